What follows belongs to an exercise in optimizing a design on an open flow for small area; a production flow would make more cautious choices.
Function was checked by simulation only, so behaviour that the tests miss may differ from the original.
Runs are listed by start time; runs that overlapped did not see each other's results, and the first one shown may already differ from the original design.
Not every run is shown, and edits may drop behaviour that the tests do not exercise.
Power is estimated from default activity; no workload was simulated.

<file path="design/flow/design.v">
package video_pkg;
	typedef logic [31:0] pixel_t;
	typedef logic [7:0] luma_t;
	typedef logic [15:0] dim_t;
	typedef logic [31:0] block_count_t;
	typedef logic [0:0] reg_addr_t;
	localparam int blue_lsb = 0;
	localparam int green_lsb = 8;
	localparam int red_lsb = 16;
	localparam int channel_width = 8;
	localparam int block_size = 8;
	localparam int samples_per_block = block_size * block_size;
	localparam int block_shift = $clog2(samples_per_block);
	localparam reg_addr_t reg_addr_width = 1'b0;
	localparam reg_addr_t reg_addr_height = 1'b1;
endpackage
package noise_pkg;
	typedef logic [13:0] sum_t;
	typedef logic [21:0] sum_sq_t;
	typedef logic [15:0] variance_t;
	typedef struct packed {
		logic sof;
		logic [7:0] luma;  
	} luma_sample_t;
	typedef struct packed {
		logic [15:0] width;  
		logic [15:0] height;  
		logic [31:0] blocks;  
	} frame_cfg_t;
	typedef struct packed {
		variance_t variance;
	} block_result_t;
	typedef enum logic [1:0] {
		idle,
		collect,
		report
	} estimator_state_t;
endpackage
`timescale 1ns/1ns
module frame_config_regs (
	input logic clk,
	input logic reset,
	input logic reg_wr_en,
	input video_pkg::reg_addr_t reg_addr,
	input video_pkg::dim_t reg_wdata,
	input video_pkg::reg_addr_t reg_rd_addr,
	output video_pkg::dim_t reg_rdata,
	output noise_pkg::frame_cfg_t cfg
);
	video_pkg::dim_t width_reg;
	video_pkg::dim_t height_reg;
	video_pkg::block_count_t blocks_reg;
	always_ff @(posedge clk) begin
		if (reset) begin
			width_reg <= '0;
			height_reg <= '0;
		end else if (reg_wr_en) begin
			case (reg_addr)
				video_pkg::reg_addr_width: width_reg <= reg_wdata;
				video_pkg::reg_addr_height: height_reg <= reg_wdata;
				default: width_reg <= width_reg;
			endcase
		end
	end
	always_ff @(posedge clk) begin
		if (reset) begin
			blocks_reg <= '0;
		end else begin
			blocks_reg <= (video_pkg::block_count_t'(width_reg) * video_pkg::block_count_t'(height_reg))
				>> video_pkg::block_shift;
		end
	end
	assign reg_rdata = (reg_rd_addr == video_pkg::reg_addr_width) ? width_reg : height_reg;
	assign cfg = {width_reg, height_reg, blocks_reg};
endmodule
`timescale 1ns/1ns
module pixel_ingest (
	input logic clk,
	input logic reset,
	input video_pkg::pixel_t s_axis_tdata,
	input logic s_axis_tvalid,
	input logic s_axis_tuser,
	output logic s_axis_tready,
	output noise_pkg::luma_sample_t sample,
	output logic sample_valid
);
	logic accept;
	logic [9:0] rgb_sum;
	assign accept = s_axis_tvalid & s_axis_tready;
	assign rgb_sum = 10'(s_axis_tdata[video_pkg::red_lsb +: video_pkg::channel_width])
		+ 10'(s_axis_tdata[video_pkg::green_lsb +: video_pkg::channel_width])
		+ 10'(s_axis_tdata[video_pkg::blue_lsb +: video_pkg::channel_width]);
	always_ff @(posedge clk) begin
		if (reset) begin
			s_axis_tready <= 1'b0;
		end else begin
			s_axis_tready <= 1'b1;
		end
	end
	always_ff @(posedge clk) begin
		if (reset) begin
			sample_valid <= 1'b0;
		end else begin
			sample_valid <= accept;
		end
	end
	always_ff @(posedge clk) begin
		if (accept) begin
			sample.luma <= video_pkg::luma_t'(rgb_sum / 10'd3);
			sample.sof <= s_axis_tuser;
		end
	end
endmodule
`timescale 1ns/1ns
module block_stats (
	input logic clk,
	input logic reset,
	input noise_pkg::luma_sample_t sample,
	input logic sample_valid,
	output logic frame_start,
	output noise_pkg::block_result_t result,
	output logic result_valid
);
	logic [video_pkg::block_shift-1:0] sample_count;
	logic last_sample;
	logic [15:0] luma_sq;
	noise_pkg::sum_t acc_sum;
	noise_pkg::sum_sq_t acc_sum_sq;
	noise_pkg::sum_t blk_sum;
	noise_pkg::sum_sq_t blk_sum_sq;
	logic blk_valid;
	logic sof_d1;
	video_pkg::luma_t blk_mean;
	noise_pkg::variance_t blk_mean_sq;
	noise_pkg::variance_t mean_squared;
	assign luma_sq = sample.luma * sample.luma;
	assign last_sample = (sample_count == video_pkg::samples_per_block - 1);
	always_ff @(posedge clk) begin
		if (reset) begin
			sample_count <= '0;
			acc_sum <= '0;
			acc_sum_sq <= '0;
		end else if (sample_valid) begin
			if (sample.sof) begin
				sample_count <= video_pkg::block_shift'(1);
				acc_sum <= noise_pkg::sum_t'(sample.luma);
				acc_sum_sq <= noise_pkg::sum_sq_t'(luma_sq);
			end else if (last_sample) begin
				sample_count <= '0;
				acc_sum <= '0;
				acc_sum_sq <= '0;
			end else begin
				sample_count <= sample_count + 1'b1;
				acc_sum <= acc_sum + noise_pkg::sum_t'(sample.luma);
				acc_sum_sq <= acc_sum_sq + noise_pkg::sum_sq_t'(luma_sq);
			end
		end
	end
	always_ff @(posedge clk) begin
		if (sample_valid && last_sample) begin
			blk_sum <= acc_sum + noise_pkg::sum_t'(sample.luma);
			blk_sum_sq <= acc_sum_sq + noise_pkg::sum_sq_t'(luma_sq);
		end
	end
	assign blk_mean = video_pkg::luma_t'(blk_sum >> video_pkg::block_shift);
	assign blk_mean_sq = noise_pkg::variance_t'(blk_sum_sq >> video_pkg::block_shift);
	assign mean_squared = blk_mean * blk_mean;
	always_ff @(posedge clk) begin
		if (blk_valid) begin
			result.variance <= blk_mean_sq - mean_squared;
		end
	end
	always_ff @(posedge clk) begin
		if (reset) begin
			blk_valid <= 1'b0;
			result_valid <= 1'b0;
			sof_d1 <= 1'b0;
			frame_start <= 1'b0;
		end else begin
			blk_valid <= sample_valid & last_sample & ~sample.sof;
			result_valid <= blk_valid;
			sof_d1 <= sample_valid & sample.sof;
			frame_start <= sof_d1;
		end
	end
endmodule
`timescale 1ns/1ns
module noise_estimator (
	input logic clk,
	input logic reset,
	input noise_pkg::frame_cfg_t cfg,
	input logic frame_start,
	input noise_pkg::block_result_t result,
	input logic result_valid,
	output noise_pkg::variance_t estimated_noise,
	output logic estimated_noise_ready
);
	noise_pkg::estimator_state_t state;
	video_pkg::block_count_t blk_count;
	video_pkg::block_count_t blk_count_next;
	noise_pkg::variance_t min_var;
	noise_pkg::variance_t min_next;
	logic take_result;
	logic frame_done;
	assign blk_count_next = blk_count + video_pkg::block_count_t'(1);
	assign min_next = (result.variance < min_var) ? result.variance : min_var;
	assign take_result = (state == noise_pkg::collect) && result_valid && !frame_start;
	assign frame_done = take_result && (blk_count_next == cfg.blocks);
	always_ff @(posedge clk) begin
		if (reset) begin
			state <= noise_pkg::idle;
			blk_count <= '0;
		end else begin
			case (state)
				noise_pkg::idle: begin
					if (frame_start) begin
						state <= noise_pkg::collect;
						blk_count <= '0;
					end
				end
				noise_pkg::collect: begin
					if (frame_start) begin
						blk_count <= '0;
					end else if (take_result) begin
						blk_count <= blk_count_next;
						if (frame_done)
							state <= noise_pkg::report;
					end
				end
				noise_pkg::report: begin
					if (frame_start) begin
						state <= noise_pkg::collect;
						blk_count <= '0;
					end else begin
						state <= noise_pkg::idle;
					end
				end
				default: state <= noise_pkg::idle;
			endcase
		end
	end
	always_ff @(posedge clk) begin
		if (frame_start)
			min_var <= '1;
		else if (take_result)
			min_var <= min_next;
		if (frame_done)
			estimated_noise <= min_next;
	end
	assign estimated_noise_ready = (state == noise_pkg::report);
endmodule
`timescale 1ns/1ns
module noise_top (
	input logic clk,
	input logic reset,
	input logic reg_wr_en,
	input video_pkg::reg_addr_t reg_addr,
	input video_pkg::dim_t reg_wdata,
	input video_pkg::reg_addr_t reg_rd_addr,
	output video_pkg::dim_t reg_rdata,
	input video_pkg::pixel_t s_axis_tdata,
	input logic s_axis_tvalid,
	input logic s_axis_tuser,
	output logic s_axis_tready,
	output noise_pkg::variance_t estimated_noise,
	output logic estimated_noise_ready
);
	noise_pkg::frame_cfg_t cfg;
	noise_pkg::luma_sample_t sample;
	logic sample_valid;
	logic frame_start;
	noise_pkg::block_result_t result;
	logic result_valid;
	frame_config_regs u_regs (
		.clk(clk),
		.reset(reset),
		.reg_wr_en(reg_wr_en),
		.reg_addr(reg_addr),
		.reg_wdata(reg_wdata),
		.reg_rd_addr(reg_rd_addr),
		.reg_rdata(reg_rdata),
		.cfg(cfg)
	);
	pixel_ingest u_ingest (
		.clk(clk),
		.reset(reset),
		.s_axis_tdata(s_axis_tdata),
		.s_axis_tvalid(s_axis_tvalid),
		.s_axis_tuser(s_axis_tuser),
		.s_axis_tready(s_axis_tready),
		.sample(sample),
		.sample_valid(sample_valid)
	);
	block_stats u_stats (
		.clk(clk),
		.reset(reset),
		.sample(sample),
		.sample_valid(sample_valid),
		.frame_start(frame_start),
		.result(result),
		.result_valid(result_valid)
	);
	noise_estimator u_estimator (
		.clk(clk),
		.reset(reset),
		.cfg(cfg),
		.frame_start(frame_start),
		.result(result),
		.result_valid(result_valid),
		.estimated_noise(estimated_noise),
		.estimated_noise_ready(estimated_noise_ready)
	);
endmodule
</file>
<file path="design/flow/run.sh">
#!/bin/bash
# synth_recipe.tcl (not shown) runs the flow's synth.tcl, then flattens the netlist and writes it again
# the make line also repeats each setting of config.mk as NAME=value (left out here)
make -C /OpenROAD-flow-scripts/flow DESIGN_CONFIG=/design/flow/config.mk WORK_HOME=/design/flow/orfs CLKGATE_MAP_FILE= SYNTH_SCRIPT=/design/flow/synth_recipe.tcl finish
</file>
<file path="design/flow/config.mk">
export PLATFORM = sky130hd
export DESIGN_NAME = noise_top
export DESIGN_NICKNAME = noise_top
export VERILOG_FILES = /design/flow/design.v
export SDC_FILE = /design/flow/constraint.sdc
export NUM_CORES = 4
export LEC_CHECK = 0
export CAP_MARGIN = 20
export CORE_MARGIN = 2
export CORE_UTILIZATION = 40
export SLEW_MARGIN = 20
</file>
<file path="design/flow/constraint.sdc">
create_clock -name core_clock -period 10.0 [get_ports {clk}]
set_input_delay 2.0000 -clock core_clock [delete_from_list [all_inputs] [get_ports {clk}]]
set_output_delay 2.0000 -clock core_clock [all_outputs]
set_load 0.01 [all_outputs]
</file>
==> results by group, run 1 <==
Setup path
  – Critical path arrival: about 8 ns
  – Cell repeated most along the worst path: nor2_1
  – Worst path slowest cell: clkdlybuf4s50_1
  – Crit Path Max Fanout: 11
  – Delay-heaviest family, CP: compound AO/OA/AOI/OAI gates
  – CP required: between 10 and 15 ns
  – Bufs and invs on worst path: 5
  – Setup CP Type: in2reg
  – Crit end category: flip-flop
  – Setup crit start kind: input pin
  – Max incr delay on CP: 0.46 ns

Run
  – Max Cap Viol: 0

GRT
  – Largest net degree at the start of global routing: 82
  – Vias in the first global route: 18200
  – Global Route Usage Sum: 0.182
  – Grt total ovfl: 0
  – Initial antenna violation count: 0
  – First-pass GRT wire length: roughly 91000 um

Logic synthesis
  – Most frequent cell after synthesis: inv_1
  – Post-synth EDFFs: 65
  – Commonest cells post-synth: inv_1 (360), nand2_1 (353), fa_1 (257)
  – Async SR Flop Fraction: 0
  – Area fraction of the dominant cell type after synthesis: 0.221
  – Synth Warn #: 4
  – Synth area leader: fa_1
  – Yosys cell types: 86
  – Ys flop type: dfxtp_1
  – Synth area leaders: fa_1 (22%), dfxtp_1 (13%), ha_1 (12%)
  – FF+latch count, synth: ~220
  – Synth Instances: 2650
  – Post-synthesis sequential area ratio: 0.218
  – Syn Nets: 3192
  – Mean Syn Cell Area: approximately 8.8 sq um
  – Synth Cell Area: 23300 sq um

Drt
  – DR pass1 iterations: 5
  – Total number of vias: between 15000 and 20000
  – Wirelength, routed: 53900 um
  – Post-route ant nets: 0
  – Final routed DRC violation total: 0
  – Initial drt markers: between 1000 and 1500
  – Vias/cell: 5.21
  – DR WL/cell: roughly 16 um

STA
  – Final setup viols: 0
  – Fin Clk Skew: about 0.011 ns
  – Final-report hold violation count: 0
  – Max Slew Vio Count: 0
  – RSZ-0062 raised after global routing: false
  – Worst Tran Pin Value: 0.984 ns
  – Fin crit period: 7.87 ns
  – Worst setup margin: around 2.1 ns
  – Worst slew margin: 0.343
  – Max Clk Rate: ~130 MHz
  – Setup TNS: 0 ns
  – Period Utilization, post-route: 0.787

Placement
  – Post-place setup slack: between 1.5 and 2 ns
  – DP HPWL: 40100 um
  – GP Congestion: 0.854
  – Input/output buffers: 80
  – # placed instances: 3380

Floorplan
  – Area of the die: between 60000 and 70000 sq um
  – Num rows: 88
  – Die H: 246 um
  – Die Span X: roughly 250 um
  – Initial Util: 0.404
  – Ports: 89
  – Core Box Area: just under 60000 sq um

Clock network
  – Root Buffer: clkbuf_16
  – Post-CTS sizing: 0
  – CTS tree: built
  – Clock latency on the worst-skew pair: 0.56 ns
  – CTS Hold Buffers Added: 0
  – CTS Buffer Depth: 3
  – CTS Sinks: around 220
  – CTS Buf Count: 26
  – H-Tree Depth: 1
  – Reg clk slew, reported paths: roughly 0.06 ns
  – Setup Buffers After CTS: 0

Cells and area
  – Layout fillers: approximately 5600
  – ANT cells: 0
  – Share of layout cells above drive strength 1: 0.0436
  – Number of flip-flops in the largest register: 32
  – Post-Layout Cell Count: approximately 3400
  – Synth-to-Final Area Change: 9.44%
  – Final nets: between 3000 and 4000

Worst hold path
  – Hold WC Path Type: reg2reg

Power
  – VDD IR max: 0.000392 V
  – Total power: roughly 5700 uW
  – Pwr per Cell Area: roughly 220 nW/um^2
  – Leakage Power: 0.0117 uW

Outcome
  – Status: finished clean
per-stage QoR:
stage                     instance area [sq um]  hold slack (ns)   util
final                                     25500            0.464  0.443
after CTS                                 25500            0.465  0.442
after global routing                      25500            0.493  0.443
after detailed placement                  24700            0.457  0.428
after floorplan                           23300            0.414      -
after global placement                    24700            0.446  0.428
layout by cell type (no fill, tap or decap), types with 19 or more instances in the layout:
master           Yosys  layout
inv_1              360     360
nand2_1            353     353
fa_1               257     257
ha_1               230     230
nor2_1             167     167
dfxtp_1            156     156
a21oi_1            142     142
and2_1             108     108
xnor2_1             95      95
clkdlybuf4s50_1      0      79
o21ai_0             77      77
nor3_1              71      69
edfxtp_1            65      65
xor2_1              52      52
a21o_1              41      41
nand3_1             38      38
mux2_2              34      34
clkbuf_16            0      26
nor2b_1             25      24
and3_1              19      19
path summary, 6_finish.rpt:
path                                         start                          endpoint  slack, ns  cells past startpoint
setup / recovery                   s_axis_tdata[8]      u_ingest.sample[0]$_DFFE_PP_       2.13                     30
hold reg to reg   u_regs.width_reg[9]$_SDFFE_PP0P_  u_regs.width_reg[9]$_SDFFE_PP0P_       0.46                      2
setup reg to reg  u_regs.width_reg[8]$_SDFFE_PP0P_  u_regs.blocks_reg[24]$_SDFF_PP0_       2.59                     25
hold / removal    u_regs.width_reg[9]$_SDFFE_PP0P_  u_regs.width_reg[9]$_SDFFE_PP0P_       0.46                      2
report_power, final:
part	total, uW	internal (uW)	switching [uW]
clock network	924	532	392
logic	3560	1480	2070
registers	1190	1100	92.6
total	5680	3120	2560
worst min-delay path, cell delays in order, from the launching register on:
cell and delay (ns):
dfxtp_1 0.31, nand2_1 0.05, a21oi_1 0.05
metal layers:
metal  track usage  wire length, um
met5             0                0
met4        0.0371              994
met3        0.0254             2770
met2         0.299            24700
met1         0.255            25500
layout make-up:
class	count	area, sq um	area share
Clock inverter	13	118	0.00461
Timing Repair Buffer	92	888	0.0348
Tap cell	765	957	0.0375
Inverter	362	1360	0.0532
Clock buffer	35	714	0.0280
Multi-Input combinational cell	1940	16400	0.643
Sequential cell	221	5070	0.199
kinds of logic (layout without fill, tap and decap cells):
family / Yosys count / in the layout / synth area share
simple gates: 847 / 847 / 0.167
compound gates: 421 / 421 / 0.119
xor+xnor: 147 / 147 / 0.0552
buf+inv: 489 / 502 / 0.0792
fa+ha+maj: 488 / 488 / 0.344
mux: 37 / 37 / 0.0177
flops: 221 / 221 / 0.218
==> inputs of run 2 (changes only) <==
==> design/flow/design.v (replaced) <==
package video_pkg;
	typedef logic [31:0] pixel_t;
	typedef logic [7:0] luma_t;
	typedef logic [15:0] dim_t;
	typedef logic [31:0] block_count_t;
	typedef logic [0:0] reg_addr_t;
	localparam int blue_lsb = 0;
	localparam int green_lsb = 8;
	localparam int red_lsb = 16;
	localparam int channel_width = 8;
	localparam int block_size = 8;
	localparam int samples_per_block = block_size * block_size;
	localparam int block_shift = $clog2(samples_per_block);
	localparam reg_addr_t reg_addr_width = 1'b0;
	localparam reg_addr_t reg_addr_height = 1'b1;
endpackage
package noise_pkg;
	typedef logic [13:0] sum_t;
	typedef logic [21:0] sum_sq_t;
	typedef logic [15:0] variance_t;
	typedef struct packed {
		logic sof;
		logic [7:0] luma;  
	} luma_sample_t;
	typedef struct packed {
		logic [15:0] width;  
		logic [15:0] height;  
		logic [31:0] blocks;  
	} frame_cfg_t;
	typedef struct packed {
		variance_t variance;
	} block_result_t;
	typedef enum logic [1:0] {
		idle,
		collect,
		report
	} estimator_state_t;
endpackage
`timescale 1ns/1ns
module noise_top (
	input logic clk,
	input logic reset,
	input logic reg_wr_en,
	input logic [0:0] reg_addr,
	input logic [15:0] reg_wdata,
	input logic [0:0] reg_rd_addr,
	output logic [15:0] reg_rdata,
	input logic [31:0] s_axis_tdata,
	input logic s_axis_tvalid,
	input logic s_axis_tuser,
	output logic s_axis_tready,
	output logic [15:0] estimated_noise,
	output logic estimated_noise_ready
);
	logic [15:0] width_reg;
	logic [15:0] height_reg;
	logic accept;
	logic [9:0] rgb_sum;
	logic [7:0] luma_next;
	logic [7:0] luma;
	logic sof;
	logic sample_valid;
	logic [5:0] count;
	logic [5:0] count_inc;
	logic block_first;
	logic block_done;
	logic [13:0] acc_sum;
	logic [13:0] sum_in;
	logic [13:0] acc_sum_next;
	logic [21:0] acc_sq;
	logic [21:0] sq_in;
	logic [21:0] acc_sq_next;
	logic [7:0] mean;
	logic [15:0] variance;
	logic [16:0] lt_chain;
	logic var_lt;
	logic in_frame;
	logic first;
	logic [25:0] prod;
	logic [15:0] addend;
	logic [16:0] step_sum;
	logic mult_step;
	logic rot_step;
	logic top_bit;
	logic borrow;
	logic rem_hi_zero;
	logic take;
	logic frame_done;
	logic done_d;
	logic [15:0] min_var;
	logic rgb_1;
	logic rgb_2;
	logic rgb_3;
	logic rgb_4;
	logic rgb_5;
	logic rgb_6;
	logic rgb_7;
	logic rgb_8;
	logic rgb_9;
	logic rgb_10;
	logic rgb_11;
	logic rgb_12;
	logic rgb_13;
	logic rgb_14;
	logic rgb_15;
	logic rgb_16;
	logic rgb_17;
	logic rgb_18;
	logic rgb_19;
	logic rgb_20;
	logic rgb_21;
	logic rgb_22;
	logic rgb_23;
	logic rgb_24;
	logic rgb_25;
	logic rgb_26;
	logic rgb_27;
	logic rgb_28;
	logic rgb_29;
	logic rgb_30;
	logic rgb_31;
	logic rgb_32;
	logic as_1;
	logic as_2;
	logic as_3;
	logic as_4;
	logic as_5;
	logic as_6;
	logic as_7;
	logic as_8;
	logic as_9;
	logic as_10;
	logic as_11;
	logic as_12;
	logic as_13;
	logic as_14;
	logic as_15;
	logic as_16;
	logic as_17;
	logic as_18;
	logic as_19;
	logic as_20;
	logic as_21;
	logic as_22;
	logic as_23;
	logic as_24;
	logic as_25;
	logic as_26;
	logic as_27;
	logic as_28;
	logic aq_1;
	logic aq_2;
	logic aq_3;
	logic aq_4;
	logic aq_5;
	logic aq_6;
	logic aq_7;
	logic aq_8;
	logic aq_9;
	logic aq_10;
	logic aq_11;
	logic aq_12;
	logic aq_13;
	logic aq_14;
	logic aq_15;
	logic aq_16;
	logic aq_17;
	logic aq_18;
	logic aq_19;
	logic aq_20;
	logic aq_21;
	logic aq_22;
	logic aq_23;
	logic aq_24;
	logic aq_25;
	logic aq_26;
	logic aq_27;
	logic aq_28;
	logic aq_29;
	logic aq_30;
	logic aq_31;
	logic aq_32;
	logic aq_33;
	logic aq_34;
	logic aq_35;
	logic aq_36;
	logic aq_37;
	logic aq_38;
	logic aq_39;
	logic aq_40;
	logic aq_41;
	logic aq_42;
	logic aq_43;
	logic aq_44;
	logic aq_45;
	logic aq_46;
	logic aq_47;
	logic aq_48;
	logic aq_49;
	logic aq_50;
	logic aq_51;
	logic aq_52;
	logic aq_53;
	logic aq_54;
	logic aq_55;
	logic aq_56;
	logic aq_57;
	logic aq_58;
	logic aq_59;
	logic aq_60;
	logic aq_61;
	logic aq_62;
	logic aq_63;
	logic aq_64;
	logic aq_65;
	logic aq_66;
	logic aq_67;
	logic aq_68;
	logic aq_69;
	logic aq_70;
	logic aq_71;
	logic aq_72;
	logic aq_73;
	logic aq_74;
	logic aq_75;
	logic aq_76;
	logic aq_77;
	logic aq_78;
	logic aq_79;
	logic aq_80;
	logic aq_81;
	logic aq_82;
	logic aq_83;
	logic aq_84;
	logic aq_85;
	logic aq_86;
	logic aq_87;
	logic aq_88;
	logic aq_89;
	logic aq_90;
	logic aq_91;
	logic aq_92;
	logic aq_93;
	logic aq_94;
	logic aq_95;
	logic aq_96;
	logic aq_97;
	logic aq_98;
	logic vr_1;
	logic vr_2;
	logic vr_3;
	logic vr_4;
	logic vr_5;
	logic vr_6;
	logic vr_7;
	logic vr_8;
	logic vr_9;
	logic vr_10;
	logic vr_11;
	logic vr_12;
	logic vr_13;
	logic vr_14;
	logic vr_15;
	logic vr_16;
	logic vr_17;
	logic vr_18;
	logic vr_19;
	logic vr_20;
	logic vr_21;
	logic vr_22;
	logic vr_23;
	logic vr_24;
	logic vr_25;
	logic vr_26;
	logic vr_27;
	logic vr_28;
	logic vr_29;
	logic vr_30;
	logic vr_31;
	logic vr_32;
	logic vr_33;
	logic vr_34;
	logic vr_35;
	logic vr_36;
	logic vr_37;
	logic vr_38;
	logic vr_39;
	logic vr_40;
	logic vr_41;
	logic vr_42;
	logic vr_43;
	logic vr_44;
	logic vr_45;
	logic vr_46;
	logic vr_47;
	logic vr_48;
	logic vr_49;
	logic vr_50;
	logic vr_51;
	logic vr_52;
	logic vr_53;
	logic vr_54;
	logic vr_55;
	logic vr_56;
	logic vr_57;
	logic vr_58;
	logic vr_59;
	logic vr_60;
	logic vr_61;
	logic vr_62;
	logic vr_63;
	logic vr_64;
	logic vr_65;
	logic vr_66;
	logic vr_67;
	logic vr_68;
	logic vr_69;
	logic vr_70;
	logic vr_71;
	logic vr_72;
	logic vr_73;
	logic vr_74;
	logic vr_75;
	logic vr_76;
	logic vr_77;
	logic vr_78;
	logic vr_79;
	logic vr_80;
	logic vr_81;
	logic vr_82;
	logic vr_83;
	logic vr_84;
	logic vr_85;
	logic vr_86;
	logic mu_1;
	logic mu_2;
	logic mu_3;
	logic mu_4;
	logic mu_5;
	logic mu_6;
	logic mu_7;
	logic mu_8;
	logic mu_9;
	logic mu_10;
	logic mu_11;
	logic mu_12;
	logic mu_13;
	logic mu_14;
	logic mu_15;
	logic mu_16;
	logic mu_17;
	logic mu_18;
	logic mu_19;
	logic mu_20;
	logic mu_21;
	logic mu_22;
	logic mu_23;
	logic mu_24;
	logic mu_25;
	logic mu_26;
	logic mu_27;
	logic mu_28;
	logic mu_29;
	logic mu_30;
	logic mu_31;
	logic mu_32;
	logic ci_1;
	logic ci_2;
	logic ci_3;
	logic ci_4;
	logic ci_5;
	logic ci_6;
	logic ci_7;
	logic ci_8;
	logic ci_9;
	logic ci_10;
	logic ci_11;
	logic ci_12;
	always_ff @(posedge clk) begin
		if (reset) begin
			width_reg <= '0;
			height_reg <= '0;
		end else if (reg_wr_en) begin
			if (reg_addr)
				height_reg <= reg_wdata;
			else
				width_reg <= reg_wdata;
		end
	end
	assign reg_rdata = reg_rd_addr ? height_reg : width_reg;
	assign accept = s_axis_tvalid & s_axis_tready;
	always_comb begin
		logic [1:0] r;
		logic [2:0] t;
		r = 2'd0;
		for (int i = 9; i >= 0; i--) begin
			t = {r, rgb_sum[i]};
			if (i < 8)
				luma_next[i] = (t >= 3'd3);
			r = (t >= 3'd3) ? 2'(t - 3'd3) : t[1:0];
		end
	end
	always_ff @(posedge clk) begin
		s_axis_tready <= ~reset;
		sample_valid <= accept & ~reset;
		if (accept) begin
			luma <= luma_next;
			sof <= s_axis_tuser;
		end
	end
	assign block_first = sof | (count == 6'd0);
	assign sum_in = acc_sum & {14{~block_first}};
	assign sq_in = acc_sq & {22{~block_first}};
	always_ff @(posedge clk) begin
		if (reset)
			count <= '0;
		else if (sample_valid)
			count <= sof ? 6'd1 : count_inc;
		if (sample_valid) begin
			acc_sum <= acc_sum_next;
			acc_sq <= acc_sq_next;
		end
		block_done <= sample_valid & ~sof & (count == 6'd63) & ~reset;
	end
	assign mean = acc_sum[13:6];
	assign lt_chain[0] = 1'b0;
	for (genvar i = 0; i < 16; i++) begin : g_lt
		assign lt_chain[i+1] = (~variance[i] & min_var[i]) | (~variance[i] & lt_chain[i]) | (min_var[i] & lt_chain[i]);
	end
	assign var_lt = lt_chain[16];
	assign mult_step = sample_valid & ~sof & first & (count[5:4] == 2'b01);
	assign rot_step = sample_valid & ~sof & ~first & count[5] & ~(count[4] & count[3] & (count[2] | count[1]));
	assign addend = width_reg & {16{mult_step & height_reg[count[3:0]]}};
	assign top_bit = mult_step ? step_sum[16] : (prod[0] ^ borrow);
	assign rem_hi_zero = (prod[25:1] == 25'd0);
	assign take = block_done & in_frame;
	assign frame_done = take & rem_hi_zero & prod[0];
	always_ff @(posedge clk) begin
		if (sample_valid & sof)
			prod[25:10] <= '0;
		else if (mult_step | rot_step)
			prod <= {top_bit, step_sum[15:0], prod[9:1]};
		if (block_done)
			borrow <= in_frame & ~(rem_hi_zero & ~prod[0]);
		else if (rot_step)
			borrow <= borrow & ~prod[0];
		if (sample_valid & sof)
			first <= 1'b1;
		else if (block_done)
			first <= 1'b0;
		if (reset)
			in_frame <= 1'b0;
		else if (sample_valid & sof)
			in_frame <= 1'b1;
		else if (frame_done)
			in_frame <= 1'b0;
		if (take & (first | var_lt))
			min_var <= variance;
		done_d <= frame_done & ~reset;
		estimated_noise_ready <= done_d & ~reset;
	end
	assign estimated_noise = min_var;
	assign rgb_1 = s_axis_tdata[16] ^ s_axis_tdata[8] ^ s_axis_tdata[0];
	assign rgb_2 = (s_axis_tdata[16] & s_axis_tdata[8]) | (s_axis_tdata[16] & s_axis_tdata[0]) | (s_axis_tdata[8] & s_axis_tdata[0]);
	assign rgb_3 = s_axis_tdata[17] ^ s_axis_tdata[9] ^ s_axis_tdata[1];
	assign rgb_4 = (s_axis_tdata[17] & s_axis_tdata[9]) | (s_axis_tdata[17] & s_axis_tdata[1]) | (s_axis_tdata[9] & s_axis_tdata[1]);
	assign rgb_5 = rgb_2 ^ rgb_3;
	assign rgb_6 = rgb_2 & rgb_3;
	assign rgb_7 = s_axis_tdata[18] ^ s_axis_tdata[10] ^ s_axis_tdata[2];
	assign rgb_8 = (s_axis_tdata[18] & s_axis_tdata[10]) | (s_axis_tdata[18] & s_axis_tdata[2]) | (s_axis_tdata[10] & s_axis_tdata[2]);
	assign rgb_9 = rgb_4 ^ rgb_7 ^ rgb_6;
	assign rgb_10 = (rgb_4 & rgb_7) | (rgb_4 & rgb_6) | (rgb_7 & rgb_6);
	assign rgb_11 = s_axis_tdata[19] ^ s_axis_tdata[11] ^ s_axis_tdata[3];
	assign rgb_12 = (s_axis_tdata[19] & s_axis_tdata[11]) | (s_axis_tdata[19] & s_axis_tdata[3]) | (s_axis_tdata[11] & s_axis_tdata[3]);
	assign rgb_13 = rgb_8 ^ rgb_11 ^ rgb_10;
	assign rgb_14 = (rgb_8 & rgb_11) | (rgb_8 & rgb_10) | (rgb_11 & rgb_10);
	assign rgb_15 = s_axis_tdata[20] ^ s_axis_tdata[12] ^ s_axis_tdata[4];
	assign rgb_16 = (s_axis_tdata[20] & s_axis_tdata[12]) | (s_axis_tdata[20] & s_axis_tdata[4]) | (s_axis_tdata[12] & s_axis_tdata[4]);
	assign rgb_17 = rgb_12 ^ rgb_15 ^ rgb_14;
	assign rgb_18 = (rgb_12 & rgb_15) | (rgb_12 & rgb_14) | (rgb_15 & rgb_14);
	assign rgb_19 = s_axis_tdata[21] ^ s_axis_tdata[13] ^ s_axis_tdata[5];
	assign rgb_20 = (s_axis_tdata[21] & s_axis_tdata[13]) | (s_axis_tdata[21] & s_axis_tdata[5]) | (s_axis_tdata[13] & s_axis_tdata[5]);
	assign rgb_21 = rgb_16 ^ rgb_19 ^ rgb_18;
	assign rgb_22 = (rgb_16 & rgb_19) | (rgb_16 & rgb_18) | (rgb_19 & rgb_18);
	assign rgb_23 = s_axis_tdata[22] ^ s_axis_tdata[14] ^ s_axis_tdata[6];
	assign rgb_24 = (s_axis_tdata[22] & s_axis_tdata[14]) | (s_axis_tdata[22] & s_axis_tdata[6]) | (s_axis_tdata[14] & s_axis_tdata[6]);
	assign rgb_25 = rgb_20 ^ rgb_23 ^ rgb_22;
	assign rgb_26 = (rgb_20 & rgb_23) | (rgb_20 & rgb_22) | (rgb_23 & rgb_22);
	assign rgb_27 = s_axis_tdata[23] ^ s_axis_tdata[15] ^ s_axis_tdata[7];
	assign rgb_28 = (s_axis_tdata[23] & s_axis_tdata[15]) | (s_axis_tdata[23] & s_axis_tdata[7]) | (s_axis_tdata[15] & s_axis_tdata[7]);
	assign rgb_29 = rgb_24 ^ rgb_27 ^ rgb_26;
	assign rgb_30 = (rgb_24 & rgb_27) | (rgb_24 & rgb_26) | (rgb_27 & rgb_26);
	assign rgb_31 = rgb_28 ^ rgb_30;
	assign rgb_32 = rgb_28 & rgb_30;
	assign rgb_sum = {rgb_32, rgb_31, rgb_29, rgb_25, rgb_21, rgb_17, rgb_13, rgb_9, rgb_5, rgb_1};
	assign as_1 = sum_in[0] ^ luma[0];
	assign as_2 = sum_in[0] & luma[0];
	assign as_3 = sum_in[1] ^ luma[1] ^ as_2;
	assign as_4 = (sum_in[1] & luma[1]) | (sum_in[1] & as_2) | (luma[1] & as_2);
	assign as_5 = sum_in[2] ^ luma[2] ^ as_4;
	assign as_6 = (sum_in[2] & luma[2]) | (sum_in[2] & as_4) | (luma[2] & as_4);
	assign as_7 = sum_in[3] ^ luma[3] ^ as_6;
	assign as_8 = (sum_in[3] & luma[3]) | (sum_in[3] & as_6) | (luma[3] & as_6);
	assign as_9 = sum_in[4] ^ luma[4] ^ as_8;
	assign as_10 = (sum_in[4] & luma[4]) | (sum_in[4] & as_8) | (luma[4] & as_8);
	assign as_11 = sum_in[5] ^ luma[5] ^ as_10;
	assign as_12 = (sum_in[5] & luma[5]) | (sum_in[5] & as_10) | (luma[5] & as_10);
	assign as_13 = sum_in[6] ^ luma[6] ^ as_12;
	assign as_14 = (sum_in[6] & luma[6]) | (sum_in[6] & as_12) | (luma[6] & as_12);
	assign as_15 = sum_in[7] ^ luma[7] ^ as_14;
	assign as_16 = (sum_in[7] & luma[7]) | (sum_in[7] & as_14) | (luma[7] & as_14);
	assign as_17 = sum_in[8] ^ as_16;
	assign as_18 = sum_in[8] & as_16;
	assign as_19 = sum_in[9] ^ as_18;
	assign as_20 = sum_in[9] & as_18;
	assign as_21 = sum_in[10] ^ as_20;
	assign as_22 = sum_in[10] & as_20;
	assign as_23 = sum_in[11] ^ as_22;
	assign as_24 = sum_in[11] & as_22;
	assign as_25 = sum_in[12] ^ as_24;
	assign as_26 = sum_in[12] & as_24;
	assign as_27 = sum_in[13] ^ as_26;
	assign as_28 = sum_in[13] & as_26;
	assign acc_sum_next = {as_27, as_25, as_23, as_21, as_19, as_17, as_15, as_13, as_11, as_9, as_7, as_5, as_3, as_1};
	assign aq_1 = sq_in[0] ^ luma[0];
	assign aq_2 = sq_in[0] & luma[0];
	assign aq_3 = sq_in[1] ^ aq_2;
	assign aq_4 = sq_in[1] & aq_2;
	assign aq_5 = sq_in[2] ^ (luma[1] & ~luma[0]) ^ aq_4;
	assign aq_6 = (sq_in[2] & (luma[1] & ~luma[0])) | (sq_in[2] & aq_4) | ((luma[1] & ~luma[0]) & aq_4);
	assign aq_7 = sq_in[3] ^ (luma[1] & luma[0]) ^ (luma[0] & luma[2]);
	assign aq_8 = (sq_in[3] & (luma[1] & luma[0])) | (sq_in[3] & (luma[0] & luma[2])) | ((luma[1] & luma[0]) & (luma[0] & luma[2]));
	assign aq_9 = aq_7 ^ aq_6;
	assign aq_10 = aq_7 & aq_6;
	assign aq_11 = sq_in[4] ^ (luma[2] & ~luma[1]) ^ (luma[0] & luma[3]);
	assign aq_12 = (sq_in[4] & (luma[2] & ~luma[1])) | (sq_in[4] & (luma[0] & luma[3])) | ((luma[2] & ~luma[1]) & (luma[0] & luma[3]));
	assign aq_13 = aq_8 ^ aq_11 ^ aq_10;
	assign aq_14 = (aq_8 & aq_11) | (aq_8 & aq_10) | (aq_11 & aq_10);
	assign aq_15 = sq_in[5] ^ (luma[2] & luma[1]) ^ (luma[0] & luma[4]);
	assign aq_16 = (sq_in[5] & (luma[2] & luma[1])) | (sq_in[5] & (luma[0] & luma[4])) | ((luma[2] & luma[1]) & (luma[0] & luma[4]));
	assign aq_17 = (luma[1] & luma[3]) ^ aq_12 ^ aq_15;
	assign aq_18 = ((luma[1] & luma[3]) & aq_12) | ((luma[1] & luma[3]) & aq_15) | (aq_12 & aq_15);
	assign aq_19 = aq_17 ^ aq_14;
	assign aq_20 = aq_17 & aq_14;
	assign aq_21 = sq_in[6] ^ (luma[3] & ~luma[2]) ^ (luma[0] & luma[5]);
	assign aq_22 = (sq_in[6] & (luma[3] & ~luma[2])) | (sq_in[6] & (luma[0] & luma[5])) | ((luma[3] & ~luma[2]) & (luma[0] & luma[5]));
	assign aq_23 = (luma[1] & luma[4]) ^ aq_16 ^ aq_21;
	assign aq_24 = ((luma[1] & luma[4]) & aq_16) | ((luma[1] & luma[4]) & aq_21) | (aq_16 & aq_21);
	assign aq_25 = aq_18 ^ aq_23 ^ aq_20;
	assign aq_26 = (aq_18 & aq_23) | (aq_18 & aq_20) | (aq_23 & aq_20);
	assign aq_27 = sq_in[7] ^ (luma[3] & luma[2]) ^ (luma[0] & luma[6]);
	assign aq_28 = (sq_in[7] & (luma[3] & luma[2])) | (sq_in[7] & (luma[0] & luma[6])) | ((luma[3] & luma[2]) & (luma[0] & luma[6]));
	assign aq_29 = (luma[1] & luma[5]) ^ (luma[2] & luma[4]) ^ aq_22;
	assign aq_30 = ((luma[1] & luma[5]) & (luma[2] & luma[4])) | ((luma[1] & luma[5]) & aq_22) | ((luma[2] & luma[4]) & aq_22);
	assign aq_31 = aq_27 ^ aq_24 ^ aq_29;
	assign aq_32 = (aq_27 & aq_24) | (aq_27 & aq_29) | (aq_24 & aq_29);
	assign aq_33 = aq_31 ^ aq_26;
	assign aq_34 = aq_31 & aq_26;
	assign aq_35 = sq_in[8] ^ (luma[4] & ~luma[3]) ^ (luma[0] & luma[7]);
	assign aq_36 = (sq_in[8] & (luma[4] & ~luma[3])) | (sq_in[8] & (luma[0] & luma[7])) | ((luma[4] & ~luma[3]) & (luma[0] & luma[7]));
	assign aq_37 = (luma[1] & luma[6]) ^ (luma[2] & luma[5]) ^ aq_28;
	assign aq_38 = ((luma[1] & luma[6]) & (luma[2] & luma[5])) | ((luma[1] & luma[6]) & aq_28) | ((luma[2] & luma[5]) & aq_28);
	assign aq_39 = aq_35 ^ aq_30 ^ aq_37;
	assign aq_40 = (aq_35 & aq_30) | (aq_35 & aq_37) | (aq_30 & aq_37);
	assign aq_41 = aq_32 ^ aq_39 ^ aq_34;
	assign aq_42 = (aq_32 & aq_39) | (aq_32 & aq_34) | (aq_39 & aq_34);
	assign aq_43 = sq_in[9] ^ (luma[4] & luma[3]) ^ (luma[1] & luma[7]);
	assign aq_44 = (sq_in[9] & (luma[4] & luma[3])) | (sq_in[9] & (luma[1] & luma[7])) | ((luma[4] & luma[3]) & (luma[1] & luma[7]));
	assign aq_45 = (luma[2] & luma[6]) ^ (luma[3] & luma[5]) ^ aq_36;
	assign aq_46 = ((luma[2] & luma[6]) & (luma[3] & luma[5])) | ((luma[2] & luma[6]) & aq_36) | ((luma[3] & luma[5]) & aq_36);
	assign aq_47 = aq_43 ^ aq_38 ^ aq_45;
	assign aq_48 = (aq_43 & aq_38) | (aq_43 & aq_45) | (aq_38 & aq_45);
	assign aq_49 = aq_40 ^ aq_47 ^ aq_42;
	assign aq_50 = (aq_40 & aq_47) | (aq_40 & aq_42) | (aq_47 & aq_42);
	assign aq_51 = sq_in[10] ^ (luma[5] & ~luma[4]) ^ (luma[2] & luma[7]);
	assign aq_52 = (sq_in[10] & (luma[5] & ~luma[4])) | (sq_in[10] & (luma[2] & luma[7])) | ((luma[5] & ~luma[4]) & (luma[2] & luma[7]));
	assign aq_53 = (luma[3] & luma[6]) ^ aq_44 ^ aq_51;
	assign aq_54 = ((luma[3] & luma[6]) & aq_44) | ((luma[3] & luma[6]) & aq_51) | (aq_44 & aq_51);
	assign aq_55 = aq_46 ^ aq_53 ^ aq_48;
	assign aq_56 = (aq_46 & aq_53) | (aq_46 & aq_48) | (aq_53 & aq_48);
	assign aq_57 = aq_55 ^ aq_50;
	assign aq_58 = aq_55 & aq_50;
	assign aq_59 = sq_in[11] ^ (luma[5] & luma[4]) ^ (luma[3] & luma[7]);
	assign aq_60 = (sq_in[11] & (luma[5] & luma[4])) | (sq_in[11] & (luma[3] & luma[7])) | ((luma[5] & luma[4]) & (luma[3] & luma[7]));
	assign aq_61 = (luma[4] & luma[6]) ^ aq_52 ^ aq_59;
	assign aq_62 = ((luma[4] & luma[6]) & aq_52) | ((luma[4] & luma[6]) & aq_59) | (aq_52 & aq_59);
	assign aq_63 = aq_54 ^ aq_61 ^ aq_56;
	assign aq_64 = (aq_54 & aq_61) | (aq_54 & aq_56) | (aq_61 & aq_56);
	assign aq_65 = aq_63 ^ aq_58;
	assign aq_66 = aq_63 & aq_58;
	assign aq_67 = sq_in[12] ^ (luma[6] & ~luma[5]) ^ (luma[4] & luma[7]);
	assign aq_68 = (sq_in[12] & (luma[6] & ~luma[5])) | (sq_in[12] & (luma[4] & luma[7])) | ((luma[6] & ~luma[5]) & (luma[4] & luma[7]));
	assign aq_69 = aq_60 ^ aq_67 ^ aq_62;
	assign aq_70 = (aq_60 & aq_67) | (aq_60 & aq_62) | (aq_67 & aq_62);
	assign aq_71 = aq_69 ^ aq_64 ^ aq_66;
	assign aq_72 = (aq_69 & aq_64) | (aq_69 & aq_66) | (aq_64 & aq_66);
	assign aq_73 = sq_in[13] ^ (luma[6] & luma[5]) ^ (luma[5] & luma[7]);
	assign aq_74 = (sq_in[13] & (luma[6] & luma[5])) | (sq_in[13] & (luma[5] & luma[7])) | ((luma[6] & luma[5]) & (luma[5] & luma[7]));
	assign aq_75 = aq_68 ^ aq_73 ^ aq_70;
	assign aq_76 = (aq_68 & aq_73) | (aq_68 & aq_70) | (aq_73 & aq_70);
	assign aq_77 = aq_75 ^ aq_72;
	assign aq_78 = aq_75 & aq_72;
	assign aq_79 = sq_in[14] ^ (luma[7] & ~luma[6]) ^ aq_74;
	assign aq_80 = (sq_in[14] & (luma[7] & ~luma[6])) | (sq_in[14] & aq_74) | ((luma[7] & ~luma[6]) & aq_74);
	assign aq_81 = aq_79 ^ aq_76 ^ aq_78;
	assign aq_82 = (aq_79 & aq_76) | (aq_79 & aq_78) | (aq_76 & aq_78);
	assign aq_83 = sq_in[15] ^ (luma[7] & luma[6]) ^ aq_80;
	assign aq_84 = (sq_in[15] & (luma[7] & luma[6])) | (sq_in[15] & aq_80) | ((luma[7] & luma[6]) & aq_80);
	assign aq_85 = aq_83 ^ aq_82;
	assign aq_86 = aq_83 & aq_82;
	assign aq_87 = sq_in[16] ^ aq_84 ^ aq_86;
	assign aq_88 = (sq_in[16] & aq_84) | (sq_in[16] & aq_86) | (aq_84 & aq_86);
	assign aq_89 = sq_in[17] ^ aq_88;
	assign aq_90 = sq_in[17] & aq_88;
	assign aq_91 = sq_in[18] ^ aq_90;
	assign aq_92 = sq_in[18] & aq_90;
	assign aq_93 = sq_in[19] ^ aq_92;
	assign aq_94 = sq_in[19] & aq_92;
	assign aq_95 = sq_in[20] ^ aq_94;
	assign aq_96 = sq_in[20] & aq_94;
	assign aq_97 = sq_in[21] ^ aq_96;
	assign aq_98 = sq_in[21] & aq_96;
	assign acc_sq_next = {aq_97, aq_95, aq_93, aq_91, aq_89, aq_87, aq_85, aq_81, aq_77, aq_71, aq_65, aq_57, aq_49, aq_41, aq_33, aq_25, aq_19, aq_13, aq_9, aq_5, aq_3, aq_1};
	assign vr_1 = ~(acc_sq[6] ^ ~mean[0]);
	assign vr_2 = acc_sq[6] | ~mean[0];
	assign vr_3 = ~(acc_sq[7] ^ vr_2);
	assign vr_4 = acc_sq[7] | vr_2;
	assign vr_5 = acc_sq[8] ^ ~(mean[1] & ~mean[0]) ^ vr_4;
	assign vr_6 = (acc_sq[8] & ~(mean[1] & ~mean[0])) | (acc_sq[8] & vr_4) | (~(mean[1] & ~mean[0]) & vr_4);
	assign vr_7 = ~(acc_sq[9] ^ ~(mean[1] & mean[0]));
	assign vr_8 = acc_sq[9] | ~(mean[1] & mean[0]);
	assign vr_9 = ~(mean[0] & mean[2]) ^ vr_7 ^ vr_6;
	assign vr_10 = (~(mean[0] & mean[2]) & vr_7) | (~(mean[0] & mean[2]) & vr_6) | (vr_7 & vr_6);
	assign vr_11 = acc_sq[10] ^ ~(mean[2] & ~mean[1]) ^ ~(mean[0] & mean[3]);
	assign vr_12 = (acc_sq[10] & ~(mean[2] & ~mean[1])) | (acc_sq[10] & ~(mean[0] & mean[3])) | (~(mean[2] & ~mean[1]) & ~(mean[0] & mean[3]));
	assign vr_13 = vr_8 ^ vr_11 ^ vr_10;
	assign vr_14 = (vr_8 & vr_11) | (vr_8 & vr_10) | (vr_11 & vr_10);
	assign vr_15 = ~(acc_sq[11] ^ ~(mean[2] & mean[1]));
	assign vr_16 = acc_sq[11] | ~(mean[2] & mean[1]);
	assign vr_17 = ~(mean[0] & mean[4]) ^ ~(mean[1] & mean[3]) ^ vr_12;
	assign vr_18 = (~(mean[0] & mean[4]) & ~(mean[1] & mean[3])) | (~(mean[0] & mean[4]) & vr_12) | (~(mean[1] & mean[3]) & vr_12);
	assign vr_19 = vr_15 ^ vr_17 ^ vr_14;
	assign vr_20 = (vr_15 & vr_17) | (vr_15 & vr_14) | (vr_17 & vr_14);
	assign vr_21 = acc_sq[12] ^ ~(mean[3] & ~mean[2]) ^ ~(mean[0] & mean[5]);
	assign vr_22 = (acc_sq[12] & ~(mean[3] & ~mean[2])) | (acc_sq[12] & ~(mean[0] & mean[5])) | (~(mean[3] & ~mean[2]) & ~(mean[0] & mean[5]));
	assign vr_23 = ~(mean[1] & mean[4]) ^ vr_16 ^ vr_21;
	assign vr_24 = (~(mean[1] & mean[4]) & vr_16) | (~(mean[1] & mean[4]) & vr_21) | (vr_16 & vr_21);
	assign vr_25 = vr_18 ^ vr_23 ^ vr_20;
	assign vr_26 = (vr_18 & vr_23) | (vr_18 & vr_20) | (vr_23 & vr_20);
	assign vr_27 = ~(acc_sq[13] ^ ~(mean[3] & mean[2]));
	assign vr_28 = acc_sq[13] | ~(mean[3] & mean[2]);
	assign vr_29 = ~(mean[0] & mean[6]) ^ ~(mean[1] & mean[5]) ^ ~(mean[2] & mean[4]);
	assign vr_30 = (~(mean[0] & mean[6]) & ~(mean[1] & mean[5])) | (~(mean[0] & mean[6]) & ~(mean[2] & mean[4])) | (~(mean[1] & mean[5]) & ~(mean[2] & mean[4]));
	assign vr_31 = vr_22 ^ vr_27 ^ vr_29;
	assign vr_32 = (vr_22 & vr_27) | (vr_22 & vr_29) | (vr_27 & vr_29);
	assign vr_33 = vr_24 ^ vr_31 ^ vr_26;
	assign vr_34 = (vr_24 & vr_31) | (vr_24 & vr_26) | (vr_31 & vr_26);
	assign vr_35 = acc_sq[14] ^ ~(mean[4] & ~mean[3]) ^ ~(mean[0] & mean[7]);
	assign vr_36 = (acc_sq[14] & ~(mean[4] & ~mean[3])) | (acc_sq[14] & ~(mean[0] & mean[7])) | (~(mean[4] & ~mean[3]) & ~(mean[0] & mean[7]));
	assign vr_37 = ~(mean[1] & mean[6]) ^ ~(mean[2] & mean[5]) ^ vr_28;
	assign vr_38 = (~(mean[1] & mean[6]) & ~(mean[2] & mean[5])) | (~(mean[1] & mean[6]) & vr_28) | (~(mean[2] & mean[5]) & vr_28);
	assign vr_39 = vr_30 ^ vr_35 ^ vr_32;
	assign vr_40 = (vr_30 & vr_35) | (vr_30 & vr_32) | (vr_35 & vr_32);
	assign vr_41 = vr_37 ^ vr_39 ^ vr_34;
	assign vr_42 = (vr_37 & vr_39) | (vr_37 & vr_34) | (vr_39 & vr_34);
	assign vr_43 = acc_sq[15] ^ ~(mean[4] & mean[3]) ^ ~(mean[1] & mean[7]);
	assign vr_44 = (acc_sq[15] & ~(mean[4] & mean[3])) | (acc_sq[15] & ~(mean[1] & mean[7])) | (~(mean[4] & mean[3]) & ~(mean[1] & mean[7]));
	assign vr_45 = ~(mean[2] & mean[6]) ^ ~(mean[3] & mean[5]) ^ vr_36;
	assign vr_46 = (~(mean[2] & mean[6]) & ~(mean[3] & mean[5])) | (~(mean[2] & mean[6]) & vr_36) | (~(mean[3] & mean[5]) & vr_36);
	assign vr_47 = vr_43 ^ vr_38 ^ vr_45;
	assign vr_48 = (vr_43 & vr_38) | (vr_43 & vr_45) | (vr_38 & vr_45);
	assign vr_49 = vr_40 ^ vr_47 ^ vr_42;
	assign vr_50 = (vr_40 & vr_47) | (vr_40 & vr_42) | (vr_47 & vr_42);
	assign vr_51 = ~(acc_sq[16] ^ ~(mean[5] & ~mean[4]));
	assign vr_52 = acc_sq[16] | ~(mean[5] & ~mean[4]);
	assign vr_53 = ~(mean[2] & mean[7]) ^ ~(mean[3] & mean[6]) ^ vr_44;
	assign vr_54 = (~(mean[2] & mean[7]) & ~(mean[3] & mean[6])) | (~(mean[2] & mean[7]) & vr_44) | (~(mean[3] & mean[6]) & vr_44);
	assign vr_55 = vr_51 ^ vr_46 ^ vr_53;
	assign vr_56 = (vr_51 & vr_46) | (vr_51 & vr_53) | (vr_46 & vr_53);
	assign vr_57 = vr_48 ^ vr_55 ^ vr_50;
	assign vr_58 = (vr_48 & vr_55) | (vr_48 & vr_50) | (vr_55 & vr_50);
	assign vr_59 = ~(acc_sq[17] ^ ~(mean[5] & mean[4]));
	assign vr_60 = acc_sq[17] | ~(mean[5] & mean[4]);
	assign vr_61 = ~(mean[3] & mean[7]) ^ ~(mean[4] & mean[6]) ^ vr_52;
	assign vr_62 = (~(mean[3] & mean[7]) & ~(mean[4] & mean[6])) | (~(mean[3] & mean[7]) & vr_52) | (~(mean[4] & mean[6]) & vr_52);
	assign vr_63 = vr_59 ^ vr_54 ^ vr_61;
	assign vr_64 = (vr_59 & vr_54) | (vr_59 & vr_61) | (vr_54 & vr_61);
	assign vr_65 = vr_56 ^ vr_63 ^ vr_58;
	assign vr_66 = (vr_56 & vr_63) | (vr_56 & vr_58) | (vr_63 & vr_58);
	assign vr_67 = acc_sq[18] ^ ~(mean[6] & ~mean[5]) ^ ~(mean[4] & mean[7]);
	assign vr_68 = (acc_sq[18] & ~(mean[6] & ~mean[5])) | (acc_sq[18] & ~(mean[4] & mean[7])) | (~(mean[6] & ~mean[5]) & ~(mean[4] & mean[7]));
	assign vr_69 = vr_60 ^ vr_67 ^ vr_62;
	assign vr_70 = (vr_60 & vr_67) | (vr_60 & vr_62) | (vr_67 & vr_62);
	assign vr_71 = vr_64 ^ vr_69 ^ vr_66;
	assign vr_72 = (vr_64 & vr_69) | (vr_64 & vr_66) | (vr_69 & vr_66);
	assign vr_73 = ~(acc_sq[19] ^ ~(mean[6] & mean[5]));
	assign vr_74 = acc_sq[19] | ~(mean[6] & mean[5]);
	assign vr_75 = ~(mean[5] & mean[7]) ^ vr_68 ^ vr_73;
	assign vr_76 = (~(mean[5] & mean[7]) & vr_68) | (~(mean[5] & mean[7]) & vr_73) | (vr_68 & vr_73);
	assign vr_77 = vr_75 ^ vr_70 ^ vr_72;
	assign vr_78 = (vr_75 & vr_70) | (vr_75 & vr_72) | (vr_70 & vr_72);
	assign vr_79 = acc_sq[20] ^ ~(mean[7] & ~mean[6]) ^ vr_74;
	assign vr_80 = (acc_sq[20] & ~(mean[7] & ~mean[6])) | (acc_sq[20] & vr_74) | (~(mean[7] & ~mean[6]) & vr_74);
	assign vr_81 = vr_76 ^ vr_79 ^ vr_78;
	assign vr_82 = (vr_76 & vr_79) | (vr_76 & vr_78) | (vr_79 & vr_78);
	assign vr_83 = ~(acc_sq[21] ^ ~(mean[7] & mean[6]));
	assign vr_84 = acc_sq[21] | ~(mean[7] & mean[6]);
	assign vr_85 = vr_83 ^ vr_80 ^ vr_82;
	assign vr_86 = (vr_83 & vr_80) | (vr_83 & vr_82) | (vr_80 & vr_82);
	assign variance = {vr_85, vr_81, vr_77, vr_71, vr_65, vr_57, vr_49, vr_41, vr_33, vr_25, vr_19, vr_13, vr_9, vr_5, vr_3, vr_1};
	assign mu_1 = prod[10] ^ addend[0];
	assign mu_2 = prod[10] & addend[0];
	assign mu_3 = prod[11] ^ addend[1] ^ mu_2;
	assign mu_4 = (prod[11] & addend[1]) | (prod[11] & mu_2) | (addend[1] & mu_2);
	assign mu_5 = prod[12] ^ addend[2] ^ mu_4;
	assign mu_6 = (prod[12] & addend[2]) | (prod[12] & mu_4) | (addend[2] & mu_4);
	assign mu_7 = prod[13] ^ addend[3] ^ mu_6;
	assign mu_8 = (prod[13] & addend[3]) | (prod[13] & mu_6) | (addend[3] & mu_6);
	assign mu_9 = prod[14] ^ addend[4] ^ mu_8;
	assign mu_10 = (prod[14] & addend[4]) | (prod[14] & mu_8) | (addend[4] & mu_8);
	assign mu_11 = prod[15] ^ addend[5] ^ mu_10;
	assign mu_12 = (prod[15] & addend[5]) | (prod[15] & mu_10) | (addend[5] & mu_10);
	assign mu_13 = prod[16] ^ addend[6] ^ mu_12;
	assign mu_14 = (prod[16] & addend[6]) | (prod[16] & mu_12) | (addend[6] & mu_12);
	assign mu_15 = prod[17] ^ addend[7] ^ mu_14;
	assign mu_16 = (prod[17] & addend[7]) | (prod[17] & mu_14) | (addend[7] & mu_14);
	assign mu_17 = prod[18] ^ addend[8] ^ mu_16;
	assign mu_18 = (prod[18] & addend[8]) | (prod[18] & mu_16) | (addend[8] & mu_16);
	assign mu_19 = prod[19] ^ addend[9] ^ mu_18;
	assign mu_20 = (prod[19] & addend[9]) | (prod[19] & mu_18) | (addend[9] & mu_18);
	assign mu_21 = prod[20] ^ addend[10] ^ mu_20;
	assign mu_22 = (prod[20] & addend[10]) | (prod[20] & mu_20) | (addend[10] & mu_20);
	assign mu_23 = prod[21] ^ addend[11] ^ mu_22;
	assign mu_24 = (prod[21] & addend[11]) | (prod[21] & mu_22) | (addend[11] & mu_22);
	assign mu_25 = prod[22] ^ addend[12] ^ mu_24;
	assign mu_26 = (prod[22] & addend[12]) | (prod[22] & mu_24) | (addend[12] & mu_24);
	assign mu_27 = prod[23] ^ addend[13] ^ mu_26;
	assign mu_28 = (prod[23] & addend[13]) | (prod[23] & mu_26) | (addend[13] & mu_26);
	assign mu_29 = prod[24] ^ addend[14] ^ mu_28;
	assign mu_30 = (prod[24] & addend[14]) | (prod[24] & mu_28) | (addend[14] & mu_28);
	assign mu_31 = prod[25] ^ addend[15] ^ mu_30;
	assign mu_32 = (prod[25] & addend[15]) | (prod[25] & mu_30) | (addend[15] & mu_30);
	assign step_sum = {mu_32, mu_31, mu_29, mu_27, mu_25, mu_23, mu_21, mu_19, mu_17, mu_15, mu_13, mu_11, mu_9, mu_7, mu_5, mu_3, mu_1};
	assign ci_1 = ~count[0];
	assign ci_2 = count[0];
	assign ci_3 = count[1] ^ ci_2;
	assign ci_4 = count[1] & ci_2;
	assign ci_5 = count[2] ^ ci_4;
	assign ci_6 = count[2] & ci_4;
	assign ci_7 = count[3] ^ ci_6;
	assign ci_8 = count[3] & ci_6;
	assign ci_9 = count[4] ^ ci_8;
	assign ci_10 = count[4] & ci_8;
	assign ci_11 = count[5] ^ ci_10;
	assign ci_12 = count[5] & ci_10;
	assign count_inc = {ci_11, ci_9, ci_7, ci_5, ci_3, ci_1};
endmodule
module nf_fa (
	input logic a,
	input logic b,
	input logic c,
	output logic s,
	output logic co
);
	assign s = a ^ b ^ c;
	assign co = (a & b) | (a & c) | (b & c);
endmodule
module nf_ha (
	input logic a,
	input logic b,
	output logic s,
	output logic co
);
	assign s = a ^ b;
	assign co = a & b;
endmodule
==> run 2 against run 1 <==
The layout now fails its checks (negative setup slack). Non-clock buffer count up 54. Area after synthesis decreased by 60%. Clock-buffer cell count down 17. Clock skew increased by 0.0053 ns. Die area decreased by 59%. Worst hold slack worse by 0.029 ns. Largest power group unchanged.
==> results by group, run 2 <==
STA
  – Period Utilization, post-route: 1.07
  – Max Slew Vio Count: 0
  – Worst setup margin: -0.725 ns
  – RSZ-0062 raised after global routing: true
  – Fin Clk Skew: around 0.016 ns
  – WHS: between 0.4 and 0.5 ns
  – Final-report hold violation count: 0
  – Max Clk Rate: 93.2 MHz
  – Fin crit period: roughly 11 ns
  – Final setup viols: 3
  – Worst Tran Pin Value: around 1.0 ns
  – Setup TNS: -1.19 ns
  – Worst slew margin: 0.317

GRT
  – Initial antenna violation count: 0
  – Vias in the first global route: approximately 6500
  – Largest net degree at the start of global routing: 45
  – First-pass GRT wire length: about 32000 um
  – Grt total ovfl: 0
  – Global Route Usage Sum: 0.162

Clock network
  – H-Tree Depth: 4
  – CTS Sinks: around 130
  – CTS tree: built
  – Clock latency on the worst-skew pair: around 0.44 ns
  – Reg clk slew, reported paths: roughly 0.06 ns
  – CTS Buffer Depth: 2
  – CTS Buf Count: 17
  – Root Buffer: clkbuf_16
  – CTS Hold Buffers Added: 0

Power
  – Clk pwr share: 0.173
  – Register share of total power: 0.216
  – Sw frac: 0.382
  – Power Internal: about 2200 uW
  – Pwr per Cell Area: a little over 300 nW/um^2
  – Leakage Power: roughly 0.0052 uW
  – Sw Pwr: 1390 uW
  – VDD IR max: between 0.0002 and 0.00025 V
  – Comb power frac: 0.611

Logic synthesis
  – Mean Syn Cell Area: 10.6 sq um
  – Area fraction of the dominant cell type after synthesis: 0.232
  – Post-synth EDFFs: 72
  – Synth area leader: edfxtp_1
  – Synth Instances: about 900
  – Ys flop type: edfxtp_1
  – Synth Cell Area: roughly 9300 sq um
  – Most frequent cell after synthesis: inv_1
  – Async SR Flop Fraction: 0
  – Synth area leaders: edfxtp_1 (23%), fa_1 (23%), dfxtp_1 (13%)
  – Syn Nets: approximately 1100
  – Yosys cell types: 61
  – FF+latch count, synth: between 100 and 150
  – Commonest cells post-synth: inv_1 (137), nand2_1 (107), fa_1 (105)
  – Post-synthesis sequential area ratio: 0.362
  – Synth Warn #: 1

Run
  – Max Cap Viol: 0

Cells and area
  – Storage cell area: around 3400 sq um
  – Final Core Density: 0.517
  – Share of layout cells above drive strength 1: 0.182
  – ANT cells: 0
  – Final nets: around 1200
  – Layout fillers: 2044
  – Design Area, Final: around 12000 sq um
  – Number of flip-flops in the largest register: 26
  – Commonest non-fill, non-tap cells in the layout: inv_1 (125), nand2_1 (104), fa_1 (97)
  – Footprint of the multi-input gates: 5580 sq um
  – Commonest non-fill, non-tap cell in the layout: inv_1
  – Synth-to-Final Area Change: 26.2%
  – Biggest register: prod
  – Post-Layout Cell Count: between 1000 and 1500

Outcome
  – SO Viols: negative setup slack
  – Status: failed layout checks

Setup path
  – Reg-to-reg startpoint: count[0]$_SDFFE_PP0P_
  – Crit Path Max Fanout: 4
  – Flop-to-flop setup slack: 1.49 ns
  – Crit path launch: s_axis_tdata[1]
  – Setup crit start kind: input pin
  – Max incr delay on CP: about 0.54 ns
  – Worst path slowest cell: or4_4
  – Reg-to-reg endpoint: prod[24]$_SDFFE_PP0P_
  – CP endpoint: luma[0]$_DFFE_PP_
  – Crit end category: flip-flop
  – CP required: 10.18 ns
  – Cell repeated most along the worst path: inv_2
  – Worst reg-to-reg path cell count: 23
  – Setup CP Type: in2reg
  – Critical path arrival: 10.90 ns

Drt
  – Wirelength, routed: between 15000 and 20000 um
  – DR WL/cell: between 10 and 15 um
  – Post-route ant nets: 0
  – Final routed DRC violation total: 0
  – DR pass1 iterations: 4
  – Total number of vias: about 6400
  – Initial drt markers: 402
  – Vias/cell: about 4.7

Placement
  – GP Congestion: a little under 0.8
  – Input/output buffers: 80
  – # placed instances: 1297
  – Placed cell area: approximately 11000 sq um
  – DP HPWL: roughly 14000 um

Floorplan
  – Die Span X: 157 um
  – Die H: roughly 160 um
  – Core Box Area: about 23000 sq um
  – Num rows: between 50 and 60
  – Ports: just under 90
  – Area of the die: about 25000 sq um
  – Initial Util: 0.410

Worst hold path
  – Hold WC Path Type: reg2reg
  – Hold_sp: done_d$_DFF_P_
-- run 2: critical path: cells and delay by family --
kind / cells / cell delay (ns)
AOI/OAI and AO/OA: 12 / 1.44
xor gates and xnor gates: 1 / 0.16
muxes: 1 / 0.09
and+or+nand+nor: 14 / 2.34
adders and majority gates: 15 / 4.14
buffers and inverters: 12 / 0.71
-- run 2: metrics by stage --
stage	total power [uW]	setup WS (ns)
after detailed placement	2570	-1.38
after CTS	3320	-0.818
final	3630	-0.725
after global routing	3940	-1.16
after floorplan	2000	-0.995
after global placement	2530	-1.22
-- run 2: cell type report --
type                       count  area share
timing repair buffer         146       0.111
sequential                   133       0.287
multi-input combinational    587       0.474
clock buffer                  18      0.0382
clock inverter                14      0.0125
inverter                     137      0.0436
tap                          313      0.0332
-- run 2: worst min path at each step --
stage,slack [ns],end,cells past startpoint
floorplan,0.41,estimated_noise_ready$_DFF_P_,1
global placement,0.43,estimated_noise_ready$_DFF_P_,1
detailed placement,0.42,estimated_noise_ready$_DFF_P_,1
CTS,0.44,estimated_noise_ready$_DFF_P_,1
global route,0.46,estimated_noise_ready$_DFF_P_,1
finish,0.44,estimated_noise_ready$_DFF_P_,1
-- run 2: power by group through the flow --
stage	Sequential, uW	Clock, uW	Combinational [uW]
2_1_floorplan	766	0	1230
3_3_place_gp	794	0	1730
3_5_place_dp	798	0	1770
4_1_cts	786	644	1890
5_1_grt	796	667	2480
6_report	784	627	2220
-- run 2: layer usage --
| layer | global-route usage | routed length [um] |
|---|---|---|
| met5 | 0 | 0 |
| met4 | 0.0437 | 177 |
| met3 | 0.0307 | 550 |
| met2 | 0.249 | 8430 |
| met1 | 0.236 | 9600 |
-- run 2: cells by family after synthesis --
| family | after synthesis | share of synthesized area |
|---|---|---|
| buf+inv | 164 | 0.0667 |
| fa+ha+maj | 152 | 0.287 |
| flops | 133 | 0.362 |
| xor+xnor | 6 | 0.00563 |
| mux | 39 | 0.0508 |
| simple gates | 296 | 0.160 |
| compound gates | 94 | 0.0679 |
-- run 2: timing repair --
action,4_1_cts,5_1_grt
gates resized for setup,7,43
endpoints found under the hold margin,0,0
endpoints found under the setup margin,3,3
setup buffers,9,11
pin swaps,2,34
==> inputs of run 3 (changes only) <==
--- a/design/flow/config.mk
+++ b/design/flow/config.mk
@@ -5,6 +5,7 @@
 export SDC_FILE = /design/flow/constraint.sdc
 export NUM_CORES = 4
 export LEC_CHECK = 0
+export ABC_AREA = 1
 export CAP_MARGIN = 20
 export CORE_MARGIN = 2
 export CORE_UTILIZATION = 40
==> run 3 against run 2 <==
Now clean on timing, DRC and antenna. Cell count increased by 3.7%. Power decreased by 26%. Highest routed layer unchanged. Critical endpoint unchanged. Flip-flop and latch count did not move. Sequential power increased by 0.6%. Critical path depth decreased by 3. Non-clock buffer count is 64 lower. Design area fell by 7.9%. Area after synthesis down 1.4%. Via count is 1.3% higher. First-iteration DRC count decreased by 8.7%. Largest cell class unchanged. Combinational power down 44%. Die area decreased by 1.4%.
==> results by group, run 3 <==
Outcome
  – Status: finished clean

Cells and area
  – ANT cells: 0
  – Final Core Density: 0.479
  – Commonest non-fill, non-tap cells in the layout: inv_1 (252), nand2_1 (151), nor2_1 (136)
  – Layout fillers: 2141
  – Commonest non-fill, non-tap cell in the layout: inv_1
  – Number of flip-flops in the largest register: 26
  – Synth-to-Final Area Change: 17.9%
  – Design Area, Final: 10900 sq um
  – Share of layout cells above drive strength 1: 0.0494
  – Biggest register: prod
  – Final nets: between 1000 and 1500

Logic synthesis
  – Ys flop type: edfxtp_1
  – Synth area leaders: edfxtp_1 (23%), fa_1 (23%), dfxtp_1 (13%)
  – Post-synth EDFFs: 72
  – Area fraction of the dominant cell type after synthesis: 0.235
  – Yosys cell types: 38
  – Synth Warn #: 1
  – Most frequent cell after synthesis: inv_1
  – Synth area leader: edfxtp_1
  – Commonest cells post-synth: inv_1 (252), nand2_1 (151), nor2_1 (136)
  – Async SR Flop Fraction: 0
  – Mean Syn Cell Area: 8.90 sq um
  – Syn Nets: ~1200
  – FF+latch count, synth: 133
  – Synth Cell Area: 9210 sq um
  – Post-synthesis sequential area ratio: 0.367
  – Synth Instances: 1034

STA
  – Final-report hold violation count: 0
  – Period Utilization, post-route: 0.934
  – Fin crit period: ~9.3 ns
  – Final setup viols: 0
  – Fin Clk Skew: around 0.017 ns
  – RSZ-0062 raised after global routing: false
  – Max Clk Rate: 107 MHz
  – Worst slew margin: 0.317
  – Worst Tran Pin Value: between 1 and 1.5 ns
  – WHS: 0.416 ns
  – Worst setup margin: between 0.6 and 0.7 ns
  – Setup TNS: 0 ns
  – Max Slew Vio Count: 0

Clock network
  – Clock latency on the worst-skew pair: approximately 0.44 ns
  – H-Tree Depth: 4
  – CTS Sinks: roughly 130
  – Setup Buffers After CTS: 0
  – CTS Hold Buffers Added: 0
  – Root Buffer: clkbuf_16
  – CTS Buffer Depth: 2
  – CTS tree: built
  – Reg clk slew, reported paths: around 0.07 ns
  – CTS Buf Count: 17

Drt
  – DR WL/cell: 13.0 um
  – Initial drt markers: roughly 370
  – Vias/cell: about 4.6
  – Wirelength, routed: between 15000 and 20000 um
  – DR pass1 iterations: 4
  – Final routed DRC violation total: 0
  – Met3 routed WL: approximately 770 um
  – Routed wl met2: ~8400 um
  – Max layer used: met4
  – Post-route ant nets: 0
  – Total number of vias: 6445
  – Length of routed wiring on met1: 8770 um

Setup path
  – Setup CP Type: in2reg
  – CP required: slightly above 10 ns
  – Crit end category: flip-flop
  – Bufs and invs on worst path: 15
  – Max incr delay on CP: 0.55 ns
  – Crit Path Max Fanout: 5
  – Worst path slowest cell: fa_1
  – Cell repeated most along the worst path: inv_1
  – Critical path arrival: around 9.5 ns
  – Delay-heaviest family, CP: adder cells
  – Setup crit start kind: input pin

Placement
  – DP HPWL: roughly 13000 um
  – Input/output buffers: 80
  – Post-place setup slack: between 0.15 and 0.2 ns
  – GP Congestion: just under 0.8
  – Placed cell area: approximately 10000 sq um

GRT
  – Global Route Usage Sum: 0.160
  – Vias in the first global route: between 6000 and 7000
  – Grt total ovfl: 0
  – Initial antenna violation count: 0
  – First-pass GRT wire length: roughly 31000 um
  – Largest net degree at the start of global routing: between 40 and 50

Power
  – Leakage Power: about 0.0053 uW
  – Pwr per Cell Area: roughly 250 nW/um^2
  – VDD IR max: roughly 0.00013 V

Worst hold path
  – Hold WC Path Type: reg2reg

Floorplan
  – Die H: roughly 160 um
  – Area of the die: approximately 24000 sq um
  – Num rows: between 50 and 60
  – Ports: slightly below 90
  – Core Box Area: 22600 sq um
  – Initial Util: 0.407
  – Die Span X: 156 um

Run
  – Max Cap Viol: 0
[run 3: cell types whose count changed after synthesis, moves of 9 or more]
cell / before / now
and2_1: 71 / 0
inv_1: 137 / 252
a21oi_1: 46 / 29
nand2b_1: 12 / 0
nor2_1: 43 / 136
mux2i_1: 17 / 1
nor2b_1: 13 / 0
mux2_2: 17 / 0
nand2_1: 107 / 151
o21ai_0: 7 / 77
nand2_2: 1 / 10
and3_1: 17 / 0
[run 3: final timing paths]
path / from / endpoint / slack (ns) / depth (start not counted)
worst max-delay path: s_axis_tdata[1] / luma[0]$_DFFE_PP_ / 0.66 / 52
worst min-delay path: done_d$_DFF_P_ / estimated_noise_ready$_DFF_P_ / 0.42 / 2
worst max register to register: count[0]$_SDFFE_PP0P_ / prod[24]$_SDFFE_PP0P_ / 1.24 / 27
worst min register to register: done_d$_DFF_P_ / estimated_noise_ready$_DFF_P_ / 0.42 / 2
[run 3: stage by stage]
step,instances,power (uW)
4_1_cts,1398,2710
6_report,1398,2670
3_5_place_dp,1366,2050
2_1_floorplan,1034,1780
3_3_place_gp,1366,1990
5_1_grt,1398,2950
[run 3: logic make-up (layout without fill, tap and decap cells)]
kind of cell	Yosys count	count (layout)	synth area share
mux	1	1	0.00109
simple gates	328	328	0.146
buf+inv	290	369	0.118
fa+ha+maj	147	147	0.285
flops	133	133	0.367
compound gates	129	129	0.0762
xor+xnor	6	6	0.00571
[run 3: what timing repair did]
action / 4_1_cts / 5_1_grt
endpoints found under the hold margin: 0 / 0
setup endpoints to repair: 0 / 1
gates resized for setup: 0 / 1
[run 3: per-layer routing]
metal  global-route usage  vias up
met5                    0        -
met4               0.0367        0
met3               0.0378       11
met2                0.254      112
met1                0.224     3043
li1                     -     3279
[run 3: worst reg2reg max path, stage by stage (launching register included)]
cell and delay, ns:
dfxtp_1 0.59, clkinv_1 0.34, o21ai_0 0.25, o22ai_1 0.13, nand2_1 0.07, a21oi_1 0.06
a221oi_1 0.24, nor2_1 0.09, inv_1 0.40, nor2_1 0.09, ha_1 0.22, fa_1 0.38
fa_1 0.40, fa_1 0.39, fa_1 0.41, fa_1 0.40, fa_1 0.39, fa_1 0.40
fa_1 0.40, fa_1 0.40, fa_1 0.42, fa_1 0.42, fa_1 0.40, fa_1 0.41
fa_1 0.39, inv_1 0.08, fa_1 0.40, a21oi_1 0.12
[run 3: layout make-up]
type / instances / area, sq um / share of cell area
Inverter: 255 / 957 / 0.0882
Tap cell: 285 / 357 / 0.0329
Sequential cell: 133 / 3380 / 0.312
Timing Repair Buffer: 82 / 816 / 0.0752
Multi-Input combinational cell: 611 / 4740 / 0.437
Clock inverter: 14 / 148 / 0.0136
Clock buffer: 18 / 450 / 0.0415
[run 3: where the power goes]
group	internal, uW	leakage [uW]	total, uW	switching, uW
sequential	721	0.00116	789	68.1
combinational	512	0.00381	1250	736
clock	348	0.000295	633	285
total	1580	0.00527	2670	1090
==> inputs of run 4 (changes only) <==
--- a/design/flow/design.v
+++ b/design/flow/design.v
@@ -403,12 +403,10 @@
 	always_ff @(posedge clk) begin
 		s_axis_tready <= ~reset;
 		sample_valid <= accept & ~reset;
-		if (accept) begin
-			luma <= luma_next;
-			sof <= s_axis_tuser;
-		end
+		luma <= luma_next & {8{accept & ~reset}};
+		sof <= s_axis_tuser & accept & ~reset;
 	end
-	assign block_first = sof | (count == 6'd0);
+	assign block_first = sample_valid & (sof | (count == 6'd0));
 	assign sum_in = acc_sum & {14{~block_first}};
 	assign sq_in = acc_sq & {22{~block_first}};
 	always_ff @(posedge clk) begin
@@ -416,10 +414,8 @@
 			count <= '0;
 		else if (sample_valid)
 			count <= sof ? 6'd1 : count_inc;
-		if (sample_valid) begin
-			acc_sum <= acc_sum_next;
-			acc_sq <= acc_sq_next;
-		end
+		acc_sum <= acc_sum_next;
+		acc_sq <= acc_sq_next;
 		block_done <= sample_valid & ~sof & (count == 6'd63) & ~reset;
 	end
 	assign mean = acc_sum[13:6];
==> run 4 against run 3 <==
Synthesized cell count is essentially flat. Maximum frequency grew 1.0%. Flip-flop and latch count is the same. Critical path type unchanged. Largest cell class unchanged.
==> results by group, run 4 <==
Logic synthesis
  – Yosys cell types: 35
  – Post-synth EDFFs: 27
  – FF+latch count, synth: 133
  – Ys flop type: dfxtp_1
  – Async SR Flop Fraction: 0
  – Mean Syn Cell Area: approximately 8.5 sq um
  – Syn Nets: ~1200
  – Synth Cell Area: just under 9000 sq um
  – Synth area leader: dfxtp_1
  – Synth area leaders: dfxtp_1 (24%), fa_1 (24%), inv_1 (11%)
  – Most frequent cell after synthesis: inv_1
  – Post-synthesis sequential area ratio: 0.332
  – Area fraction of the dominant cell type after synthesis: 0.240
  – Synth Instances: 1035
  – Synth Warn #: 1
  – Commonest cells post-synth: inv_1 (247), nand2_1 (154), nor2_1 (136)

Power
  – Sw frac: 0.403
  – VDD IR max: roughly 0.00012 V
  – Clk pwr share: 0.253
  – Register share of total power: 0.293
  – Total power: 2400 uW
  – Pwr per Cell Area: about 230 nW/um^2
  – Comb power frac: 0.455
  – Power Internal: between 1000 and 1500 uW
  – Sw Pwr: roughly 970 uW
  – Leakage Power: 0.00520 uW

Drt
  – Final routed DRC violation total: 0
  – Wirelength, routed: between 15000 and 20000 um
  – Met3 routed WL: between 500 and 600 um
  – Length of routed wiring on met1: about 8600 um
  – Initial drt markers: 295
  – Total number of vias: about 6300
  – DR pass1 iterations: 4
  – Routed wl met2: between 7000 and 8000 um
  – Max layer used: met4
  – DR WL/cell: between 10 and 15 um
  – Post-route ant nets: 0
  – Vias/cell: about 4.5

Setup path
  – Crit end category: flip-flop
  – Reg-to-reg endpoint: prod[24]$_SDFFE_PP0P_
  – Max incr delay on CP: about 0.49 ns
  – Reg-to-reg startpoint: count[0]$_SDFFE_PP0P_
  – Worst reg-to-reg path cell count: 28
  – Setup CP Type: in2reg
  – Cell repeated most along the worst path: nand2_1
  – Setup crit start kind: input pin
  – Critical path arrival: around 9.6 ns
  – Crit Path Max Fanout: 5
  – CP required: 10.31 ns
  – Worst path slowest cell: fa_1
  – Flop-to-flop setup slack: ~1.6 ns

Clock network
  – CTS Sinks: between 100 and 150
  – Post-CTS sizing: 0
  – CTS Buffer Depth: 2
  – Reg clk slew, reported paths: about 0.06 ns
  – H-Tree Depth: 4
  – CTS Buf Count: 17
  – CTS tree: built
  – CTS Hold Buffers Added: 0
  – Root Buffer: clkbuf_16
  – Clock latency on the worst-skew pair: 0.42 ns
  – Setup Buffers After CTS: 0

Floorplan
  – Core Box Area: ~22000 sq um
  – Num rows: between 50 and 60
  – Ports: just under 90
  – Die H: between 150 and 200 um
  – Die Span X: 153 um
  – Initial Util: 0.406
  – Area of the die: 23300 sq um

Worst hold path
  – Hold WC Path Type: reg2reg
  – Hold_sp: done_d$_DFF_P_
  – Min-Delay Path Depth: 2
  – Hold endpoint: estimated_noise_ready$_DFF_P_

STA
  – Worst Tran Pin Value: a little over 1 ns
  – Fin crit period: approximately 9.2 ns
  – Final setup viols: 0
  – Worst slew margin: 0.320
  – WHS: approximately 0.42 ns
  – Period Utilization, post-route: 0.924
  – Setup TNS: 0 ns
  – Fin Clk Skew: 0.00961 ns
  – RSZ-0062 raised after global routing: false
  – Max Slew Vio Count: 0
  – Final-report hold violation count: 0
  – Max Clk Rate: about 110 MHz

Placement
  – GP Congestion: approximately 0.80
  – # placed instances: between 1000 and 1500
  – Input/output buffers: 80
  – Placed cell area: 9880 sq um
  – DP HPWL: 12900 um

Cells and area
  – Commonest non-fill, non-tap cells in the layout: inv_1 (247), nand2_1 (154), nor2_1 (136)
  – Number of flip-flops in the largest register: 26
  – Biggest register: prod
  – Final nets: 1306
  – Share of layout cells above drive strength 1: 0.0564
  – Design Area, Final: about 10000 sq um
  – Commonest non-fill, non-tap cell in the layout: inv_1
  – Synth-to-Final Area Change: 18.4%
  – Post-Layout Cell Count: 1397
  – ANT cells: 0

GRT
  – Vias in the first global route: between 6000 and 7000
  – First-pass GRT wire length: roughly 30000 um
  – Initial antenna violation count: 0
  – Largest net degree at the start of global routing: 39
  – Grt total ovfl: 0
  – Global Route Usage Sum: 0.158

Run
  – Max Cap Viol: 0

Outcome
  – Status: finished clean
run 4: cell count changes after synthesis, sizes merged, moves of 2 or more:
cell,before,now
dfxtp,61,106
edfxtp,72,27
nand3,10,19
inv,253,248
buf,1,5
clkbuf,34,30
nand4,9,6
nor2,136,139
o21ai,78,76
o21bai,2,0
run 4: per-layer routing:
layer / GRT usage / vias up
met1: 0.218 / 2989
li1: - / 3246
met5: 0 / -
met4: 0.0423 / 0
met2: 0.255 / 98
met3: 0.0341 / 13
run 4: power by group through the flow:
stage	sequential [uW]	clock [uW]	combinational, uW
finish	703	607	1090
global route	714	646	1290
CTS	704	621	1110
detailed placement	716	0	1110
global placement	714	0	1070
floorplan	672	0	931
run 4: worst max-delay path, delay by kind of cell:
kind | cells | cell delay [ns]
fa+ha+maj | 15 | 4.49
simple gates | 21 | 1.64
buf+inv | 12 | 1.29
compound gates | 1 | 0.12
run 4: cell families (layout without fill, tap and decap cells):
logic type / Yosys count / after routing / share of synthesized area
compound gates: 124 / 124 / 0.0752
fa+ha+maj: 147 / 147 / 0.298
buf+inv: 285 / 367 / 0.122
mux: 1 / 1 / 0.00113
xor+xnor: 5 / 5 / 0.00496
flops: 133 / 133 / 0.332
simple gates: 340 / 340 / 0.167
run 4: area by class of cell:
class	instances	area [sq um]
Fill cell	2112	11300
Sequential cell	133	2930
Clock buffer	20	479
Inverter	250	938
Timing Repair Buffer	85	838
Clock inverter	12	90.1
Tap cell	280	350
Multi-Input combinational cell	617	4820
run 4: per-stage QoR:
step	setup slack (ns)	utilization
floorplan	1.16	-
global placement	0.363	0.454
detailed placement	0.275	0.454
CTS	0.726	0.480
global route	0.121	0.480
finish	0.756	0.480
run 4: worst max path at each step:
stage	from	end	slack, ns	cells past startpoint
finish	s_axis_tdata[1]	luma[0]$_DFF_P_	0.76	49
CTS	s_axis_tdata[1]	luma[0]$_DFF_P_	0.73	49
global route	s_axis_tdata[1]	luma[0]$_DFF_P_	0.12	49
global placement	s_axis_tdata[1]	luma[0]$_DFF_P_	0.36	49
floorplan	s_axis_tdata[1]	luma[0]$_DFF_P_	1.16	48
detailed placement	s_axis_tdata[1]	luma[0]$_DFF_P_	0.28	49
==> inputs of run 5 (changes only) <==
--- a/design/flow/config.mk
+++ b/design/flow/config.mk
@@ -9,4 +9,5 @@
 export CAP_MARGIN = 20
 export CORE_MARGIN = 2
 export CORE_UTILIZATION = 40
+export CTS_BUF_LIST = sky130_fd_sc_hd__clkbuf_4 sky130_fd_sc_hd__clkbuf_8
 export SLEW_MARGIN = 20
==> run 5 against run 4 <==
Clock skew is 0.0065 ns higher. Largest cell class unchanged. Maximum frequency is 0.21% higher. Clock-buffer cell count is 2 lower. Still clean. Critical endpoint unchanged.
==> results by group, run 5 <==
STA
  – WHS: ~0.42 ns
  – Period Utilization, post-route: 0.922
  – Worst slew margin: 0.328
  – Fin Clk Skew: between 0.015 and 0.02 ns
  – Final setup viols: 0
  – Max Slew Vio Count: 0
  – RSZ-0062 raised after global routing: false
  – Fin crit period: ~9.2 ns
  – Worst Tran Pin Value: between 1 and 1.5 ns
  – Final-report hold violation count: 0
  – Setup TNS: 0 ns
  – Max Clk Rate: around 110 MHz

Logic synthesis
  – Synth Instances: 1035
  – Ys flop type: dfxtp_1
  – FF+latch count, synth: roughly 130
  – Synth Cell Area: slightly below 9000 sq um
  – Most frequent cell after synthesis: inv_1
  – Async SR Flop Fraction: 0
  – Syn Nets: around 1200
  – Area fraction of the dominant cell type after synthesis: 0.240
  – Commonest cells post-synth: inv_1 (247), nand2_1 (154), nor2_1 (136)
  – Synth Warn #: 1
  – Post-synthesis sequential area ratio: 0.332
  – Synth area leader: dfxtp_1
  – Yosys cell types: 35
  – Synth area leaders: dfxtp_1 (24%), fa_1 (24%), inv_1 (11%)
  – Mean Syn Cell Area: ~8.5 sq um
  – Post-synth EDFFs: 27

Setup path
  – Crit end category: flip-flop
  – Setup CP Type: in2reg
  – Cell repeated most along the worst path: nand2_1
  – WP depth: between 40 and 50
  – Crit Path Max Fanout: 5
  – Delay-heaviest family, CP: adder cells
  – Bufs and invs on worst path: 12
  – Critical path arrival: 9.56 ns
  – CP required: between 10 and 15 ns
  – Max incr delay on CP: about 0.49 ns
  – Reg-to-reg startpoint: count[0]$_SDFFE_PP0P_
  – Setup crit start kind: input pin
  – Crit path launch: s_axis_tdata[1]
  – Worst reg-to-reg path cell count: 28
  – Worst path slowest cell: fa_1

Power
  – Pwr per Cell Area: 219 nW/um^2
  – Total power: roughly 2200 uW
  – VDD IR max: 0.000120 V
  – Leakage Power: around 0.0051 uW

GRT
  – Global Route Usage Sum: 0.156
  – First-pass GRT wire length: approximately 30000 um
  – Vias in the first global route: between 6000 and 7000
  – Initial antenna violation count: 0
  – Largest net degree at the start of global routing: 39
  – Grt total ovfl: 0

Clock network
  – CTS Hold Buffers Added: 0
  – Root Buffer: clkbuf_8
  – CTS Buffer Depth: 2
  – Setup Buffers After CTS: 0
  – H-Tree Depth: 4
  – Post-CTS sizing: 0
  – Clock latency on the worst-skew pair: between 0.4 and 0.5 ns
  – CTS Buf Count: 17
  – Reg clk slew, reported paths: about 0.070 ns
  – CTS Sinks: between 100 and 150
  – CTS tree: built

Drt
  – Total number of vias: between 6000 and 7000
  – Post-route ant nets: 0
  – Final routed DRC violation total: 0
  – DR pass1 iterations: 5
  – Vias/cell: roughly 4.5
  – Initial drt markers: roughly 280
  – DR WL/cell: approximately 12 um
  – Wirelength, routed: roughly 17000 um

Cells and area
  – Design Area, Final: ~10000 sq um
  – Post-Layout Cell Count: roughly 1400
  – ANT cells: 0
  – Layout fillers: around 2100
  – Biggest register: prod
  – Final nets: roughly 1300
  – Share of layout cells above drive strength 1: 0.0573
  – Commonest non-fill, non-tap cell in the layout: inv_1
  – Number of flip-flops in the largest register: 26
  – Commonest non-fill, non-tap cells in the layout: inv_1 (247), nand2_1 (154), nor2_1 (136)
  – Synth-to-Final Area Change: 16.4%

Placement
  – DP HPWL: around 13000 um
  – Input/output buffers: 80
  – Placed cell area: 9880 sq um
  – GP Congestion: ~0.80
  – # placed instances: around 1400

Run
  – Max Cap Viol: 0

Outcome
  – Status: finished clean

Floorplan
  – Die H: about 150 um
  – Die Span X: 153 um
  – Ports: 89
  – Area of the die: 23300 sq um
  – Num rows: 54
  – Core Box Area: about 22000 sq um
  – Initial Util: 0.406

Worst hold path
  – Hold WC Path Type: reg2reg
  – Hold_sp: done_d$_DFF_P_
  – Min-Delay Path Depth: 2
## run 5: worst reg2reg max path: cells and delay by family, from the launching register on
family | cells | cell delay [ns]
DFF | 1 | 0.31
AOI/OAI and AO/OA | 4 | 0.71
buffers and inverters | 5 | 0.79
adders and majority gates | 16 | 6.10
and+or+nand+nor | 3 | 0.35
## run 5: cells by family (layout without fill, tap and decap cells)
kind of cell / Yosys count / count (layout) / share of synthesized area
xor+xnor: 5 / 5 / 0.00496
mux: 1 / 1 / 0.00113
buf+inv: 285 / 367 / 0.122
compound gates: 124 / 124 / 0.0752
flops: 133 / 133 / 0.332
fa+ha+maj: 147 / 147 / 0.298
simple gates: 340 / 340 / 0.167
## run 5: path summary, 6_finish.rpt
path	endpoint	slack, ns
max	luma[0]$_DFF_P_	0.78
min	estimated_noise_ready$_DFF_P_	0.42
max reg2reg	prod[24]$_SDFFE_PP0P_	1.67
min reg2reg	estimated_noise_ready$_DFF_P_	0.42
## run 5: metal layers
layer  GRT usage  part of all wire  up-vias
li1            -                 -     3249
met1       0.218              0.50     2971
met2       0.247              0.46      108
met3      0.0370             0.038       11
met4      0.0401             0.010        0
met5           0                 0        -
## run 5: per-stage QoR
| stage | worst slack (ns) | utilization |
|---|---|---|
| 5_1_grt | 0.169 | 0.472 |
| 4_1_cts | 0.763 | 0.472 |
| 3_5_place_dp | 0.275 | 0.454 |
| 2_1_floorplan | 1.16 | - |
| 6_report | 0.776 | 0.472 |
| 3_3_place_gp | 0.363 | 0.454 |
## run 5: area by class of cell
type                    count  area (sq um)  share of cell area
inverters                 250           938              0.0914
flip-flops and latches    133          2930               0.286
multi-input cells         617          4820               0.469
clock inverters            14           150              0.0146
clock buffers              18           241              0.0235
well taps                 280           350              0.0341
repair buffers             85           838              0.0816
## run 5: report_power, final
group / total (uW) / leakage (uW) / internal (uW) / switching (uW)
combinational: 1090 / 0.00381 / 444 / 646
clock: 457 / 0.000190 / 227 / 231
sequential: 702 / 0.00112 / 639 / 63.0
total: 2250 / 0.00512 / 1310 / 940

[separate check: timing with driven ports]
The flow's constraints put no driver on any port. The routed layouts listed below were extracted and timed again, unchanged, in two steps. Step 1: set_driving_cell puts a clkbuf_16 on clk and a buf_2 on each other input, an assumption about the parent block. Step 2, shift: input delay + t, output delay - t, t = (earliest + latest rising clock arrival at the registers) / 2. This alone moves slack from input paths to output paths. Slacks: ideal / step 1 / step 2; pairs: ideal / step 1.
run	t (ns)	setup slack, ns	worst register clock-pin slew, ns
run 1	0.610	2.130 / 2.160 / 1.550	0.06 / 0.06
run 2	0.470	-0.725 / -0.719 / -1.189	0.07 / 0.07
run 3	0.474	0.661 / 0.673 / 0.200	0.07 / 0.07
run 4	0.467	0.756 / 0.769 / 0.302	0.07 / 0.07
run 5	0.482	0.776 / 0.782 / 0.300	0.09 / 0.09
For run 1, which loses most, drivers alone change the setup slack by +0.030 ns; drivers and shift together by -0.580 ns.
